This design comes from an exercise in tuning for small area on the open sky130 flow, not from production work. Where RTL was checked, it was by simulation tests only, not by an equivalence proof against the original. Order is by start time. A run may have started before the one above it ended, and the first run may already hold edits. Some runs may be left out. An edit can pass the tests and still lose a function that they never use. No functional check of the RTL was part of run 4. No activity file was given, so power comes from the tool's default toggle rates.

==> design/flow/design.v <==
`timescale 1ns/100ps
module echo_header_builder #(
    parameter logic [31:0] board_ip        = {8'd192, 8'd168, 8'd0, 8'd2},
    parameter logic [47:0] default_dst_mac = 48'hff_ff_ff_ff_ff_ff,
    parameter logic [31:0] default_dst_ip  = {8'd192, 8'd168, 8'd0, 8'd3}
) (
    input  logic                      gmii_tx_clk,
    input  logic                      rst,
    input  logic                      tx_start,
    input  logic [15:0]               tx_byte_num,
    input  logic [47:0]               dst_mac,
    input  logic [31:0]               dst_ip,
    input  logic [15:0]               icmp_id,
    input  logic [15:0]               icmp_seq,
    input  logic [31:0]               data_sum,
    input  logic                      frame_done,
    output logic                      busy,
    output logic                      hdr_req,
    input  logic                      hdr_ack,
    output logic [287:0]              hdr        
);
    localparam logic [7:0]  ip_ver_ihl        = 8'h45;      
    localparam logic [15:0] ip_flags_frag     = 16'h4000;   
    localparam logic [7:0]  ip_ttl            = 8'h80;
    localparam logic [7:0]  ip_proto_icmp     = 8'h01;
    localparam logic [7:0]  icmp_echo_reply   = 8'h00;
    localparam logic [15:0] ip_icmp_hdr_bytes = 16'd28;
    localparam logic [2:0] st_idle      = 3'd0;
    localparam logic [2:0] st_ip_sum    = 3'd1;
    localparam logic [2:0] st_icmp_sum  = 3'd2;
    localparam logic [2:0] st_req       = 3'd3;
    localparam logic [2:0] st_release   = 3'd4;
    localparam logic [2:0] st_wait_done = 3'd5;
    logic [2:0]   state;
    logic [1:0]   step;         
    logic [15:0]  ip_id;
    logic         accept;
    logic [15:0]  len_q;
    logic [15:0]  total_len;
    logic [47:0]  mac_q;
    logic [31:0]  ip_q;
    logic [15:0]  id_q;
    logic [15:0]  seq_q;
    logic [31:0]  data_sum_q;
    logic [31:0]  sum;
    logic [15:0]  ip_csum;
    logic [15:0]  icmp_csum;
    assign busy   = (state != st_idle) && !frame_done;
    assign accept = tx_start && !busy;
    always_ff @(posedge gmii_tx_clk or posedge rst) begin
        if (rst) begin
            state   <= st_idle;
            step    <= 2'd0;
            ip_id   <= 16'd0;
            hdr_req <= 1'b0;
        end else if (accept) begin
            state <= st_ip_sum;
            step  <= 2'd0;
            ip_id <= ip_id + 16'd1;     
        end else begin
            case (state)
                st_ip_sum: begin
                    step <= step + 2'd1;
                    if (step == 2'd3)
                        state <= st_icmp_sum;
                end
                st_icmp_sum: begin
                    step <= step + 2'd1;
                    if (step == 2'd3)
                        state <= st_req;
                end
                st_req: begin
                    if (!hdr_req) begin
                        if (!hdr_ack)                
                            hdr_req <= 1'b1;
                    end else if (hdr_ack) begin
                        hdr_req <= 1'b0;
                        state   <= st_release;
                    end
                end
                st_release: if (!hdr_ack) state <= st_wait_done;
                st_wait_done: if (frame_done) state <= st_idle;
                default: state <= st_idle;
            endcase
        end
    end
    always_ff @(posedge gmii_tx_clk) begin
        if (accept) begin
            len_q      <= tx_byte_num;
            total_len  <= tx_byte_num + ip_icmp_hdr_bytes;
            mac_q      <= (dst_mac != 48'd0) ? dst_mac : default_dst_mac;
            ip_q       <= (dst_ip != 32'd0) ? dst_ip : default_dst_ip;
            id_q       <= icmp_id;
            seq_q      <= icmp_seq;
            data_sum_q <= data_sum;
        end
        if (state == st_ip_sum) begin
            case (step)
                2'd0: sum <= {16'h0000, ip_ver_ihl, 8'h00} + {16'h0000, total_len}
                             + {16'h0000, ip_id} + {16'h0000, ip_flags_frag}
                             + {16'h0000, ip_ttl, ip_proto_icmp}
                             + {16'h0000, board_ip[31:16]} + {16'h0000, board_ip[15:0]}
                             + {16'h0000, ip_q[31:16]} + {16'h0000, ip_q[15:0]};
                2'd3: ip_csum <= ~sum[15:0];
                default: sum <= {16'h0000, sum[31:16]} + {16'h0000, sum[15:0]};    
            endcase
        end else if (state == st_icmp_sum) begin
            case (step)
                2'd0: sum <= {16'h0000, icmp_echo_reply, 8'h00} + {16'h0000, id_q}
                             + {16'h0000, seq_q} + data_sum_q;
                2'd3: icmp_csum <= ~sum[15:0];
                default: sum <= {16'h0000, sum[31:16]} + {16'h0000, sum[15:0]};
            endcase
        end
    end
    assign hdr = {
        mac_q,
        ip_ver_ihl, 8'h00, total_len,             
        ip_id, ip_flags_frag,
        ip_ttl, ip_proto_icmp, ip_csum,
        board_ip,
        ip_q,
        icmp_echo_reply, 8'h00, icmp_csum,        
        id_q, seq_q,
        len_q
    };
endmodule
`timescale 1ns/100ps
module payload_fifo #(
    parameter int fifo_depth = 64     
) (
    input  logic                        gmii_tx_clk,
    input  logic                        rst,
    input  logic                        wr,
    input  logic [7:0]                  wdata,
    output logic                        full,
    input  logic                        rd,
    output logic [7:0]                  rdata,
    output logic [$clog2(fifo_depth):0] count
);
    localparam int aw = $clog2(fifo_depth);
    logic [7:0]    mem [fifo_depth];
    logic [aw-1:0] wptr;
    logic [aw-1:0] rptr;
    logic          wr_ok;
    logic          rd_ok;
    assign full  = count == fifo_depth[aw:0];
    assign wr_ok = wr && !full;
    assign rd_ok = rd && (count != '0);
    always_ff @(posedge gmii_tx_clk or posedge rst) begin
        if (rst) begin
            wptr  <= '0;
            rptr  <= '0;
            count <= '0;
        end else begin
            if (wr_ok)
                wptr <= wptr + 1'b1;
            if (rd_ok)
                rptr <= rptr + 1'b1;
            case ({wr_ok, rd_ok})
                2'b10:   count <= count + 1'b1;
                2'b01:   count <= count - 1'b1;
                default: count <= count;
            endcase
        end
    end
    always_ff @(posedge gmii_tx_clk) begin
        if (wr_ok)
            mem[wptr] <= wdata;
        if (rd_ok)
            rdata <= mem[rptr];     
    end
endmodule
`timescale 1ns/100ps
module gmii_frame_tx #(
    parameter logic [47:0] board_mac  = 48'h00_11_22_33_44_55,
    parameter int          fifo_depth = 64
) (
    input  logic                        gmii_tx_clk,
    input  logic                        rst,
    input  logic                        hdr_req,
    output logic                        hdr_ack,
    input  logic [287:0]                hdr,
    output logic                        fifo_rd,
    input  logic [7:0]                  fifo_data,
    input  logic [$clog2(fifo_depth):0] fifo_count,
    output logic                        gmii_tx_en,
    output logic [7:0]                  gmii_txd,
    output logic                        frame_done
);
    localparam logic [15:0] eth_type_ipv4     = 16'h0800;
    localparam logic [15:0] ip_icmp_hdr_bytes = 16'd28;
    localparam logic [15:0] min_payload_bytes = 16'd18;
    localparam logic [7:0]  preamble_byte     = 8'h55;
    localparam logic [7:0]  sfd_byte          = 8'hd5;
    localparam logic [15:0] preamble_len      = 16'd8;    
    localparam logic [15:0] eth_hdr_len       = 16'd14;
    localparam logic [2:0] ph_idle     = 3'd0;
    localparam logic [2:0] ph_preamble = 3'd1;
    localparam logic [2:0] ph_eth_hdr  = 3'd2;
    localparam logic [2:0] ph_ip_hdr   = 3'd3;
    localparam logic [2:0] ph_payload  = 3'd4;
    localparam logic [2:0] ph_fcs      = 3'd5;
    function automatic logic [31:0] crc32_step(input logic [31:0] crc_in, input logic [7:0] data);
        logic [31:0] c;
        integer i;
        c = crc_in;
        for (i = 0; i < 8; i = i + 1) begin
            if (c[0] ^ data[i])
                c = (c >> 1) ^ 32'hedb8_8320;
            else
                c = c >> 1;
        end
        crc32_step = c;
    endfunction
    logic [2:0]   phase;
    logic [15:0]  cnt;           
    logic [31:0]  crc;
    logic [287:0] hdr_q;
    logic [47:0]  hdr_dst_mac;
    logic [223:0] hdr_words;
    logic [15:0]  hdr_payload_len;
    logic [111:0] eth_hdr;
    logic [15:0]  pay_total;     
    logic [31:0]  word;
    logic         rd_valid;
    logic         tx_en_q;
    logic         start;
    logic         last_byte;
    logic [7:0]   tx_byte;
    assign hdr_dst_mac     = hdr_q[287:240];
    assign hdr_words       = hdr_q[239:16];      
    assign hdr_payload_len = hdr_q[15:0];
    assign eth_hdr   = {hdr_dst_mac, board_mac, eth_type_ipv4};
    assign pay_total = (hdr_payload_len > min_payload_bytes) ? hdr_payload_len
                                                             : min_payload_bytes;
    assign word      = hdr_words[32 * (6 - cnt[4:2]) +: 32];
    assign start     = (phase == ph_idle) && hdr_req && !hdr_ack;
    assign fifo_rd = (fifo_count != '0) &&
                     (((phase == ph_ip_hdr) && (cnt == 16'd27) && (hdr_payload_len != 16'd0)) ||
                      ((phase == ph_payload) && (cnt + 16'd1 < hdr_payload_len)));
    always_comb begin
        tx_byte   = 8'h00;
        last_byte = 1'b0;
        case (phase)
            ph_preamble: begin
                last_byte = cnt == preamble_len - 16'd1;
                tx_byte   = last_byte ? sfd_byte : preamble_byte;
            end
            ph_eth_hdr: begin
                tx_byte   = eth_hdr[8 * (eth_hdr_len - 16'd1 - cnt) +: 8];
                last_byte = cnt == eth_hdr_len - 16'd1;
            end
            ph_ip_hdr: begin
                tx_byte   = word[8 * (3 - cnt[1:0]) +: 8];     
                last_byte = cnt == {11'd0, ip_icmp_hdr_bytes[4:0]} - 16'd1;
            end
            ph_payload: begin
                tx_byte   = rd_valid ? fifo_data : 8'h00;      
                last_byte = cnt == pay_total - 16'd1;
            end
            ph_fcs: begin
                tx_byte   = ~crc[8 * cnt[1:0] +: 8];            
                last_byte = cnt == 16'd3;
            end
            default: ;
        endcase
    end
    always_ff @(posedge gmii_tx_clk or posedge rst) begin
        if (rst) begin
            phase      <= ph_idle;
            cnt        <= 16'd0;
            crc        <= '1;
            hdr_ack    <= 1'b0;
            rd_valid   <= 1'b0;
            gmii_tx_en <= 1'b0;
            tx_en_q    <= 1'b0;
            frame_done <= 1'b0;
        end else begin
            rd_valid   <= fifo_rd;
            gmii_tx_en <= phase != ph_idle;
            tx_en_q    <= gmii_tx_en;
            frame_done <= tx_en_q && !gmii_tx_en;     
            if (hdr_ack && !hdr_req)
                hdr_ack <= 1'b0;
            if (phase == ph_idle) begin
                cnt <= 16'd0;
                crc <= '1;
                if (start) begin
                    hdr_ack <= 1'b1;
                    phase   <= ph_preamble;
                end
            end else begin
                if (phase == ph_eth_hdr || phase == ph_ip_hdr || phase == ph_payload)
                    crc <= crc32_step(crc, tx_byte);
                if (last_byte) begin
                    cnt <= 16'd0;
                    case (phase)
                        ph_preamble: phase <= ph_eth_hdr;
                        ph_eth_hdr:  phase <= ph_ip_hdr;
                        ph_ip_hdr:   phase <= ph_payload;
                        ph_payload:  phase <= ph_fcs;
                        default:     phase <= ph_idle;
                    endcase
                end else begin
                    cnt <= cnt + 16'd1;
                end
            end
        end
    end
    always_ff @(posedge gmii_tx_clk) begin
        if (start)
            hdr_q <= hdr;
        gmii_txd <= tx_byte;
    end
endmodule
`timescale 1ns/100ps
module icmp_echo_tx #(
    parameter logic [47:0] board_mac       = 48'h00_11_22_33_44_55,
    parameter logic [31:0] board_ip        = {8'd192, 8'd168, 8'd0, 8'd2},
    parameter logic [47:0] default_dst_mac = 48'hff_ff_ff_ff_ff_ff,
    parameter logic [31:0] default_dst_ip  = {8'd192, 8'd168, 8'd0, 8'd3},
    parameter int          fifo_depth      = 64
) (
    input  logic                      gmii_tx_clk,
    input  logic                      rst,
    input  logic                      tx_start,
    input  logic [15:0]               tx_byte_num,
    input  logic [47:0]               dst_mac,
    input  logic [31:0]               dst_ip,
    input  logic [15:0]               icmp_id,
    input  logic [15:0]               icmp_seq,
    input  logic [31:0]               data_sum,      
    input  logic [7:0]                payload_data,
    input  logic                      payload_wr,
    output logic                      payload_full,
    output logic                      gmii_tx_en,
    output logic [7:0]                gmii_txd,
    output logic                      busy,
    output logic                      tx_done
);
    logic                        fifo_rd;
    logic [7:0]                  fifo_data;
    logic [$clog2(fifo_depth):0] fifo_count;
    logic                        hdr_req;
    logic                        hdr_ack;
    logic [287:0]                hdr;
    echo_header_builder #(
        .board_ip        (board_ip),
        .default_dst_mac (default_dst_mac),
        .default_dst_ip  (default_dst_ip)
    ) u_builder (
        .gmii_tx_clk (gmii_tx_clk),
        .rst         (rst),
        .tx_start    (tx_start),
        .tx_byte_num (tx_byte_num),
        .dst_mac     (dst_mac),
        .dst_ip      (dst_ip),
        .icmp_id     (icmp_id),
        .icmp_seq    (icmp_seq),
        .data_sum    (data_sum),
        .frame_done  (tx_done),
        .busy        (busy),
        .hdr_req     (hdr_req),
        .hdr_ack     (hdr_ack),
        .hdr         (hdr)
    );
    payload_fifo #(
        .fifo_depth (fifo_depth)
    ) u_fifo (
        .gmii_tx_clk (gmii_tx_clk),
        .rst         (rst),
        .wr          (payload_wr),
        .wdata       (payload_data),
        .full        (payload_full),
        .rd          (fifo_rd),
        .rdata       (fifo_data),
        .count       (fifo_count)
    );
    gmii_frame_tx #(
        .board_mac  (board_mac),
        .fifo_depth (fifo_depth)
    ) u_framer (
        .gmii_tx_clk (gmii_tx_clk),
        .rst         (rst),
        .hdr_req     (hdr_req),
        .hdr_ack     (hdr_ack),
        .hdr         (hdr),
        .fifo_rd     (fifo_rd),
        .fifo_data   (fifo_data),
        .fifo_count  (fifo_count),
        .gmii_tx_en  (gmii_tx_en),
        .gmii_txd    (gmii_txd),
        .frame_done  (tx_done)      
    );
endmodule
==> design/flow/run.sh <==
#!/bin/bash
# synth_recipe.tcl (not shown) runs the flow's synth.tcl, then flattens the netlist and writes it again
# the make line also repeats each setting of config.mk as NAME=value (left out here)
make -C /OpenROAD-flow-scripts/flow DESIGN_CONFIG=/design/flow/config.mk WORK_HOME=/design/flow/orfs CLKGATE_MAP_FILE= SYNTH_SCRIPT=/design/flow/synth_recipe.tcl finish
==> design/flow/config.mk <==
export PLATFORM = sky130hd
export DESIGN_NAME = icmp_echo_tx
export DESIGN_NICKNAME = icmp_echo_tx
export VERILOG_FILES = /design/flow/design.v
export SDC_FILE = /design/flow/constraint.sdc
export NUM_CORES = 4
export LEC_CHECK = 0
export CAP_MARGIN = 20
export CORE_MARGIN = 2
export CORE_UTILIZATION = 45
export PLACE_DENSITY = 0.6
export SLEW_MARGIN = 20
==> design/flow/constraint.sdc <==
create_clock -name core_clock -period 8.0 [get_ports {gmii_tx_clk}]
set_input_delay 1.6000 -clock core_clock [delete_from_list [all_inputs] [get_ports {gmii_tx_clk}]]
set_output_delay 1.6000 -clock core_clock [all_outputs]
set_load 0.01 [all_outputs]
==> notes.md, run 1 <==
core area between 100,000 and 150,000 um2; Longest Clk Path Bufs 3; worst reg-to-reg setup slack between 1500 and 2000 ps; non-filler cells in the finished layout between 4,000 and 5,000; hold path start u_builder.icmp_csum[1]; flops & latches, synth 1,053; Hold Path Stages 0; Vias/cell approximately 5.7; Synth top cells by count edfxtp_1 (948), mux4_2 (195), nor2_1 (185); Clock Latency Late Sink between 700 and 800 ps; final WL approximately 120 mm; Final Wtd Congestion 0.915; Synth cell types 105; dpl cells about 4,400; met2 Usage GRT a little over a third; WHS Endpoint u_framer.hdr_q[49]; Row Count ~120; Die ar. roughly 110,000 um2; CP arrival about 7000 ps; syn nets around 3,300; initial antenna violation count 5; CTS clock-pin slew for the worst setup and hold paths around 60 ps; Initial DRT Pass Iterations 5; Main synth FF type edfxtp_1; Initial DRC Count between 2,000 and 3,000; Tot GR Track Use 21.7%; pwr/cell area 394 nW/um2; endpoints failing setup 0; CTS tree done; area grow syn2layout 13.8%; crit path max fanout 21; worst-margin pin slew ~1100 ps; Tmin final 6440 ps; CTS H-tree depth 3; # Max-Cap Violations 0; GRT overflow 0; Hold Slack roughly 390 ps; number of global-route vias before repair ~27,000; startpoint types flop; Rel. slew slack a little over a quarter; CTS buffer count 109; Peak Freq around 160 MHz; total number of vias ~27,000; Seq/Total Area, Yosys 65.5%; height of the die approximately 330 um; Worst Path Class, Setup reg -> reg; Root Buffer clkbuf_16; Mapped Avg Cell Area between 15 and 20 um2; synthesized cell area around 47,000 um2; Setup crit end kind flop; Yosys top cell area share 59.9%; Final ANT Viol Nets 0; placed wire-length estimate 80.6 mm; antenna cells 0; met3 Use GR roughly 3.3%; Required @ worst endpoint ~8600 ps; r2r endpoint u_fifo.count[6]; residual DRC count 0; hold buffers post-CTS 0; global routing's busiest layer met2; Mapped Cells between 2,000 and 3,000; I/O Buffers 183; first-pass GRT wire length 174 mm; M1 GR Usage between 30 and 40%; CTS sink cnt ~1,100; leakage power between 15 and 20 nW; Die Wd approximately 330 um; Yosys top cell by area edfxtp_1; Ports about 180; Initial Util between 40% and 50%; RSZ-0062 raised after global routing no; pin count of the biggest net entering global routing 167; post-cts resize count 0; final hold violation count 0; final-report max-slew violation count 0; top cells by area, synth edfxtp_1 (60%), mux4_2 (9.2%), dfrtp_1 (3.4%), ha_1 (3.2%), xnor2_1 (2.4%); setup_tns 0 ps; RR Startpoint u_framer.cnt[3]; most common cell in the synthesized netlist edfxtp_1; share of cells above drive strength 1 16.6%; Final Skew 55.5 ps; NumNets Final 3,495; number of setup buffers added after CTS 0; logic depth of the worst register-to-register path 24; run status finished clean; worst hold path class reg -> reg; VDD IR max ~0.00036 V; Post-synth EDFFs 948; WL per Instance ~25 um; warnings from Yosys 3; Final period util ~81%; Post-synth ARST share 9.21%
## kinds of logic (layout without fill, tap and decap cells)
logic type	count (synthesis)	after routing	synth area share [%]
DFF	1053	1053	65.5
and+or+nand+nor	636	636	6.76
muxes	244	244	10.3
buffers and inverters	289	559	2.72
adders and majority gates	158	158	4.72
AOI/OAI and AO/OA	386	386	5.50
xor gates and xnor gates	220	220	4.55
## layout make-up
type,instances,area (um2)
clock buffers,146,2900
fillers,8552,50900
flip-flops and latches,1053,31100
inverters,142,536
well taps,1391,1740
multi-input cells,1644,15200
repair buffers,215,2070
clock inverters,56,547
## cell usage in the layout, fill, tap and decap left out, drive strengths merged, types with 29 or more instances in the layout
cell and count:
fa 35, nor2 185, nand3 48, buf 40, nor3 36, clkinv 45
edfxtp 948, nand2 128, clkdlybuf4s50 175, dfstp 32, clkbuf 146, mux4 195
mux2i 43, xnor2 137, inv 145, or2 58, and3 43, ha 123
nor4 29, a21oi 90, xor2 82, o21ai 86, dfrtp 65
## registers in the layout (all words and copies together), names as in the netlist, 3 cells and up, named ones only
| register | cells |
|---|---|
| u_fifo.rdata | 8 |
| u_framer.gmii_txd | 8 |
| u_builder.sum | 32 |
| u_fifo.mem | 512 |
| u_fifo.wptr | 6 |
| u_builder.data_sum_q | 32 |
| u_framer.crc | 32 |
| u_fifo.count | 7 |
| u_builder.ip_id | 16 |
| u_builder.total_len | 16 |
| u_builder.seq_q | 16 |
| u_builder.mac_q | 48 |
| u_builder.id_q | 16 |
| u_fifo.rptr | 6 |
| u_builder.ip_csum | 16 |
| u_builder.state | 3 |
| u_builder.len_q | 14 |
| u_builder.ip_q | 32 |
| u_framer.cnt | 16 |
| u_builder.icmp_csum | 16 |
| u_framer.hdr_q | 190 |
## metal layers
metal,vias to the layer above,part of all wire (%)
li1,11800,-
met1,13700,44
met2,858,48
met3,153,5.9
met4,2,2.0
met5,-,0.012
## worst max path at each step
stage	end	cells after the start	start
floorplan	u_builder.hdr_req	4	tx_start
global placement	u_fifo.count[6]	24	u_framer.cnt[3]
detailed placement	u_fifo.count[6]	24	u_framer.cnt[3]
CTS	u_fifo.count[6]	24	u_framer.cnt[3]
global route	u_fifo.count[6]	24	u_framer.cnt[3]
finish	u_fifo.count[6]	24	u_framer.cnt[3]
## metrics by stage
| step | setup slack (ps) | total power, mW | utilization, % | instance area [um2] |
|---|---|---|---|---|
| after global routing | 953 | 22.5 | 51.5 | 54100 |
| after global placement | 1770 | 16.3 | 48.2 | 50600 |
| after floorplan | 341 | 14.2 | - | 47500 |
| after detailed placement | 1650 | 16.5 | 48.2 | 50600 |
| after CTS | 1640 | 21.4 | 51.5 | 54000 |
| final | 1560 | 21.3 | 51.5 | 54100 |
## power by group
part / switching [mW] / internal, mW
clock: 2.16 / 2.73
combinational: 5.02 / 3.59
sequential: 0.638 / 7.15
total: 7.81 / 13.5
## worst max-delay path: stages, from the launching register on
cell and delay, ps:
dfrtp_1 880, and2_0 490, nand3_1 250, nor2_1 230, and3_1 210, and3_1 240
nand3_1 120, xnor2_1 220, ha_1 290, a21o_1 190, a211oi_1 220, o21ai_0 110
o21ai_0 470, and2_1 530, ha_1 370, inv_1 120, fa_1 400, inv_1 80
a21oi_1 60, o21bai_1 220, a21o_1 160, a21oi_1 80, xnor2_1 160, nor2_1 70
xor2_1 150
==> inputs of run 2 (changes only) <==
==> design/flow/design.v (replaced) <==
`timescale 1ns/100ps
module csum_ring (
    input  logic       gmii_tx_clk,
    input  logic       load,
    input  logic [7:0] init_head,
    input  logic [7:0] init_tail,
    input  logic [7:0] op,
    output logic [7:0] head,
    output logic [7:0] tail
);
    logic       c;
    logic [8:0] s;
    assign s = {1'b0, head} + {1'b0, op} + {8'h00, c};
    always_ff @(posedge gmii_tx_clk) begin
        head <= load ? init_head : tail;
        tail <= load ? init_tail : s[7:0];
        c    <= load ? 1'b0 : s[8];
    end
endmodule
`timescale 1ns/100ps
module payload_fifo #(
    parameter int fifo_depth = 64     
) (
    input  logic                        gmii_tx_clk,
    input  logic                        rst,
    input  logic                        wr,
    input  logic [7:0]                  wdata,
    output logic                        full,
    input  logic                        rd,       
    output logic [7:0]                  rdata,    
    output logic                        empty
);
    localparam int aw = $clog2(fifo_depth);
    logic [8*fifo_depth-1:0] sr;
    logic [aw:0]             count;
    logic                    wr_ok;
    assign full  = count[aw];
    assign empty = count == '0;
    assign wr_ok = wr && !full;
    assign rdata = sr[8*count[aw-1:0] +: 8];
    always_ff @(posedge gmii_tx_clk or posedge rst) begin
        if (rst)
            count <= '0;
        else if (wr_ok && !rd)
            count <= count + 1'b1;
        else if (!wr_ok && rd)
            count <= count - 1'b1;
    end
    always_ff @(posedge gmii_tx_clk) begin
        if (wr_ok)
            sr <= {sr[8*fifo_depth-9:0], wdata};
    end
endmodule
`timescale 1ns/100ps
module crc32_byte (
    input  logic [31:0] crc_in,
    input  logic [7:0]  x,
    output logic [31:0] crc_out
);
    logic [31:0] c;
    always_comb begin
        c = {24'h0, x};
        for (int i = 0; i < 8; i++)
            c = c[0] ? ((c >> 1) ^ 32'hedb8_8320) : (c >> 1);
        crc_out = {8'h00, crc_in[31:8]} ^ c;
    end
endmodule
`timescale 1ns/100ps
module icmp_echo_tx #(
    parameter logic [47:0] board_mac       = 48'h00_11_22_33_44_55,
    parameter logic [31:0] board_ip        = {8'd192, 8'd168, 8'd0, 8'd2},
    parameter logic [47:0] default_dst_mac = 48'hff_ff_ff_ff_ff_ff,
    parameter logic [31:0] default_dst_ip  = {8'd192, 8'd168, 8'd0, 8'd3},
    parameter int          fifo_depth      = 64
) (
    input  logic                      gmii_tx_clk,
    input  logic                      rst,
    input  logic                      tx_start,
    input  logic [15:0]               tx_byte_num,
    input  logic [47:0]               dst_mac,
    input  logic [31:0]               dst_ip,
    input  logic [15:0]               icmp_id,
    input  logic [15:0]               icmp_seq,
    input  logic [31:0]               data_sum,      
    input  logic [7:0]                payload_data,
    input  logic                      payload_wr,
    output logic                      payload_full,
    output logic                      gmii_tx_en,
    output logic [7:0]                gmii_txd,
    output logic                      busy,
    output logic                      tx_done
);
    localparam logic [6:0] t_hold = 7'd78;
    localparam logic [6:0] t_done = 7'd85;
    localparam logic [31:0] ip_const = 32'h4500 + 32'h4000 + 32'h8001 + 32'd28
                                     + {16'h0, board_ip[31:16]} + {16'h0, board_ip[15:0]};
    localparam logic [16:0] ip_fold  = {1'b0, ip_const[31:16]} + {1'b0, ip_const[15:0]};
    localparam logic [15:0] ip_init  = ip_fold[15:0] + {15'h0, ip_fold[16]};
    logic [6:0]  t;
    logic        accept;
    logic [10:0] n;             
    logic        n_nz;
    logic        fifo_rd;
    logic        fifo_empty;
    logic [7:0]  fifo_data;
    logic        rd_valid;
    logic [7:0]  tx_byte;
    logic [31:0] crc;
    logic [31:0] crc_next;
    logic [7:0]  crc_x;
    assign busy    = (t != 7'd0) && (t != t_done);
    assign tx_done = t == t_done;
    assign accept  = tx_start && !busy;
    assign gmii_tx_en = (t >= 7'd12) && (t <= 7'd83);
    assign n_nz    = n != 11'd0;
    always_ff @(posedge gmii_tx_clk or posedge rst) begin
        if (rst)
            t <= 7'd0;
        else if (accept)
            t <= 7'd1;
        else if (t == 7'd0 || t == t_done)
            t <= 7'd0;
        else if (t != t_hold || !n_nz)
            t <= t + 7'd1;
    end
    always_ff @(posedge gmii_tx_clk) begin
        if (accept)
            n <= tx_byte_num[10:0];
        else if (t >= 7'd60 && n_nz)
            n <= n - 11'd1;
    end
    logic [7:0] mac_r [6];
    logic       mac_dflt;
    always_ff @(posedge gmii_tx_clk) begin
        for (int i = 0; i < 6; i++)
            mac_r[i] <= accept ? dst_mac[8*(5-i) +: 8] : mac_r[(i+1)%6];
        if (accept)
            mac_dflt <= dst_mac == 48'd0;
    end
    logic [31:0] ip_v;
    logic [7:0]  ip_r [4];
    assign ip_v = dst_ip | ((dst_ip == 32'd0) ? default_dst_ip : 32'd0);
    always_ff @(posedge gmii_tx_clk) begin
        for (int i = 0; i < 4; i++)
            ip_r[i] <= accept ? ip_v[8*(3-i) +: 8] : ip_r[(i+1)%4];
    end
    logic [31:0] idseq_v;
    logic [7:0]  idseq_r [4];
    assign idseq_v = {icmp_id, icmp_seq};
    always_ff @(posedge gmii_tx_clk) begin
        for (int i = 0; i < 4; i++)
            idseq_r[i] <= accept ? idseq_v[8*(3-i) +: 8] : idseq_r[(i+1)%4];
    end
    logic [7:0] dsh_lo;
    logic [1:0] dsh_hi;
    always_ff @(posedge gmii_tx_clk) begin
        dsh_lo <= accept ? data_sum[23:16] : {6'd0, dsh_hi};
        dsh_hi <= accept ? data_sum[25:24] : 2'd0;
    end
    logic [7:0] id_head;
    logic [7:0] id_tail;
    logic       id_turn;
    logic       id_c;
    logic [7:0] id_sum;
    assign id_turn = (t == 7'd6) || (t == 7'd7) || (t == 7'd37) || (t == 7'd38);
    assign id_sum  = id_head + {7'd0, (t == 7'd6) || ((t == 7'd7) && id_c)};
    always_ff @(posedge gmii_tx_clk) begin
        id_c <= &id_head;
    end
    always_ff @(posedge gmii_tx_clk or posedge rst) begin
        if (rst) begin
            id_head <= 8'd0;
            id_tail <= 8'd0;
        end else if (id_turn) begin
            id_head <= id_tail;
            id_tail <= id_sum;
        end
    end
    logic [7:0] ip_op;
    logic [7:0] ip_cs;
    logic [7:0] icmp_op;
    logic [7:0] icmp_cs;
    always_comb begin
        ip_op = 8'd0;
        if (t >= 7'd1 && t <= 7'd4) ip_op = ip_r[0];
        if (t == 7'd5)              ip_op = {5'd0, n[10:8]};
        if (t == 7'd6 || t == 7'd7) ip_op = id_sum;
        if (t == 7'd8)              ip_op = n[7:0];
        icmp_op = dsh_lo;
        if (t >= 7'd4 && t <= 7'd7) icmp_op = idseq_r[1];
    end
    csum_ring u_ip_sum (
        .gmii_tx_clk (gmii_tx_clk),
        .load        (accept),
        .init_head   (ip_init[15:8]),
        .init_tail   (ip_init[7:0]),
        .op          (ip_op),
        .head        (ip_cs),
        .tail        ()
    );
    csum_ring u_icmp_sum (
        .gmii_tx_clk (gmii_tx_clk),
        .load        (accept),
        .init_head   (data_sum[7:0]),
        .init_tail   (data_sum[15:8]),
        .op          (icmp_op),
        .head        (),
        .tail        (icmp_cs)
    );
    payload_fifo #(
        .fifo_depth (fifo_depth)
    ) u_fifo (
        .gmii_tx_clk (gmii_tx_clk),
        .rst         (rst),
        .wr          (payload_wr),
        .wdata       (payload_data),
        .full        (payload_full),
        .rd          (fifo_rd),
        .rdata       (fifo_data),
        .empty       (fifo_empty)
    );
    assign fifo_rd = (t >= 7'd60) && n_nz && !fifo_empty;
    always_ff @(posedge gmii_tx_clk) begin
        rd_valid <= fifo_rd;
    end
    logic [10:0] total_len;
    assign total_len = n + 11'd28;
    always_comb begin
        tx_byte = 8'h00;
        case (t)
            7'd11, 7'd12, 7'd13, 7'd14,
            7'd15, 7'd16, 7'd17:          tx_byte = 8'h55;
            7'd18:                        tx_byte = 8'hd5;
            7'd19, 7'd20, 7'd21,
            7'd22, 7'd23, 7'd24:          tx_byte = mac_r[0] | {8{mac_dflt}};
            7'd25:                        tx_byte = board_mac[47:40];
            7'd26:                        tx_byte = board_mac[39:32];
            7'd27:                        tx_byte = board_mac[31:24];
            7'd28:                        tx_byte = board_mac[23:16];
            7'd29:                        tx_byte = board_mac[15:8];
            7'd30:                        tx_byte = board_mac[7:0];
            7'd31:                        tx_byte = 8'h08;
            7'd32:                        tx_byte = 8'h00;
            7'd33:                        tx_byte = 8'h45;
            7'd34:                        tx_byte = 8'h00;
            7'd35:                        tx_byte = {5'd0, total_len[10:8]};
            7'd36:                        tx_byte = total_len[7:0];
            7'd37, 7'd38:                 tx_byte = id_tail;
            7'd39:                        tx_byte = 8'h40;
            7'd40:                        tx_byte = 8'h00;
            7'd41:                        tx_byte = 8'h80;
            7'd42:                        tx_byte = 8'h01;
            7'd43, 7'd44:                 tx_byte = ~ip_cs;
            7'd45:                        tx_byte = board_ip[31:24];
            7'd46:                        tx_byte = board_ip[23:16];
            7'd47:                        tx_byte = board_ip[15:8];
            7'd48:                        tx_byte = board_ip[7:0];
            7'd49, 7'd50, 7'd51, 7'd52:   tx_byte = ip_r[0];
            7'd53, 7'd54:                 tx_byte = 8'h00;
            7'd55, 7'd56:                 tx_byte = ~icmp_cs;
            7'd57, 7'd58, 7'd59, 7'd60:   tx_byte = idseq_r[0];
            7'd79, 7'd80, 7'd81, 7'd82:   tx_byte = ~crc[7:0];
            default:                      tx_byte = (t >= 7'd61 && t <= 7'd78 && rd_valid) ? fifo_data : 8'h00;
        endcase
    end
    assign crc_x = (t >= 7'd79) ? 8'h00 : (crc[7:0] ^ tx_byte);
    crc32_byte u_crc (
        .crc_in  (crc),
        .x       (crc_x),
        .crc_out (crc_next)
    );
    always_ff @(posedge gmii_tx_clk) begin
        crc      <= (t < 7'd19) ? 32'hffff_ffff : crc_next;
        gmii_txd <= tx_byte;
    end
endmodule
==> notes.md, run 2 <==
final WL between 70 and 80 mm; Yosys top cell area share approximately 50%; CP arrival ~6100 ps; Post-synth EDFFs ~520; Main synth FF type edfxtp_1; pwr/cell area between 300 and 400 nW/um2; WL per Instance 21.4 um; endpoints failing setup 0; Multi-input gate area about 11,000 um2; flops & latches, synth between 700 and 800; warnings from Yosys 7; Setup crit end kind flop; NetSw approximately 3.3 mW; commonest non-fill, non-tap cells in the layout edfxtp_1 (524), nand2_1 (470), dfxtp_1 (198); share of cells above drive strength 1 between 10% and 20%; Die ar. about 73,000 um2; total number of vias roughly 19,000; Peak Freq about 180 MHz; first-pass GRT wire length between 100 and 150 mm; Final Wtd Congestion between 0.9 and 1; number of fillers in the final layout around 6,000; crit path max fanout 17; biggest regs u_fifo.sr (512), mac_r (48); Synth cell types 106; Initial DRT Pass Iterations 5; Reg power frac a little under half; synthesized cell area 31,800 um2; Vias/cell 5.58; Post-synth ARST share under 10%; run status finished clean; CTS clock-pin slew for the worst setup and hold paths 60 ps; Yosys top cell by area edfxtp_1; CTS H-tree depth 3; internal power roughly 8.3 mW; top cells by area, synth edfxtp_1 (49%), dfxtp_1 (12%), mux4_2 (6.3%), nand2_1 (5.6%), dfrtp_1 (2.4%); I/O Buffers approximately 170; Tot GR Track Use 20.2%; Final ANT Viol Nets 0; most common cell in the synthesized netlist edfxtp_1; Initial Util between 40% and 50%; RSZ-0062 raised after global routing no; number of global-route vias before repair 19,400; Final period util between 60% and 70%; Rel. slew slack a little under a quarter; worst-margin pin slew about 1100 ps; Tmin final around 5600 ps; placed inst area about 34,000 um2; Register Area just over 20,000 um2; final-report max-slew violation count 0; pin count of the biggest net entering global routing 168; Mapped Cells between 2,000 and 2,500; CTS tree done; Layout Utilization 52.7%; height of the die 270 um; Clk pwr share 32.2%; number of setup buffers added after CTS 0; NumNets Final about 2,700; hold buffers post-CTS 0; Clock Latency Late Sink between 600 and 700 ps; GRT overflow 0; Root Buffer clkbuf_16; design area 36,900 um2; residual DRC count 0; # Max-Cap Violations 0; Final Skew about 30 ps; commonest non-fill, non-tap cell in the layout edfxtp_1; Row Count 97; Synth top cells by count edfxtp_1 (524), nand2_1 (471), dfxtp_1 (198); antenna cells 0; leakage power approximately 14 nW; Seq/Total Area, Yosys 64.3%; Logic pwr share between 20% and 30%; Hold Slack 410 ps; CTS buffer count roughly 80; Required @ worst endpoint 8490 ps; Final Power about 12 mW; placed wire-length estimate 47.8 mm; Most flops, register u_fifo.sr; Worst Path Class, Setup reg -> reg; startpoint types flop; initial antenna violation count 1; core area 70,000 um2; Die Wd between 200 and 300 um; VDD IR max between 0.00015 and 0.0002 V; area grow syn2layout 16.0%; Initial DRC Count around 1,800; final hold violation count 0; Longest Clk Path Bufs 3; Ports around 180; Largest register FFs ~510; worst hold path class reg -> reg; Mapped Avg Cell Area between 10 and 15 um2; post-cts resize count 0; syn nets between 2,000 and 3,000; Sw Ratio between 20 and 30%; setup_tns 0 ps; CTS sink cnt between 700 and 800
run 2: cells by family after synthesis:
kind of cell	share of synthesized area, %
xor gates and xnor gates	2.57
muxes	10.5
adders and majority gates	1.46
AOI/OAI and AO/OA	6.99
buffers and inverters	2.73
and+or+nand+nor	11.5
DFF	64.3
run 2: worst paths after layout:
kind,from,end,slack (ps),cells after the start
hold reg to reg,u_ip_sum.tail[7],u_ip_sum.head[7],410,1
min in group asynchronous,rst,id_head[3],1380,3
hold / removal,u_ip_sum.tail[7],u_ip_sum.head[7],410,1
setup reg to reg,t[0],crc[7],2400,12
max in group asynchronous,rst,u_fifo.count[0],6290,3
setup / recovery,t[0],crc[7],2400,12
run 2: per-layer routing:
metal  track usage (%)  wire [um]
met3              3.41       3260
met5                 0          0
met1              28.4      33700
met2              32.2      34900
met4              6.33       2140
run 2: worst max-delay path, stage by stage (launching register included):
cell	delay (ps)
dfrtp_1	540
inv_1	110
ha_1	490
o32ai_1	450
a22oi_1	170
a2111oi_4	530
nand3_1	420
nor4_1	1080
o21ai_0	400
a211oi_1	510
o21ai_2	220
mux2i_1	190
a2111o_1	350
run 2: layout make-up:
class                           instances  area share [%]
Sequential cell                       752            55.5
Multi-Input combinational cell       1391            28.5
Clock buffer                          101            5.95
Timing Repair Buffer                  195            5.24
Tap cell                              940            3.19
Clock inverter                         46            1.23
Inverter                               39           0.404
run 2: power groups by stage:
stage / clock (mW) / sequential, mW / combinational, mW
final: 3.71 / 5.47 / 2.35
after global routing: 3.96 / 5.55 / 2.55
after CTS: 3.82 / 5.49 / 2.39
after detailed placement: 0 / 5.55 / 2.38
after global placement: 0 / 5.52 / 2.36
after floorplan: 0 / 5.39 / 1.94
run 2: per-stage QoR:
step,cells,setup slack [ps]
5_1_grt,3464,2170
3_3_place_gp,3317,2750
6_report,3464,2400
2_1_floorplan,2311,-3430
4_1_cts,3464,2600
3_5_place_dp,3317,2640
==> inputs of run 3 (changes only) <==
--- a/design/flow/design.v
+++ b/design/flow/design.v
@@ -38,5 +38,12 @@
     assign empty = count == '0;
     assign wr_ok = wr && !full;
-    assign rdata = sr[8*count[aw-1:0] +: 8];
+    logic [fifo_depth-1:0] sel;
+    always_comb begin
+        for (int i = 0; i < fifo_depth; i++)
+            sel[i] = count[aw-1:0] == i[aw-1:0];
+        rdata = 8'h00;
+        for (int i = 0; i < fifo_depth; i++)
+            rdata = rdata | (sr[8*i +: 8] & {8{sel[i]}});
+    end
     always_ff @(posedge gmii_tx_clk or posedge rst) begin
         if (rst)
--- a/design/flow/config.mk
+++ b/design/flow/config.mk
@@ -8,5 +8,6 @@
 export CAP_MARGIN = 20
 export CORE_MARGIN = 2
-export CORE_UTILIZATION = 45
-export PLACE_DENSITY = 0.6
+export CORE_UTILIZATION = 65
+export CTS_BUF_LIST = sky130_fd_sc_hd__clkbuf_4 sky130_fd_sc_hd__clkbuf_8
+export PLACE_DENSITY = 0.75
 export SLEW_MARGIN = 20
==> notes.md, run 3 <==
crit path max fanout 17; Final ANT Viol Nets 0; first-pass GRT wire length 124 mm; Final Wtd Congestion ~0.94; NumNets Final between 3,000 and 4,000; Clock Latency Late Sink 740 ps; Rel. slew slack 22.3%; Die Wd roughly 220 um; non-filler cells in the finished layout approximately 3,500; max incr delay on CP approximately 800 ps; CP arrival approximately 4000 ps; commonest non-fill, non-tap cell in the layout edfxtp_1; Synth top cells by count edfxtp_1 (524), nand3_1 (483), nand2_1 (461); final hold violation count 0; Yosys top cell by area edfxtp_1; Mapped Cells 2,667; area grow syn2layout 13.4%; commonest non-fill, non-tap cells in the layout edfxtp_1 (524), nand3_1 (483), nand2_1 (460); Final Power ~11 mW; Die ar. between 40,000 and 50,000 um2; Required @ worst endpoint 6400 ps; startpoint types flop; Final period util between 60% and 70%; flops & latches, synth ~750; WL per Instance around 23 um; initial antenna violation count 3; Post-synth EDFFs 524; Main synth FF type edfxtp_1; GRT overflow 0; CTS buffer count about 120; warnings from Yosys 7; pin count of the biggest net entering global routing 198; Most flops, register u_fifo.sr; Vias/cell about 6.4; pwr/cell area 298 nW/um2; Tmin final approximately 5500 ps; CTS tree done; syn nets 2,872; Initial DRT Pass Iterations 8; Critical Path, Cell by Cell inv_1 -> ha_1 -> nand2_1 -> nor4_1 -> a31o_2 -> inv_1 -> clkdlybuf4s50_1; Layout Utilization 74.6%; most used cell, CP inv_1; CTS clock-pin slew for the worst setup and hold paths 60 ps; Final Skew 36.1 ps; total number of vias 22,600; RSZ-0062 raised after global routing no; Root Buffer clkbuf_8; run status finished clean; most common cell in the synthesized netlist edfxtp_1; hold buffers post-CTS 0; Largest register FFs between 500 and 600; Row Count 80; Ports 184; number of global-route vias before repair approximately 22,000; Setup crit end kind primary output; Worst Path Class, Setup reg -> out; Longest Clk Path Bufs 3; # Max-Cap Violations 0; final worst slack roughly 2500 ps; residual DRC count 0; CTS sink cnt 752; final-report max-slew violation count 0; synthesized cell area 31,300 um2; Post-synth ARST share 3.99%; Mapped Avg Cell Area approximately 12 um2; dpl cells 3,304; biggest regs u_fifo.sr (512), mac_r (48); worst hold path class reg -> reg; critical path's top delay family simple AND/OR/NAND/NOR gates; Hold Slack roughly 400 ps; Peak Freq roughly 180 MHz; number of setup buffers added after CTS 0; Buf/Inv on CP 3; height of the die approximately 220 um; CTS H-tree depth 3; post-place setup slack between 2000 and 3000 ps; Max stage delay cell, worst path nor4_1; post-cts resize count 0; Seq/Total Area, Yosys around 65%; worst-margin pin slew 1170 ps; VDD IR max around 0.00037 V; Tot GR Track Use around a third; final WL a little over 80 mm; Synth cell types 88; placed wire-length estimate approximately 52 mm; endpoints failing setup 0; leakage power ~13 nW; Initial DRC Count 3,126; core area about 48,000 um2; top cells by area, synth edfxtp_1 (50%), dfxtp_1 (13%), nand3_1 (7.7%), nand2_1 (5.5%), nand4_1 (2.6%); Yosys top cell area share between 50% and 60%; Initial Util between 60% and 70%; share of cells above drive strength 1 around a tenth; I/O Buffers 172
## run 3: cells by family after synthesis
group	after synthesis	synth area share, %
multiplexers	30	1.19
XOR/XNOR	102	3.03
buffers and inverters	215	3.48
AO/OA/AOI/OAI	196	4.17
flip-flops	752	65.2
AND/OR/NAND/NOR	1338	21.4
adder cells (fa/ha/maj)	34	1.47
## run 3: power breakdown
group,internal (mW),switching (mW)
Sequential,5.01,0.444
Combinational,0.512,1.45
Clock,1.68,1.51
Total,7.20,3.41
## run 3: through the flow
stage / cell area [um2] / TNS [ps]
global route: 35600 / 0
CTS: 35500 / 0
floorplan: 31400 / -888740
finish: 35600 / 0
global placement: 33200 / 0
detailed placement: 33200 / 0
## run 3: final cells by class
type | instances | area [um2]
Sequential cell | 752 | 20400
Fill cell | 3212 | 12100
Multi-Input combinational cell | 1700 | 9880
Timing Repair Buffer | 205 | 2030
Clock buffer | 159 | 1980
Tap cell | 615 | 769
Clock inverter | 54 | 325
Inverter | 33 | 126
Antenna cell | 1 | 2.50
## run 3: final timing paths
path	from	to	slack (ps)	cells after the start
max reg2reg	u_fifo.count[0]	crc[18]	2670	12
min	idseq_r[3][2]	idseq_r[2][2]	410	2
min reg2reg	idseq_r[3][2]	idseq_r[2][2]	410	2
min in group asynchronous	rst	id_head[1]	1270	3
max	t[1]	busy	2450	7
max in group asynchronous	rst	id_tail[7]	6390	3
## run 3: tightest hold or removal path, delay by kind of cell (launching register included)
family,cells,cell delay (ps)
simple gates,2,90
flops,1,300
## run 3: routing by layer
layer / vias to the layer above / global-route usage (%) / part of all wire, %
li1: 10100 / - / -
met1: 10800 / 43.5 / 38
met2: 1393 / 50.8 / 46
met3: 239 / 8.64 / 12
met4: 4 / 14.2 / 4.2
met5: - / 0 / 0.031
==> inputs of run 4 (changes only) <==
--- a/design/flow/design.v
+++ b/design/flow/design.v
@@ -142,6 +142,10 @@
         for (int i = 0; i < 6; i++)
             mac_r[i] <= accept ? dst_mac[8*(5-i) +: 8] : mac_r[(i+1)%6];
+    end
+    always_ff @(posedge gmii_tx_clk) begin
         if (accept)
-            mac_dflt <= dst_mac == 48'd0;
+            mac_dflt <= 1'b1;
+        else if (t >= 7'd1 && t <= 7'd6 && mac_r[0] != 8'h00)
+            mac_dflt <= 1'b0;
     end
     logic [31:0] ip_v;
@@ -271,5 +275,9 @@
         endcase
     end
-    assign crc_x = (t >= 7'd79) ? 8'h00 : (crc[7:0] ^ tx_byte);
+    logic crc_on;
+    logic crc_inv;
+    assign crc_on  = (t >= 7'd19) && (t <= 7'd78);
+    assign crc_inv = (t >= 7'd19) && (t <= 7'd22);
+    assign crc_x   = crc_on ? (crc[7:0] ^ tx_byte ^ {8{crc_inv}}) : 8'h00;
     crc32_byte u_crc (
         .crc_in  (crc),
@@ -278,5 +286,5 @@
     );
     always_ff @(posedge gmii_tx_clk) begin
-        crc      <= (t < 7'd19) ? 32'hffff_ffff : crc_next;
+        crc      <= crc_next;
         gmii_txd <= tx_byte;
     end
==> design/flow/flow/run.sh (new file) <==
#!/bin/bash
# Own layout flow: the standard flow (standard.sh) with three changes:
#  - synthesis maps the logic with an area-oriented ABC script (flow/abc_area.script)
#    in place of ORFS's speed script; everything else in synthesis is unchanged
#  - the port buffers are buf_1 cells instead of clkdlybuf4s50_1
#  - clock tree synthesis uses larger sink clusters and inserts no dummy loads
# The tools' logs are ORFS's, under orfs/logs; make's own output goes to flow_make.log.
set -euo pipefail
cd "$(dirname "$0")/.."
W=$PWD
rm -rf "$W/scripts_mod"
cp -r "$FLOW_HOME/scripts" "$W/scripts_mod"
cp "$W/flow/abc_area.script" "$W/scripts_mod/abc_speed.script"
export SCRIPTS_DIR="$W/scripts_mod"
export BUFFER_PORTS_ARGS="-buffer_cell sky130_fd_sc_hd__buf_1"
export CTS_ARGS="-sink_clustering_enable -repair_clock_nets -dont_use_dummy_load -sink_clustering_size 16 -sink_clustering_max_diameter 60 -buf_list {sky130_fd_sc_hd__clkbuf_4 sky130_fd_sc_hd__clkbuf_8}"
bash "$W/standard.sh" > "$W/flow_make.log" 2>&1
==> design/flow/flow/abc_area.script (new file) <==
&get -n
&st
&syn2
&dch -f
&nf -a -R 1000
&st
&syn2
&dch -f
&nf -a -R 1000
&put
topo
stime -c
==> design/flow/standard.sh (new file) <==
#!/bin/bash
# synth_recipe.tcl (not shown) runs the flow's synth.tcl, then flattens the netlist and writes it again
# the make line also repeats each setting of config.mk as NAME=value (left out here)
make -C /OpenROAD-flow-scripts/flow DESIGN_CONFIG=/design/flow/config.mk WORK_HOME=/design/flow/orfs CLKGATE_MAP_FILE= SYNTH_SCRIPT=/design/flow/synth_recipe.tcl "${@:-finish}"
--- a/design/flow/config.mk
+++ b/design/flow/config.mk
@@ -8,6 +8,5 @@
 export CAP_MARGIN = 20
 export CORE_MARGIN = 2
-export CORE_UTILIZATION = 65
-export CTS_BUF_LIST = sky130_fd_sc_hd__clkbuf_4 sky130_fd_sc_hd__clkbuf_8
-export PLACE_DENSITY = 0.75
+export CORE_UTILIZATION = 55
+export PLACE_DENSITY = 0.65
 export SLEW_MARGIN = 20
removed: design/flow/run.sh
==> notes.md, run 4 <==
initial antenna violation count 1; area grow syn2layout 10.1%; top sig layer met5; Ports ~180; largest family of logic cells by synthesized area simple AND/OR/NAND/NOR gates; number of global-route vias before repair 19,000; top cells by area, synth edfxtp_1 (55%), dfxtp_1 (14%), nor2_1 (6.2%), a222oi_1 (3.1%), dfrtp_1 (2.6%); Final ANT Viol Nets 0; CP arrival slightly above 6000 ps; Setup crit end kind flop; height of the die ~230 um; total number of vias 19,800; final hold violation count 0; adder-cell share of the synthesized area under 10%; WL per Instance 27.8 um; I/O Buffers around 170; CTS clock-pin slew for the worst setup and hold paths approximately 100 ps; most common cell in the synthesized netlist edfxtp_1; Mapped Avg Cell Area 13.4 um2; Die ar. ~54,000 um2; CTS tree done; startpoint types flop; Layout Utilization slightly above 60%; biggest regs u_fifo.sr (512), mac_r (48); residual DRC count 0; commonest non-fill, non-tap cells in the layout edfxtp_1 (523), nor2_1 (453), dfxtp_1 (199); Worst Path Class, Setup reg -> reg; NumNets Final 2,622; Row Count 83; compound-cell area share of the yosys netlist around a tenth; Mapped Cells roughly 2,100; Initial DRT Pass Iterations 10; Initial Util a little under three fifths; routed wl met3 between 10 and 15 mm; Clock Latency Late Sink 740 ps; Die Wd 231 um; Required @ worst endpoint ~8500 ps; Yosys top cell area share a little under three fifths; Peak Freq roughly 180 MHz; commonest non-fill, non-tap cell in the layout edfxtp_1; routed metal-1 wirelength roughly 31 mm; number of fillers in the final layout between 4,000 and 5,000; core area 51,200 um2; Longest Clk Path Bufs 3; share of cells above drive strength 1 roughly 6.1%; crit path max fanout 16; # Max-Cap Violations 0; synthesized cell area 28,500 um2; final WL 86.1 mm; xor/xnor share of the synthesized area 3.26%; syn nets between 2,000 and 2,500; Tot GR Track Use roughly a third; leakage power roughly 11 nW; Final Skew between 90 and 100 ps; worst hold path class reg -> reg; Final Wtd Congestion 0.952; Vias/cell between 6 and 7; Post-synth ARST share around 4%; Tmin final approximately 5700 ps; post-cts resize count 0; Initial DRC Count approximately 3,400; Post-synth EDFFs 523; Synth cell types 53; number of setup buffers added after CTS 0; worst-margin pin slew 1160 ps; CTS buffer count 54; RSZ-0062 raised after global routing no; hold buffers post-CTS 0; met2 routed WL a little under 40 mm; Largest register FFs about 510; placed inst area 30,600 um2; CTS H-tree depth 2; flops & latches, synth 752; final-report max-slew violation count 0; design area between 30,000 and 40,000 um2; placed wire-length estimate 58.3 mm; simple-gate area share of the yosys netlist 12.1%; Synth top cells by count edfxtp_1 (523), nor2_1 (469), dfxtp_1 (199); first-pass GRT wire length about 120 mm; CTS sink cnt ~750; Hold Path Stages 0; logic depth of the worst register-to-register path 13; warnings from Yosys 7; multiplexer area fraction after synthesis less than 1%; pwr/cell area approximately 270 nW/um2; Most flops, register u_fifo.sr; Root Buffer clkbuf_8; Final period util 70.7%; Rel. slew slack between 20% and 30%; Main synth FF type edfxtp_1; pin count of the biggest net entering global routing just under 200; run status finished clean; VDD IR max around 0.00021 V; Seq/Total Area, Yosys slightly above 70%; Yosys top cell by area edfxtp_1; GRT overflow 0; endpoints failing setup 0
-- run 4: cell count changes after synthesis, sizes merged, moves of 44 or more --
cell	previous run	this run
a222oi	0	88
nand4	128	29
clkbuf	70	0
nand2	461	131
nand3	483	56
a22oi	10	54
buf	112	0
nor2	57	469
-- run 4: cell families after synthesis --
| logic type | after synthesis |
|---|---|
| compound gates | 376 |
| xor+xnor | 106 |
| fa+ha+maj | 33 |
| buf+inv | 28 |
| flops | 752 |
| mux | 20 |
| simple gates | 802 |
-- run 4: path summary, 6_finish.rpt --
| path | from | end | slack (ps) |
|---|---|---|---|
| worst max-delay path | u_fifo.count[0] | crc[27] | 2340 |
| worst min-delay path | u_fifo.sr[379] | u_fifo.sr[387] | 390 |
| worst max register to register | u_fifo.count[0] | crc[27] | 2340 |
| worst min register to register | u_fifo.sr[379] | u_fifo.sr[387] | 390 |
| max in group asynchronous | rst | t[0] | 6720 |
| min in group asynchronous | rst | u_fifo.count[3] | 930 |
-- run 4: critical path, cell delays in order (launching register included) --
cell	delay, ps
dfrtp_1	500
nand2b_1	640
nor2_2	370
a22o_1	330
a221oi_1	270
nand3_1	130
nor4_1	890
a21oi_1	370
or4_1	690
xnor2_1	340
nor2_1	160
xnor2_1	380
xnor2_1	220
xor2_1	180
-- run 4: through the flow --
step	setup WS, ps	total power, mW	TNS, ps	hold slack [ps]	instances
after floorplan	-3500	6.11	-889160	386	2117
after global placement	2350	6.68	0	393	3041
after detailed placement	2270	6.71	0	394	3041
after CTS	2250	8.44	0	408	3095
after global routing	2080	8.71	0	425	3095
final	2340	8.47	0	394	3096
-- run 4: power by group --
| group | internal (mW) | switching, mW |
|---|---|---|
| Combinational | 0.352 | 0.937 |
| Sequential | 5.01 | 0.405 |
| Clock | 0.604 | 1.16 |
| Total | 5.96 | 2.50 |
-- run 4: final cells by class --
class | instances | area [um2] | area share [%]
well taps | 680 | 851 | 2.72
clock buffers | 54 | 743 | 2.37
flip-flops and latches | 752 | 20400 | 65.2
diodes | 1 | 2.50 | 0.00799
inverters | 28 | 106 | 0.339
repair buffers | 244 | 1210 | 3.88
multi-input cells | 1337 | 7980 | 25.5
-- run 4: metal layers --
layer | global-route usage, % | vias to the layer above
met5 | 0 | -
met4 | 18.0 | 2
met3 | 8.43 | 308
met2 | 49.6 | 1381
met1 | 41.0 | 9490
li1 | - | 8637
==> inputs of run 5 (changes only) <==
--- a/design/flow/design.v
+++ b/design/flow/design.v
@@ -142,10 +142,6 @@
         for (int i = 0; i < 6; i++)
             mac_r[i] <= accept ? dst_mac[8*(5-i) +: 8] : mac_r[(i+1)%6];
-    end
-    always_ff @(posedge gmii_tx_clk) begin
         if (accept)
-            mac_dflt <= 1'b1;
-        else if (t >= 7'd1 && t <= 7'd6 && mac_r[0] != 8'h00)
-            mac_dflt <= 1'b0;
+            mac_dflt <= dst_mac == 48'd0;
     end
     logic [31:0] ip_v;
@@ -275,9 +271,5 @@
         endcase
     end
-    logic crc_on;
-    logic crc_inv;
-    assign crc_on  = (t >= 7'd19) && (t <= 7'd78);
-    assign crc_inv = (t >= 7'd19) && (t <= 7'd22);
-    assign crc_x   = crc_on ? (crc[7:0] ^ tx_byte ^ {8{crc_inv}}) : 8'h00;
+    assign crc_x = (t >= 7'd79) ? 8'h00 : (crc[7:0] ^ tx_byte);
     crc32_byte u_crc (
         .crc_in  (crc),
@@ -286,5 +278,5 @@
     );
     always_ff @(posedge gmii_tx_clk) begin
-        crc      <= crc_next;
+        crc      <= (t < 7'd19) ? 32'hffff_ffff : crc_next;
         gmii_txd <= tx_byte;
     end
==> design/flow/flow/run.sh (replaced) <==
#!/bin/bash
# Own layout flow: the standard flow (standard.sh) with three changes:
#  - synthesis maps the logic with an area-oriented ABC script (flow/abc_area.script)
#    in place of ORFS's speed script; everything else in synthesis is unchanged
#  - the port buffers are buf_1 cells instead of clkdlybuf4s50_1
#  - clock tree synthesis inserts no dummy loads
# Each tool's output goes to the ORFS logs under orfs/logs; make's own output to flow_make.log.
set -euo pipefail
cd "$(dirname "$0")/.."
W=$PWD
rm -rf "$W/scripts_mod"
cp -r "$FLOW_HOME/scripts" "$W/scripts_mod"
cp "$W/flow/abc_area.script" "$W/scripts_mod/abc_speed.script"
export SCRIPTS_DIR="$W/scripts_mod"
export BUFFER_PORTS_ARGS="-buffer_cell sky130_fd_sc_hd__buf_1"
export CTS_ARGS="-sink_clustering_enable -repair_clock_nets -dont_use_dummy_load"
bash "$W/standard.sh" > "$W/flow_make.log" 2>&1
--- a/design/flow/config.mk
+++ b/design/flow/config.mk
@@ -8,5 +8,5 @@
 export CAP_MARGIN = 20
 export CORE_MARGIN = 2
-export CORE_UTILIZATION = 55
-export PLACE_DENSITY = 0.65
+export CORE_UTILIZATION = 45
+export PLACE_DENSITY = 0.6
 export SLEW_MARGIN = 20
==> notes.md, run 5 <==
# Max-Cap Violations 0; core area about 63,000 um2; Post-synth EDFFs around 520; Setup crit end kind flop; endpoints failing setup 0; synthesized cell area 28,500 um2; CTS tree done; Clock Latency Late Sink around 630 ps; Main synth FF type edfxtp_1; CTS buffer count 79; top sig layer met5; final hold violation count 0; startpoint types flop; Initial DRT Pass Iterations 8; NumNets Final 2,663; Initial Util between 40% and 50%; Post-synth ARST share about 4%; Largest register FFs slightly above 500; routed wl met3 between 10 and 15 mm; commonest non-fill, non-tap cell in the layout edfxtp_1; Required @ worst endpoint about 8500 ps; final-report max-slew violation count 0; share of cells above drive strength 1 7.25%; Synth top cells by count edfxtp_1 (524), nor2_1 (474), dfxtp_1 (198); Ports 184; I/O Buffers roughly 170; syn nets around 2,300; number of fillers in the final layout ~5,500; top cells by area, synth edfxtp_1 (55%), dfxtp_1 (14%), nor2_1 (6.2%), a22oi_1 (3.0%), dfrtp_1 (2.6%); post-cts resize count 0; total number of vias 20,400; pin count of the biggest net entering global routing around 190; Vias/cell approximately 6.2; commonest non-fill, non-tap cells in the layout edfxtp_1 (524), nor2_1 (452), dfxtp_1 (198); placed inst area 30,900 um2; Tmin final 6120 ps; Seq/Total Area, Yosys a little under three quarters; worst-margin pin slew between 1000 and 1500 ps; CP arrival ~6600 ps; Worst Path Class, Setup reg -> reg; flops & latches, synth roughly 750; CTS sink cnt roughly 750; Final period util approximately 76%; largest family of logic cells by synthesized area simple AND/OR/NAND/NOR gates; Hold Slack around 410 ps; Final Wtd Congestion 0.951; Peak Freq about 160 MHz; height of the die between 200 and 300 um; Rel. slew slack between 10% and 20%; area grow syn2layout 15.1%; Initial DRC Count about 3,200; Row Count 92; Final Skew around 44 ps; RSZ-0062 raised after global routing no; Root Buffer clkbuf_16; met2 routed WL approximately 40 mm; routed metal-1 wirelength about 35 mm; residual DRC count 0; Yosys top cell area share between 50% and 60%; CTS H-tree depth 3; biggest regs u_fifo.sr (512), mac_r (48); GRT overflow 0; adder-cell share of the synthesized area ~1.6%; multiplexer area fraction after synthesis 0.750%; Yosys top cell by area edfxtp_1; leakage power 11.6 nW; VDD IR max between 0.0002 and 0.00025 V; Final ANT Viol Nets 0; final WL just over 90 mm; simple-gate area share of the yosys netlist approximately 12%; number of setup buffers added after CTS 0; Die ar. around 65,000 um2; Mapped Cells between 2,000 and 2,500; Synth cell types 52; Longest Clk Path Bufs 3; xor/xnor share of the synthesized area ~2.8%; Most flops, register u_fifo.sr; most common cell in the synthesized netlist edfxtp_1; Tot GR Track Use 27.3%; run status finished clean; compound-cell area share of the yosys netlist roughly a tenth; placed wire-length estimate ~60 mm; hold buffers post-CTS 0; design area around 33,000 um2; first-pass GRT wire length ~130 mm; initial antenna violation count 5; Mapped Avg Cell Area between 10 and 15 um2; pwr/cell area 296 nW/um2; WL per Instance between 20 and 30 um; number of global-route vias before repair between 15,000 and 20,000; CTS clock-pin slew for the worst setup and hold paths 50 ps; crit path max fanout 17; warnings from Yosys 7; Die Wd between 200 and 300 um; worst hold path class reg -> reg
run 5: cell types whose count changed in the layout (fill, tap and decap cells not counted), moves of 14 or more:
| cell | before | now |
|---|---|---|
| a222oi_1 | 88 | 70 |
| a22o_1 | 30 | 16 |
| a22oi_1 | 54 | 114 |
| clkbuf_16 | 0 | 79 |
| clkbuf_8 | 54 | 0 |
| nand3_1 | 56 | 32 |
| nand4_1 | 29 | 54 |
| o21ai_0 | 65 | 46 |
| xnor2_1 | 77 | 54 |
run 5: critical path, stage by stage (launching register included):
cell      delay [ps]
dfrtp_1          490
or2_0            870
nor2_1           460
buf_4            320
a222oi_1         390
nand3_1          120
nor4_1           370
nand2_1           90
o21ai_0          740
o211ai_1         490
o21ai_1          720
xor2_1           450
xnor2_1          250
xnor2_1          160
nand2_1           60
run 5: kinds of logic (layout without fill, tap and decap cells):
family,count (synthesis),count (layout)
AND/OR/NAND/NOR,820,820
flip-flops,752,752
AO/OA/AOI/OAI,394,394
XOR/XNOR,91,91
adder cells (fa/ha/maj),33,33
buffers and inverters,28,347
multiplexers,19,19
other,0,2
run 5: cell type report:
class | instances | area [um2] | share of cell area, %
inverter | 28 | 109 | 0.331
multi-input combinational | 1357 | 8090 | 24.6
sequential | 752 | 20400 | 62.2
timing repair buffer | 240 | 1170 | 3.56
tap | 846 | 1060 | 3.22
antenna | 2 | 5.00 | 0.0152
clock buffer | 79 | 1980 | 6.02
run 5: where the power goes:
part	switching (mW)	total [mW]	internal (mW)
clock	1.37	3.10	1.73
combinational	0.892	1.20	0.312
sequential	0.396	5.42	5.02
total	2.66	9.72	7.06
run 5: per-stage QoR:
stage | util [%] | cells | setup WS, ps | power (mW) | TNS, ps
2_1_floorplan | - | 2137 | -3500 | 6.09 | -889160
3_3_place_gp | 49.1 | 3223 | 1940 | 6.59 | 0
3_5_place_dp | 49.1 | 3223 | 1780 | 6.62 | 0
4_1_cts | 52.3 | 3302 | 1770 | 9.71 | 0
5_1_grt | 52.3 | 3302 | 1380 | 10.0 | 0
6_report | 52.3 | 3304 | 1880 | 9.72 | 0
run 5: path summary, 6_finish.rpt:
path	startpoint	end	slack [ps]	depth (start not counted)
min reg2reg	u_ip_sum.tail[6]	u_ip_sum.head[6]	410	1
max	u_fifo.count[1]	crc[25]	1880	14
max in group asynchronous	rst	t[5]	6610	3
min in group asynchronous	rst	id_head[4]	1050	3
min	u_ip_sum.tail[6]	u_ip_sum.head[6]	410	1
max reg2reg	u_fifo.count[1]	crc[25]	1880	14
run 5: per-layer routing:
metal	global-route usage (%)	vias up
li1	-	8790
met1	36.8	9952
met2	41.4	1420
met3	8.21	275
met4	11.0	2
met5	0	-
==> inputs of run 6 (changes only) <==
--- a/design/flow/design.v
+++ b/design/flow/design.v
@@ -10,10 +10,17 @@
 );
     logic       c;
-    logic [8:0] s;
-    assign s = {1'b0, head} + {1'b0, op} + {8'h00, c};
+    logic [7:0] s;
+    logic [8:0] k;
+    always_comb begin
+        k[0] = c;
+        for (int i = 0; i < 8; i++) begin
+            s[i]   = head[i] ^ op[i] ^ k[i];
+            k[i+1] = (head[i] & op[i]) | (head[i] & k[i]) | (op[i] & k[i]);
+        end
+    end
     always_ff @(posedge gmii_tx_clk) begin
         head <= load ? init_head : tail;
-        tail <= load ? init_tail : s[7:0];
-        c    <= load ? 1'b0 : s[8];
+        tail <= load ? init_tail : s;
+        c    <= load ? 1'b0 : k[8];
     end
 endmodule
@@ -46,11 +53,18 @@
             rdata = rdata | (sr[8*i +: 8] & {8{sel[i]}});
     end
+    logic [aw:0] count_next;
+    always_comb begin
+        logic k;
+        k = wr_ok ^ rd;
+        for (int i = 0; i <= aw; i++) begin
+            count_next[i] = count[i] ^ k;
+            k             = k & (count[i] ^ rd);
+        end
+    end
     always_ff @(posedge gmii_tx_clk or posedge rst) begin
         if (rst)
             count <= '0;
-        else if (wr_ok && !rd)
-            count <= count + 1'b1;
-        else if (!wr_ok && rd)
-            count <= count - 1'b1;
+        else
+            count <= count_next;
     end
     always_ff @(posedge gmii_tx_clk) begin
@@ -121,4 +135,19 @@
     assign gmii_tx_en = (t >= 7'd12) && (t <= 7'd83);
     assign n_nz    = n != 11'd0;
+    logic [6:0]  t_inc;
+    logic [10:0] n_dec;
+    always_comb begin
+        logic k;
+        k = 1'b1;
+        for (int i = 0; i < 7; i++) begin
+            t_inc[i] = t[i] ^ k;
+            k        = k & t[i];
+        end
+        k = 1'b1;
+        for (int i = 0; i < 11; i++) begin
+            n_dec[i] = n[i] ^ k;
+            k        = k & !n[i];
+        end
+    end
     always_ff @(posedge gmii_tx_clk or posedge rst) begin
         if (rst)
@@ -129,5 +158,5 @@
             t <= 7'd0;
         else if (t != t_hold || !n_nz)
-            t <= t + 7'd1;
+            t <= t_inc;
     end
     always_ff @(posedge gmii_tx_clk) begin
@@ -135,5 +164,5 @@
             n <= tx_byte_num[10:0];
         else if (t >= 7'd60 && n_nz)
-            n <= n - 11'd1;
+            n <= n_dec;
     end
     logic [7:0] mac_r [6];
@@ -142,6 +171,10 @@
         for (int i = 0; i < 6; i++)
             mac_r[i] <= accept ? dst_mac[8*(5-i) +: 8] : mac_r[(i+1)%6];
+    end
+    always_ff @(posedge gmii_tx_clk) begin
         if (accept)
-            mac_dflt <= dst_mac == 48'd0;
+            mac_dflt <= 1'b1;
+        else if (t >= 7'd1 && t <= 7'd6 && mac_r[0] != 8'h00)
+            mac_dflt <= 1'b0;
     end
     logic [31:0] ip_v;
@@ -171,5 +204,12 @@
     logic [7:0] id_sum;
     assign id_turn = (t == 7'd6) || (t == 7'd7) || (t == 7'd37) || (t == 7'd38);
-    assign id_sum  = id_head + {7'd0, (t == 7'd6) || ((t == 7'd7) && id_c)};
+    always_comb begin
+        logic k;
+        k = (t == 7'd6) || ((t == 7'd7) && id_c);
+        for (int i = 0; i < 8; i++) begin
+            id_sum[i] = id_head[i] ^ k;
+            k         = k & id_head[i];
+        end
+    end
     always_ff @(posedge gmii_tx_clk) begin
         id_c <= &id_head;
@@ -231,6 +271,14 @@
         rd_valid <= fifo_rd;
     end
+    localparam logic [10:0] tl_add = 11'd28;
     logic [10:0] total_len;
-    assign total_len = n + 11'd28;
+    always_comb begin
+        logic k;
+        k = 1'b0;
+        for (int i = 0; i < 11; i++) begin
+            total_len[i] = n[i] ^ tl_add[i] ^ k;
+            k            = (n[i] & tl_add[i]) | (n[i] & k) | (tl_add[i] & k);
+        end
+    end
     always_comb begin
         tx_byte = 8'h00;
@@ -271,5 +319,9 @@
         endcase
     end
-    assign crc_x = (t >= 7'd79) ? 8'h00 : (crc[7:0] ^ tx_byte);
+    logic crc_on;
+    logic crc_inv;
+    assign crc_on  = (t >= 7'd19) && (t <= 7'd78);
+    assign crc_inv = (t >= 7'd19) && (t <= 7'd22);
+    assign crc_x   = crc_on ? (crc[7:0] ^ tx_byte ^ {8{crc_inv}}) : 8'h00;
     crc32_byte u_crc (
         .crc_in  (crc),
@@ -278,5 +330,5 @@
     );
     always_ff @(posedge gmii_tx_clk) begin
-        crc      <= (t < 7'd19) ? 32'hffff_ffff : crc_next;
+        crc      <= crc_next;
         gmii_txd <= tx_byte;
     end
==> design/flow/flow/run.sh (replaced) <==
#!/bin/bash
# Own layout flow: the standard flow (standard.sh) with three changes:
#  - synthesis maps the logic with an area-oriented ABC script (flow/abc_area.script)
#    in place of ORFS's speed script; everything else in synthesis is unchanged
#  - the port buffers are buf_1 cells instead of clkdlybuf4s50_1
#  - clock tree synthesis uses larger sink clusters and inserts no dummy loads
# The tools' logs are ORFS's, under orfs/logs; make's own output goes to flow_make.log.
set -euo pipefail
cd "$(dirname "$0")/.."
W=$PWD
rm -rf "$W/scripts_mod"
cp -r "$FLOW_HOME/scripts" "$W/scripts_mod"
cp "$W/flow/abc_area.script" "$W/scripts_mod/abc_speed.script"
export SCRIPTS_DIR="$W/scripts_mod"
export BUFFER_PORTS_ARGS="-buffer_cell sky130_fd_sc_hd__buf_1"
export CTS_ARGS="-sink_clustering_enable -repair_clock_nets -dont_use_dummy_load -sink_clustering_size 14 -sink_clustering_max_diameter 60 -buf_list {sky130_fd_sc_hd__clkbuf_4 sky130_fd_sc_hd__clkbuf_8}"
bash "$W/standard.sh" > "$W/flow_make.log" 2>&1
==> design/flow/flow/abc_area.script (replaced) <==
strash
dc2
dch -f
amap -F 4 -A 4
topo
stime -c
--- a/design/flow/config.mk
+++ b/design/flow/config.mk
@@ -6,7 +6,7 @@
 export NUM_CORES = 4
 export LEC_CHECK = 0
-export CAP_MARGIN = 20
+export CAP_MARGIN = 10
 export CORE_MARGIN = 2
-export CORE_UTILIZATION = 45
-export PLACE_DENSITY = 0.6
-export SLEW_MARGIN = 20
+export CORE_UTILIZATION = 62
+export PLACE_DENSITY = 0.72
+export SLEW_MARGIN = 10
==> notes.md, run 6 <==
CTS sink cnt ~750; Root Buffer clkbuf_8; CTS buffer count 61; Tot GR Track Use 35.0%; Setup crit end kind flop; endpoints failing setup 0; pin count of the biggest net entering global routing 198; flops & latches, synth around 750; top cells by area, synth edfxtp_1 (56%), dfxtp_1 (14%), a22o_1 (4.0%), a222oi_1 (4.0%), dfrtp_1 (2.7%); Post-synth ARST share under 10%; warnings from Yosys 7; worst hold path class reg -> reg; Initial Util a little over three fifths; Worst Path Class, Setup reg -> reg; Mapped Avg Cell Area between 10 and 15 um2; Rel. slew slack -0.901%; Final Wtd Congestion between 1 and 1.5; WL per Instance approximately 29 um; hold buffers post-CTS 0; Final ANT Viol Nets 0; syn nets 2,149; CP arrival approximately 7000 ps; placed wire-length estimate about 57 mm; Yosys top cell by area edfxtp_1; Post-synth EDFFs ~520; Row Count 77; Initial DRC Count around 4,300; RSZ-0062 raised after global routing no; GRT overflow 0; Mapped Cells a little under 2,000; Ports 184; final hold violation count 0; Initial DRT Pass Iterations 10; Final period util slightly below 80%; area grow syn2layout 10.2%; met3 Use GR a little under an eighth; CTS clock-pin slew for the worst setup and hold paths about 90 ps; Synth top cells by count edfxtp_1 (523), dfxtp_1 (199), nor2_1 (183); first-pass GRT wire length about 120 mm; final WL 82.1 mm; number of global-route vias before repair about 18,000; total number of vias 19,500; layout check failures max-capacitance violations, max-slew violations; global routing's busiest layer met1; post-cts resize count 0; initial antenna violation count 1; biggest regs u_fifo.sr (512), mac_r (48); Yosys top cell area share 56.2%; CTS H-tree depth 2; Seq/Total Area, Yosys between 70% and 80%; most common cell in the synthesized netlist edfxtp_1; M1 GR Usage between 50% and 60%; RR Startpoint t[4]; # Max-Cap Violations 1; height of the die between 200 and 250 um; Tmin final about 6200 ps; core area roughly 44,000 um2; residual DRC count 0; commonest non-fill, non-tap cell in the layout edfxtp_1; Die ar. 46,800 um2; I/O Buffers 172; Final Skew slightly above 80 ps; worst-margin pin slew around 1500 ps; Main synth FF type edfxtp_1; Die Wd ~220 um; NumNets Final approximately 2,500; Clock Latency Late Sink 720 ps; final-report max-slew violation count 9; Longest Clk Path Bufs 3; Hold Slack roughly 380 ps; Largest register FFs 512; crit path max fanout 10; CP startpoint t[4]; commonest non-fill, non-tap cells in the layout edfxtp_1 (523), dfxtp_1 (199), nor2_1 (174); met2 Usage GRT approximately half; Synth cell types 43; run status complete, but fails checks; hold path start u_fifo.sr[17]; setup_tns 0 ps; synthesized cell area around 28,000 um2; startpoint types flop; share of cells above drive strength 1 6.53%; Most flops, register u_fifo.sr; Vias/cell between 6 and 7; CTS tree done; number of setup buffers added after CTS 0; Peak Freq approximately 160 MHz; Required @ worst endpoint between 8000 and 9000 ps
## run 6: cell count changes in the layout (fill, tap and decap cells not counted), moves of 19 or more
cell,previous run,this run
clkinv_1,26,110
nand2_1,138,116
a222oi_1,70,111
xnor2_1,54,0
clkbuf_16,79,0
clkbuf_8,0,61
xor2_1,37,0
mux2_1,19,0
a22oi_1,114,59
a22o_1,16,127
o21ai_0,46,83
nor2_1,452,174
o22ai_1,4,39
## run 6: worst max-delay path, cell delays in order, from the launching register on
cell and delay [ps]:
dfrtp_1 490, nor2_1 180, nand2_1 180, nor2_1 270, clkinv_1 180, nor3_1 440, nor2_1 230, nor2_1 150
ha_1 250, nor2_1 150, o22ai_1 110, fa_1 390, fa_1 440, fa_1 440, fa_1 450, fa_1 460
fa_1 450, fa_1 410, clkinv_1 70, fa_1 400, nand2_1 60
## run 6: logic make-up after synthesis
logic type | after synthesis | synth area share (%)
AOI/OAI and AO/OA | 561 | 15.4
adders and majority gates | 48 | 2.58
buffers and inverters | 112 | 1.50
DFF | 752 | 73.1
and+or+nand+nor | 456 | 7.38
## run 6: worst paths after layout
path                                          to  slack [ps]  depth (start not counted)
worst max-delay path            u_ip_sum.tail[7]        1760                         20
worst min-delay path               u_fifo.sr[25]         380                          0
worst max register to register  u_ip_sum.tail[7]        1760                         20
worst min register to register     u_fifo.sr[25]         380                          0
max in group asynchronous             id_tail[0]        6670                          3
min in group asynchronous        u_fifo.count[3]         970                          3
## run 6: final cells by class
type	instances	area [um2]
multi-input cells	1065	7120
well taps	592	741
fillers	3180	13500
diodes	3	7.51
inverters	112	449
repair buffers	245	1190
clock buffers	61	840
flip-flops and latches	752	20400
## run 6: stage by stage
stage / util, % / instances / area, um2 / setup slack (ps)
detailed placement: 67.6 / 2765 / 29900 / 1840
CTS: 69.4 / 2826 / 30800 / 1820
finish: 69.5 / 2830 / 30800 / 1760
floorplan: - / 1929 / 28000 / 909
global route: 69.5 / 2828 / 30800 / 1240
global placement: 67.6 / 2765 / 29900 / 1860
## run 6: metal layers
metal | routed length (um) | part of all wire [%] | vias to the layer above
met3 | 12500 | 15 | 229
met2 | 34200 | 42 | 1420
li1 | - | - | 8366
met5 | 0 | 0 | -
met4 | 3310 | 4.0 | 0
met1 | 32100 | 39 | 9461
Power of run 6 is not shown: the default activity estimate is doubtful for this run.
==> inputs of run 7 (changes only) <==
--- a/design/flow/config.mk
+++ b/design/flow/config.mk
@@ -6,7 +6,7 @@
 export NUM_CORES = 4
 export LEC_CHECK = 0
-export CAP_MARGIN = 10
+export CAP_MARGIN = 20
 export CORE_MARGIN = 2
-export CORE_UTILIZATION = 62
-export PLACE_DENSITY = 0.72
-export SLEW_MARGIN = 10
+export CORE_UTILIZATION = 55
+export PLACE_DENSITY = 0.65
+export SLEW_MARGIN = 20
==> notes.md, run 7 <==
share of cells above drive strength 1 roughly 6.8%; Mapped Cells 1,929; startpoint types flop; WL per Instance 28.5 um; biggest regs u_fifo.sr (512), mac_r (48); CP arrival 6820 ps; logic depth of the worst register-to-register path 20; worst-margin pin slew between 1000 and 1500 ps; Rel. slew slack between 10% and 20%; hold buffers post-CTS 0; CTS sink cnt ~750; residual DRC count 0; Die Wd between 200 and 250 um; Initial DRT Pass Iterations 9; final hold violation count 0; Peak Freq 160 MHz; CTS clock-pin slew for the worst setup and hold paths 90 ps; # Max-Cap Violations 0; total number of vias approximately 19,000; CTS H-tree depth 3; RR Startpoint t[4]; CTS buffer count 66; Die ar. ~53,000 um2; Final Wtd Congestion about 1; worst hold path class reg -> reg; Yosys top cell area share 56.2%; Most flops, register u_fifo.sr; syn nets 2,149; Hold Path Stages 1; dpl cells approximately 2,800; final-report max-slew violation count 0; crit path max fanout 10; hold path start crc[9]; Seq/Total Area, Yosys about 73%; Tmin final 6240 ps; Initial Util a little under three fifths; post-cts resize count 0; CTS tree done; Mapped Avg Cell Area around 14 um2; flops & latches, synth about 750; number of setup buffers added after CTS 0; RSZ-0062 raised after global routing no; Final Skew ~75 ps; warnings from Yosys 7; Initial DRC Count 3,226; Tot GR Track Use 31.4%; Layout Utilization around three fifths; Synth cell types between 40 and 50; height of the die between 200 and 250 um; run status finished clean; I/O Buffers approximately 170; Post-synth ARST share approximately 4%; synthesized cell area approximately 28,000 um2; Post-synth EDFFs between 500 and 600; Synth top cells by count edfxtp_1 (523), dfxtp_1 (199), nor2_1 (183); final WL ~83 mm; first-pass GRT wire length 120 mm; number of fillers in the final layout 3,920; pin count of the biggest net entering global routing ~220; top cells by area, synth edfxtp_1 (56%), dfxtp_1 (14%), a22o_1 (4.0%), a222oi_1 (4.0%), dfrtp_1 (2.7%); NumNets Final between 2,000 and 2,500; Worst Path Class, Setup reg -> reg; Yosys top cell by area edfxtp_1; number of global-route vias before repair 18,100; Largest register FFs a little over 500; most common cell in the synthesized netlist edfxtp_1; initial antenna violation count 0; Final period util 78.0%; area grow syn2layout 10.8%; GRT overflow 0; Vias/cell 6.61; Root Buffer clkbuf_8; Setup crit end kind flop; Clock Latency Late Sink 670 ps; Longest Clk Path Bufs 3; core area about 50,000 um2; commonest non-fill, non-tap cell in the layout edfxtp_1; Ports around 180; Final ANT Viol Nets 0; endpoints failing setup 0; r2r endpoint u_ip_sum.tail[7]; antenna cells 0; Main synth FF type edfxtp_1; setup_tns 0 ps; worst reg-to-reg setup slack about 1800 ps; commonest non-fill, non-tap cells in the layout edfxtp_1 (523), dfxtp_1 (199), nor2_1 (177); Row Count a little over 80; WHS Endpoint crc[1]; Required @ worst endpoint 8580 ps; placed wire-length estimate around 58 mm; non-filler cells in the finished layout between 2,000 and 3,000
## run 7: kinds of logic after synthesis
logic type | Yosys count | share of synthesized area [%]
buffers and inverters | 112 | 1.50
adders and majority gates | 48 | 2.58
and+or+nand+nor | 456 | 7.38
DFF | 752 | 73.1
AOI/OAI and AO/OA | 561 | 15.4
## run 7: metal layers
layer	global-route usage [%]	share of wire (%)
met4	11.2	3.9
met2	45.5	43
met5	0	0
met3	10.0	13
met1	44.8	40
## run 7: worst max-delay path: stages, from the launching register on
cell      delay [ps]
dfrtp_1          500
nor2_1           190
nand2_1          170
nor2_1           270
clkinv_1         160
nor3_1           440
nor2_1           220
nor2_1           150
ha_1             250
nor2_1           120
o22ai_1          130
fa_1             410
fa_1             450
fa_1             440
fa_1             440
fa_1             430
fa_1             430
fa_1             400
clkinv_1          70
fa_1             400
nand2_1           60
## run 7: how the worst max path moves through the flow
stage / start / end / slack (ps)
3_5_place_dp: t[4] / u_ip_sum.tail[7] / 1880
2_1_floorplan: t[1] / ip_r[3][0] / 910
6_report: t[4] / u_ip_sum.tail[7] / 1760
3_3_place_gp: u_fifo.count[0] / crc[23] / 1930
5_1_grt: t[0] / crc[22] / 1090
4_1_cts: t[4] / u_ip_sum.tail[7] / 1810
## run 7: cell type report
class / count / area (um2) / share of cell area [%]
Multi-Input combinational cell: 1065 / 7120 / 23.0
Timing Repair Buffer: 248 / 1220 / 3.93
Tap cell: 672 / 841 / 2.71
Inverter: 112 / 449 / 1.45
Clock buffer: 66 / 908 / 2.93
Sequential cell: 752 / 20400 / 66.0
## run 7: stage by stage
stage / area [um2] / setup WS (ps) / hold slack [ps]
floorplan: 28000 / 909 / 394
CTS: 31000 / 1810 / 423
global route: 31000 / 1090 / 434
detailed placement: 30100 / 1880 / 409
finish: 31000 / 1760 / 419
global placement: 30100 / 1930 / 396
Power of run 7 is not shown: the default activity estimate is doubtful for this run.
==> inputs of run 8 (changes only) <==
--- a/design/flow/design.v
+++ b/design/flow/design.v
@@ -281,42 +281,50 @@
         end
     end
+    logic [7:0] hdr_const;
     always_comb begin
-        tx_byte = 8'h00;
         case (t)
             7'd11, 7'd12, 7'd13, 7'd14,
-            7'd15, 7'd16, 7'd17:          tx_byte = 8'h55;
-            7'd18:                        tx_byte = 8'hd5;
-            7'd19, 7'd20, 7'd21,
-            7'd22, 7'd23, 7'd24:          tx_byte = mac_r[0] | {8{mac_dflt}};
-            7'd25:                        tx_byte = board_mac[47:40];
-            7'd26:                        tx_byte = board_mac[39:32];
-            7'd27:                        tx_byte = board_mac[31:24];
-            7'd28:                        tx_byte = board_mac[23:16];
-            7'd29:                        tx_byte = board_mac[15:8];
-            7'd30:                        tx_byte = board_mac[7:0];
-            7'd31:                        tx_byte = 8'h08;
-            7'd32:                        tx_byte = 8'h00;
-            7'd33:                        tx_byte = 8'h45;
-            7'd34:                        tx_byte = 8'h00;
-            7'd35:                        tx_byte = {5'd0, total_len[10:8]};
-            7'd36:                        tx_byte = total_len[7:0];
-            7'd37, 7'd38:                 tx_byte = id_tail;
-            7'd39:                        tx_byte = 8'h40;
-            7'd40:                        tx_byte = 8'h00;
-            7'd41:                        tx_byte = 8'h80;
-            7'd42:                        tx_byte = 8'h01;
-            7'd43, 7'd44:                 tx_byte = ~ip_cs;
-            7'd45:                        tx_byte = board_ip[31:24];
-            7'd46:                        tx_byte = board_ip[23:16];
-            7'd47:                        tx_byte = board_ip[15:8];
-            7'd48:                        tx_byte = board_ip[7:0];
-            7'd49, 7'd50, 7'd51, 7'd52:   tx_byte = ip_r[0];
-            7'd53, 7'd54:                 tx_byte = 8'h00;
-            7'd55, 7'd56:                 tx_byte = ~icmp_cs;
-            7'd57, 7'd58, 7'd59, 7'd60:   tx_byte = idseq_r[0];
-            7'd79, 7'd80, 7'd81, 7'd82:   tx_byte = ~crc[7:0];
-            default:                      tx_byte = (t >= 7'd61 && t <= 7'd78 && rd_valid) ? fifo_data : 8'h00;
+            7'd15, 7'd16, 7'd17:          hdr_const = 8'h55;
+            7'd18:                        hdr_const = 8'hd5;
+            7'd25:                        hdr_const = board_mac[47:40];
+            7'd26:                        hdr_const = board_mac[39:32];
+            7'd27:                        hdr_const = board_mac[31:24];
+            7'd28:                        hdr_const = board_mac[23:16];
+            7'd29:                        hdr_const = board_mac[15:8];
+            7'd30:                        hdr_const = board_mac[7:0];
+            7'd31:                        hdr_const = 8'h08;
+            7'd33:                        hdr_const = 8'h45;
+            7'd39:                        hdr_const = 8'h40;
+            7'd41:                        hdr_const = 8'h80;
+            7'd42:                        hdr_const = 8'h01;
+            7'd45:                        hdr_const = board_ip[31:24];
+            7'd46:                        hdr_const = board_ip[23:16];
+            7'd47:                        hdr_const = board_ip[15:8];
+            7'd48:                        hdr_const = board_ip[7:0];
+            default:                      hdr_const = 8'h00;
         endcase
     end
+    logic s_mac, s_tlhi, s_tllo, s_id, s_ipcs, s_ip, s_icmpcs, s_idseq, s_pay, s_fcs;
+    assign s_mac    = (t >= 7'd19) && (t <= 7'd24);
+    assign s_tlhi   = t == 7'd35;
+    assign s_tllo   = t == 7'd36;
+    assign s_id     = (t == 7'd37) || (t == 7'd38);
+    assign s_ipcs   = (t == 7'd43) || (t == 7'd44);
+    assign s_ip     = (t >= 7'd49) && (t <= 7'd52);
+    assign s_icmpcs = (t == 7'd55) || (t == 7'd56);
+    assign s_idseq  = (t >= 7'd57) && (t <= 7'd60);
+    assign s_pay    = (t >= 7'd61) && (t <= 7'd78) && rd_valid;
+    assign s_fcs    = (t >= 7'd79) && (t <= 7'd82);
+    assign tx_byte = hdr_const
+                   | ({8{s_mac}}    & (mac_r[0] | {8{mac_dflt}}))
+                   | ({8{s_tlhi}}   & {5'd0, total_len[10:8]})
+                   | ({8{s_tllo}}   & total_len[7:0])
+                   | ({8{s_id}}     & id_tail)
+                   | ({8{s_ipcs}}   & ~ip_cs)
+                   | ({8{s_ip}}     & ip_r[0])
+                   | ({8{s_icmpcs}} & ~icmp_cs)
+                   | ({8{s_idseq}}  & idseq_r[0])
+                   | ({8{s_pay}}    & fifo_data)
+                   | ({8{s_fcs}}    & ~crc[7:0]);
     logic crc_on;
     logic crc_inv;
--- a/design/flow/flow/run.sh
+++ b/design/flow/flow/run.sh
@@ -14,4 +14,4 @@
 export SCRIPTS_DIR="$W/scripts_mod"
 export BUFFER_PORTS_ARGS="-buffer_cell sky130_fd_sc_hd__buf_1"
-export CTS_ARGS="-sink_clustering_enable -repair_clock_nets -dont_use_dummy_load -sink_clustering_size 14 -sink_clustering_max_diameter 60 -buf_list {sky130_fd_sc_hd__clkbuf_4 sky130_fd_sc_hd__clkbuf_8}"
+export CTS_ARGS="-sink_clustering_enable -repair_clock_nets -dont_use_dummy_load -sink_clustering_size 9 -sink_clustering_max_diameter 45 -buf_list {sky130_fd_sc_hd__clkbuf_2 sky130_fd_sc_hd__clkbuf_4}"
 bash "$W/standard.sh" > "$W/flow_make.log" 2>&1
==> design/flow/flow/abc_area.script (replaced) <==
strash
dc2
dc2
dch -f
amap
topo
stime -c
==> notes.md, run 8 <==
run status finished clean; first-pass GRT wire length 122 mm; Final period util between 80% and 90%; Die ar. 52,500 um2; Setup crit end kind flop; pin count of the biggest net entering global routing between 150 and 200; synthesized cell area approximately 28,000 um2; Largest register FFs 512; Tot GR Track Use about a third; Root Buffer clkbuf_4; WL per Instance 29.2 um; CP arrival about 7400 ps; Yosys top cell area share 56.3%; residual DRC count 0; Final Wtd Congestion 0.965; Vias/cell 6.66; flops & latches, synth between 700 and 800; CTS H-tree depth 3; crit path max fanout 9; height of the die approximately 230 um; endpoints failing setup 0; Post-synth EDFFs ~520; compound-cell area share of the yosys netlist between 10% and 20%; number of setup buffers added after CTS 0; worst reg-to-reg setup slack between 1000 and 1500 ps; Initial DRC Count between 3,000 and 4,000; number of global-route vias before repair between 15,000 and 20,000; worst hold path class reg -> reg; setup_tns 0 ps; final hold violation count 0; startpoint types flop; top cells by area, synth edfxtp_1 (56%), dfxtp_1 (14%), o22a_1 (4.2%), a222oi_1 (3.8%), nor2_1 (2.8%); xor/xnor share of the synthesized area 0.0628%; syn nets roughly 2,100; Seq/Total Area, Yosys 73.3%; Final Skew approximately 120 ps; Mapped Cells between 1,500 and 2,000; share of cells above drive strength 1 8.79%; Multi-input gate area 7130 um2; most common cell in the synthesized netlist edfxtp_1; multiplexer area fraction after synthesis 0%; RSZ-0062 raised after global routing no; initial antenna violation count 2; Main synth FF type edfxtp_1; Register Area roughly 20,000 um2; Synth top cells by count edfxtp_1 (523), nor2_1 (208), dfxtp_1 (199); Final ANT Viol Nets 0; commonest non-fill, non-tap cells in the layout edfxtp_1 (523), dfxtp_1 (199), nor2_1 (187); Rel. slew slack between 20% and 30%; Synth cell types 46; worst-margin pin slew between 1000 and 1500 ps; post-cts resize count 0; Longest Clk Path Bufs 3; CTS buffer count approximately 100; total number of vias between 15,000 and 20,000; largest family of logic cells by synthesized area compound AO/OA/AOI/OAI gates; NumNets Final 2,455; GRT overflow 0; Tmin final between 6000 and 7000 ps; Yosys top cell by area edfxtp_1; CTS tree done; number of fillers in the final layout ~4,000; area grow syn2layout 10.3%; Row Count 82; CTS sink cnt 752; Clock Latency Late Sink 920 ps; core area between 50,000 and 60,000 um2; # Max-Cap Violations 0; biggest regs u_fifo.sr (512), mac_r (48); placed wire-length estimate between 50 and 60 mm; hold buffers post-CTS 0; simple-gate area share of the yosys netlist approximately 6.7%; warnings from Yosys 7; Mapped Avg Cell Area between 10 and 15 um2; Initial Util ~56%; Die Wd 229 um; Peak Freq between 150 and 200 MHz; final-report max-slew violation count 0; Worst Path Class, Setup reg -> reg; I/O Buffers about 170; Post-synth ARST share around 4.0%; CTS clock-pin slew for the worst setup and hold paths around 100 ps; Ports between 150 and 200; Initial DRT Pass Iterations 11; commonest non-fill, non-tap cell in the layout edfxtp_1; Required @ worst endpoint 8810 ps; Most flops, register u_fifo.sr; final WL 84.8 mm; adder-cell share of the synthesized area between 2 and 3%
run 8: final cells by class:
cell class              count  share of cell area (%)
inverters                 104                    1.36
well taps                 672                    2.73
multi-input cells        1033                    23.2
flip-flops and latches    752                    66.4
diodes                      2                  0.0163
repair buffers            240                    3.83
clock buffers             102                    2.49
run 8: per-layer routing:
layer	up-vias	wire [um]	track usage, %
li1	8332	-	-
met1	9432	33000	45.0
met2	1329	36300	46.3
met3	254	11600	10.8
met4	0	3960	13.4
met5	-	0	0
run 8: cells by family after synthesis:
| kind of cell | Yosys count |
|---|---|
| buf+inv | 104 |
| xor+xnor | 2 |
| compound gates | 566 |
| fa+ha+maj | 50 |
| simple gates | 415 |
| flops | 752 |
run 8: final timing paths:
| path | to | startpoint | cells past startpoint |
|---|---|---|---|
| min in group asynchronous | id_tail[4] | rst | 2 |
| max reg2reg | u_ip_sum.tail[7] | t[5] | 22 |
| min | u_fifo.sr[312] | u_fifo.sr[304] | 0 |
| max | u_ip_sum.tail[7] | t[5] | 22 |
| min reg2reg | u_fifo.sr[312] | u_fifo.sr[304] | 0 |
| max in group asynchronous | u_fifo.count[0] | rst | 2 |
run 8: worst max-delay path, cell delays in order (launching register included):
cell and delay, ps:
dfrtp_1 490, nor2_1 230, clkinv_1 110, nor2_1 410, clkinv_1 300, nor2_1 190, clkinv_1 160, nor2_1 190
a21oi_1 170, nor2_1 190, ha_1 260, o21ai_0 160, o21ai_0 180, fa_1 420, fa_1 430, fa_1 430
fa_1 420, fa_1 420, fa_1 420, fa_1 400, clkinv_1 70, fa_1 410, nand2_1 60
run 8: through the flow:
step | setup WS (ps) | util (%) | instance area (um2) | cells | hold WS [ps]
after global routing | 1030 | 61.5 | 30800 | 2905 | 405
after detailed placement | 1500 | 59.9 | 30000 | 2800 | 412
final | 1450 | 61.5 | 30800 | 2905 | 399
after global placement | 1520 | 59.9 | 30000 | 2800 | 396
after CTS | 1540 | 61.4 | 30700 | 2902 | 402
after floorplan | 1020 | - | 27900 | 1889 | 394
Power of run 8 is not shown: the default activity estimate is doubtful for this run.
==> inputs of run 9 (changes only) <==
--- a/design/flow/flow/run.sh
+++ b/design/flow/flow/run.sh
@@ -14,4 +14,4 @@
 export SCRIPTS_DIR="$W/scripts_mod"
 export BUFFER_PORTS_ARGS="-buffer_cell sky130_fd_sc_hd__buf_1"
-export CTS_ARGS="-sink_clustering_enable -repair_clock_nets -dont_use_dummy_load -sink_clustering_size 9 -sink_clustering_max_diameter 45 -buf_list {sky130_fd_sc_hd__clkbuf_2 sky130_fd_sc_hd__clkbuf_4}"
+export CTS_ARGS="-sink_clustering_enable -repair_clock_nets -dont_use_dummy_load -sink_clustering_size 14 -sink_clustering_max_diameter 60 -buf_list {sky130_fd_sc_hd__clkbuf_4 sky130_fd_sc_hd__clkbuf_8}"
 bash "$W/standard.sh" > "$W/flow_make.log" 2>&1
==> notes.md, run 9 <==
run status finished clean; share of cells above drive strength 1 between 7 and 8%; Synth top cells by count edfxtp_1 (523), nor2_1 (208), dfxtp_1 (199); total number of vias between 15,000 and 20,000; Seq/Total Area, Yosys approximately three quarters; residual DRC count 0; Largest register FFs slightly above 500; final WL 84.8 mm; RR Startpoint t[5]; Peak Freq roughly 150 MHz; routed wl met3 11.4 mm; logic depth of the worst register-to-register path 22; CTS H-tree depth 3; Die ar. 52,500 um2; WHS Endpoint ip_r[1][0]; max incr delay on CP just under 500 ps; final hold violation count 0; commonest non-fill, non-tap cell in the layout edfxtp_1; syn nets 2,111; Final period util between 80 and 90%; design area 30,900 um2; Tot GR Track Use 32.1%; WL per Instance approximately 30 um; # Max-Cap Violations 0; biggest regs u_fifo.sr (512), mac_r (48); Initial DRT Pass Iterations 10; Hold Path Stages 1; CP arrival ~7200 ps; placed inst area 30,000 um2; crit path max fanout 9; number of global-route vias before repair ~18,000; NumNets Final between 2,000 and 2,500; Required @ worst endpoint 8580 ps; Mapped Cells approximately 1,900; most used cell, CP fa_1; Tmin final approximately 6700 ps; Rel. slew slack 23.8%; CTS buffer count 66; CTS clock-pin slew for the worst setup and hold paths around 90 ps; core area 50,100 um2; Yosys top cell area share between 50% and 60%; met2 routed WL between 30 and 40 mm; Setup crit end kind flop; placed wire-length estimate around 58 mm; pin count of the biggest net entering global routing between 150 and 200; Yosys top cell by area edfxtp_1; initial antenna violation count 1; Initial DRC Count 3,289; warnings from Yosys 7; Mapped Avg Cell Area 14.8 um2; most common cell in the synthesized netlist edfxtp_1; Clock Latency Late Sink ~670 ps; Post-synth ARST share between 3 and 4%; Longest Clk Path Bufs 3; Post-synth EDFFs between 500 and 600; CTS tree done; number of setup buffers added after CTS 0; setup_tns 0 ps; Worst Path Class, Setup reg -> reg; synthesized cell area between 20,000 and 30,000 um2; Final Skew between 60 and 70 ps; Root Buffer clkbuf_8; commonest non-fill, non-tap cells in the layout edfxtp_1 (523), dfxtp_1 (199), nor2_1 (187); Final Wtd Congestion approximately 0.97; Max stage delay cell, worst path dfrtp_1; Critical Path, Cell by Cell nor2_1 -> clkinv_1 -> nor2_1 -> clkinv_1 -> nor2_1 -> clkinv_1 -> nor2_1 -> a21oi_1 -> nor2_1 -> ha_1 -> o21ai_0 -> o21ai_0 -> fa_1 -> fa_1 -> fa_1 -> fa_1 -> fa_1 -> fa_1 -> fa_1 -> clkinv_1 -> fa_1 -> nand2_1; RSZ-0062 raised after global routing no; Final ANT Viol Nets 0; CTS sink cnt approximately 750; Row Count 82; top cells by area, synth edfxtp_1 (56%), dfxtp_1 (14%), o22a_1 (4.2%), a222oi_1 (3.8%), nor2_1 (2.8%); r2r endpoint u_ip_sum.tail[7]; number of fillers in the final layout between 3,000 and 4,000; endpoints failing setup 0; Vias/cell 6.64; height of the die between 200 and 250 um; hold buffers post-CTS 0; Ports about 180; GRT overflow 0; startpoint types flop; flops & latches, synth ~750; worst-margin pin slew between 1000 and 1500 ps; first-pass GRT wire length 122 mm; post-cts resize count 0; Most flops, register u_fifo.sr; Initial Util approximately 56%; worst reg-to-reg setup slack ~1300 ps; Main synth FF type edfxtp_1; routed metal-1 wirelength between 30 and 40 mm; top sig layer met5; final-report max-slew violation count 0; I/O Buffers 172; hold path start ip_r[2][0]; worst hold path class reg -> reg; area grow syn2layout 10.8%; Die Wd between 200 and 250 um; Synth cell types 46
[run 9: changes by cell type in the layout (fill, tap and decap cells not counted), sizes merged]
cell / before / now
clkbuf: 102 / 66
diode: 2 / 1
[run 9: routing by layer]
| layer | up-vias | global-route usage (%) |
|---|---|---|
| met5 | - | 0.460 |
| met4 | 4 | 13.9 |
| met3 | 263 | 11.2 |
| met2 | 1252 | 45.8 |
| met1 | 9321 | 44.7 |
| li1 | 8216 | - |
[run 9: area by class of cell]
type	instances	area, um2	area share [%]
clock buffer	66	908	2.94
tap	672	841	2.72
inverter	104	419	1.36
antenna	1	2.50	0.00809
multi-input combinational	1033	7130	23.1
timing repair buffer	240	1180	3.82
sequential	752	20400	66.1
[run 9: how the worst max path moves through the flow]
| stage | start | cells past startpoint | end |
|---|---|---|---|
| after floorplan | tx_start | 5 | ip_r[3][0] |
| after global placement | t[5] | 22 | u_ip_sum.tail[7] |
| after detailed placement | t[5] | 22 | u_ip_sum.tail[7] |
| after CTS | t[5] | 22 | u_ip_sum.tail[7] |
| after global routing | t[5] | 22 | u_ip_sum.tail[7] |
| final | t[5] | 22 | u_ip_sum.tail[7] |
[run 9: kinds of logic after synthesis]
| kind of cell | Yosys count | synth area share, % |
|---|---|---|
| compound gates | 566 | 15.9 |
| buf+inv | 104 | 1.40 |
| xor+xnor | 2 | 0.0628 |
| flops | 752 | 73.3 |
| simple gates | 415 | 6.74 |
| fa+ha+maj | 50 | 2.67 |
[run 9: metrics by stage]
stage	hold WS [ps]	cells	setup WS, ps	util (%)
floorplan	394	1889	1020	-
global placement	396	2800	1520	59.9
detailed placement	412	2800	1500	59.9
CTS	411	2866	1470	61.7
global route	437	2868	947	61.8
finish	415	2868	1340	61.8
[run 9: critical path, delay by kind of cell, from the launching register on]
kind / cells / cell delay [ps]
simple gates: 6 / 1310
flops: 1 / 490
compound gates: 3 / 510
fa+ha+maj: 9 / 3620
buf+inv: 4 / 670
Power of run 9 is not shown: the default activity estimate is doubtful for this run.
==> inputs of run 10 (changes only) <==
--- a/design/flow/design.v
+++ b/design/flow/design.v
@@ -45,11 +45,20 @@
     assign empty = count == '0;
     assign wr_ok = wr && !full;
-    logic [fifo_depth-1:0] sel;
+    logic [7:0] col;
+    logic [7:0] row;
+    logic [7:0] rowv [8];
     always_comb begin
-        for (int i = 0; i < fifo_depth; i++)
-            sel[i] = count[aw-1:0] == i[aw-1:0];
+        for (int i = 0; i < 8; i++) begin
+            col[i] = count[2:0] == i[2:0];
+            row[i] = count[5:3] == i[2:0];
+        end
+        for (int r = 0; r < 8; r++) begin
+            rowv[r] = 8'h00;
+            for (int c = 0; c < 8; c++)
+                rowv[r] = rowv[r] | (sr[8*(8*r+c) +: 8] & {8{col[c]}});
+        end
         rdata = 8'h00;
-        for (int i = 0; i < fifo_depth; i++)
-            rdata = rdata | (sr[8*i +: 8] & {8{sel[i]}});
+        for (int r = 0; r < 8; r++)
+            rdata = rdata | (rowv[r] & {8{row[r]}});
     end
     logic [aw:0] count_next;
--- a/design/flow/flow/run.sh
+++ b/design/flow/flow/run.sh
@@ -1,8 +1,11 @@
 #!/bin/bash
-# Own layout flow: the standard flow (standard.sh) with three changes:
+# Own layout flow: the standard flow (standard.sh) with these changes:
 #  - synthesis maps the logic with an area-oriented ABC script (flow/abc_area.script)
 #    in place of ORFS's speed script; everything else in synthesis is unchanged
 #  - the port buffers are buf_1 cells instead of clkdlybuf4s50_1
 #  - clock tree synthesis uses larger sink clusters and inserts no dummy loads
+#  - repair_design and repair_timing may resize a cell to one of another footprint
+#    (the platform's MATCH_CELL_FOOTPRINT keeps them to the same footprint), so a weak
+#    driver of a long net can be sized up instead of getting a buffer
 # The tools' logs are ORFS's, under orfs/logs; make's own output goes to flow_make.log.
 set -euo pipefail
@@ -12,4 +15,5 @@
 cp -r "$FLOW_HOME/scripts" "$W/scripts_mod"
 cp "$W/flow/abc_area.script" "$W/scripts_mod/abc_speed.script"
+sed -i '/append_env_var additional_args MATCH_CELL_FOOTPRINT -match_cell_footprint 0/d' "$W/scripts_mod/util.tcl"
 export SCRIPTS_DIR="$W/scripts_mod"
 export BUFFER_PORTS_ARGS="-buffer_cell sky130_fd_sc_hd__buf_1"
==> notes.md, run 10 <==
run status finished clean; top cells by area, synth edfxtp_1 (56%), dfxtp_1 (14%), o22a_1 (3.8%), a222oi_1 (2.9%), dfrtp_1 (2.7%); NumNets Final roughly 2,400; Vias/cell between 6 and 7; Die Wd 229 um; pin count of the biggest net entering global routing ~220; VDD IR max approximately 0.00027 V; antenna cells 0; worst-margin pin slew roughly 1100 ps; Largest register FFs between 500 and 600; Hold Path Stages 0; Hold Slack between 400 and 500 ps; core area 50,100 um2; Clock Latency Late Sink 670 ps; Seq/Total Area, Yosys about 73%; CTS clock-pin slew for the worst setup and hold paths around 100 ps; Final Wtd Congestion 0.935; crit path max fanout 13; Layout Utilization a little over 60%; height of the die between 200 and 250 um; CTS buffer count between 60 and 70; endpoints failing setup 0; area grow syn2layout 9.80%; flops & latches, synth approximately 750; worst reg-to-reg setup slack 1320 ps; Tot GR Track Use about a quarter; final hold violation count 0; post-cts resize count 0; Synth cell types between 40 and 50; CP arrival between 7000 and 8000 ps; number of setup buffers added after CTS 0; synthesized cell area 27,800 um2; pwr/cell area ~280 nW/um2; share of cells above drive strength 1 roughly 5.1%; GRT overflow 0; hold path start u_fifo.sr[55]; Yosys top cell by area edfxtp_1; initial antenna violation count 0; Post-synth EDFFs about 520; biggest regs u_fifo.sr (512), mac_r (48); Post-synth ARST share under 10%; Die ar. 52,400 um2; Root Buffer clkbuf_8; total number of vias around 18,000; Required @ worst endpoint 8600 ps; Initial Util about 56%; WHS Endpoint u_fifo.sr[63]; Longest Clk Path Bufs 3; logic depth of the worst register-to-register path 20; Initial DRC Count around 2,000; RSZ-0062 raised after global routing no; final WL approximately 66 mm; startpoint types flop; Synth top cells by count edfxtp_1 (523), dfxtp_1 (199), nor2_1 (139); Yosys top cell area share 56.4%; Mapped Cells 1,872; final-report max-slew violation count 0; CTS sink cnt ~750; hold buffers post-CTS 0; placed wire-length estimate slightly above 40 mm; I/O Buffers roughly 170; number of fillers in the final layout about 4,000; leakage power around 9.5 nW; commonest non-fill, non-tap cells in the layout edfxtp_1 (523), dfxtp_1 (199), buf_1 (172); design area ~31,000 um2; placed inst area about 30,000 um2; Final period util between 80% and 90%; Final Power between 8 and 9 mW; Most flops, register u_fifo.sr; WL per Instance roughly 24 um; Main synth FF type edfxtp_1; worst hold path class reg -> reg; Mapped Avg Cell Area 14.9 um2; residual DRC count 0; Initial DRT Pass Iterations 8; number of global-route vias before repair 17,300; Worst Path Class, Setup reg -> reg; first-pass GRT wire length 102 mm; syn nets approximately 2,100; CTS tree done; commonest non-fill, non-tap cell in the layout edfxtp_1; Ports roughly 180; RR Startpoint t[4]; Final Skew 55.8 ps; Setup crit end kind flop; most common cell in the synthesized netlist edfxtp_1; Tmin final between 6000 and 7000 ps; Final ANT Viol Nets 0; Rel. slew slack a little under 30%; warnings from Yosys 8; # Max-Cap Violations 0; Row Count 82; Peak Freq 150 MHz; CTS H-tree depth 2; r2r endpoint u_ip_sum.tail[7]
==> run 10: cell count changes after synthesis, moves of 9 or more <==
cell / before / now
nor2_1: 208 / 139
a22oi_1: 34 / 71
a31oi_1: 5 / 38
nand4_1: 38 / 8
a222oi_1: 107 / 82
a21oi_1: 85 / 107
a22o_1: 46 / 24
nand2_1: 60 / 78
o221ai_1: 6 / 18
o22a_1: 133 / 122
a41oi_1: 1 / 11
nand3_1: 26 / 17
==> run 10: how the worst max path moves through the flow <==
stage	from	to	slack, ps	cells past startpoint
after floorplan	payload_wr	u_fifo.sr[0]	-1740	2
after detailed placement	t[4]	u_ip_sum.tail[7]	1360	20
after global placement	t[4]	u_ip_sum.tail[7]	1410	20
after CTS	t[4]	u_ip_sum.tail[7]	1340	20
final	t[4]	u_ip_sum.tail[7]	1320	20
after global routing	t[4]	u_ip_sum.tail[7]	760	20
==> run 10: routing by layer <==
layer / GRT usage, % / wire [um]
met1: 37.9 / 29800
met2: 37.8 / 29900
met3: 4.54 / 5310
met4: 6.74 / 1460
met5: 0 / 0
==> run 10: critical path, stage by stage (launching register included) <==
cell      delay [ps]
dfrtp_1          510
nor2_1           200
clkinv_1         130
nor2_1           360
clkinv_1         200
nor4_1           550
a21oi_1          340
nor2_1           210
ha_1             260
o21ai_0          150
o21ai_0          150
fa_1             440
fa_1             430
fa_1             420
fa_1             420
fa_1             420
fa_1             420
fa_1             420
clkinv_1          90
fa_1             410
nand2_1           60
==> run 10: power by group <==
group	leakage, nW	switching [mW]	total [mW]	internal (mW)
logic	2.72	0.911	1.69	0.779
clock network	0.439	1.16	1.83	0.677
registers	6.32	0.273	4.90	4.63
total	9.48	2.34	8.43	6.09
==> run 10: logic make-up (layout without fill, tap and decap cells) <==
logic type,Yosys count,count (layout),share of synthesized area (%)
buf+inv,103,369,1.39
flops,752,752,73.4
simple gates,339,339,5.52
compound gates,628,628,17.0
fa+ha+maj,50,50,2.68
==> run 10: layout make-up <==
class	instances	area, um2	share of cell area (%)
sequential	752	20400	66.9
multi-input combinational	1017	7100	23.2
timing repair buffer	205	955	3.12
tap	672	841	2.75
clock buffer	61	840	2.75
inverter	103	393	1.29
==> run 10: metrics by stage <==
stage | instances | setup WS [ps] | TNS, ps
2_1_floorplan | 1872 | -1740 | -890120
3_3_place_gp | 2747 | 1410 | 0
6_report | 2810 | 1320 | 0
4_1_cts | 2808 | 1340 | 0
3_5_place_dp | 2747 | 1360 | 0
5_1_grt | 2810 | 757 | 0
==> inputs of run 11 (changes only) <==
==> design/flow/flow/abc_area.script (replaced) <==
strash
dc2
dc2
dch -f
amap -F 4 -A 4
topo
stime -c
==> notes.md, run 11 <==
worst hold path class reg -> reg; Die Wd approximately 230 um; Root Buffer clkbuf_8; Max stage delay cell, worst path nor4_1; Critical Path, Cell by Cell nor2_1 -> clkinv_1 -> nor2_1 -> clkinv_1 -> nor4_1 -> nor2_1 -> nor2_1 -> ha_1 -> nor2_1 -> o22ai_1 -> fa_1 -> fa_1 -> fa_1 -> fa_1 -> fa_1 -> fa_1 -> fa_1 -> clkinv_1 -> fa_1 -> nand2_1; core area 49,900 um2; final-report max-slew violation count 0; Yosys top cell by area edfxtp_1; setup_tns 0 ps; final hold violation count 0; Mapped Cells about 1,800; internal power 6.09 mW; leakage power between 9 and 10 nW; NetSw 2.35 mW; Post-synth ARST share around 4.0%; hold buffers post-CTS 0; Most flops, register u_fifo.sr; Yosys top cell area share around 57%; CTS clock-pin slew for the worst setup and hold paths approximately 100 ps; Seq/Total Area, Yosys about three quarters; Vias/cell between 6 and 7; Final ANT Viol Nets 0; share of cells above drive strength 1 roughly 4.8%; Tot GR Track Use between 20% and 30%; CTS tree done; post-cts resize count 0; Clk pwr share a little over a fifth; syn nets ~2,000; most common cell in the synthesized netlist edfxtp_1; initial antenna violation count 0; synthesized cell area ~28,000 um2; Initial DRT Pass Iterations 8; CP arrival 7270 ps; I/O Buffers approximately 170; Setup crit end kind flop; Worst Path Class, Setup reg -> reg; number of setup buffers added after CTS 0; Reg power frac 58.6%; residual DRC count 0; CTS H-tree depth 2; VDD IR max ~0.00018 V; GRT overflow 0; crit path max fanout 12; pwr/cell area ~280 nW/um2; Initial Util 55.5%; Sw Ratio roughly 28%; Synth cell types 42; Mapped Avg Cell Area around 15 um2; Final Wtd Congestion between 0.9 and 1; endpoints failing setup 0; # Max-Cap Violations 0; Clock Latency Late Sink roughly 690 ps; final WL roughly 67 mm; startpoint types flop; Required @ worst endpoint roughly 8600 ps; Hold Slack 419 ps; flops & latches, synth approximately 750; Peak Freq 150 MHz; number of global-route vias before repair about 17,000; area grow syn2layout 9.79%; biggest regs u_fifo.sr (512), mac_r (48); Die ar. 52,100 um2; Post-synth EDFFs roughly 520; WL per Instance 24.5 um; run status finished clean; placed wire-length estimate 41.1 mm; max incr delay on CP ~560 ps; Initial DRC Count 2,371; total number of vias ~18,000; most used cell, CP fa_1; height of the die 228 um; RSZ-0062 raised after global routing no; NumNets Final around 2,300; Largest register FFs 512; warnings from Yosys 8; Synth top cells by count edfxtp_1 (523), dfxtp_1 (199), o22a_1 (132); commonest non-fill, non-tap cell in the layout edfxtp_1; Row Count 82; Final Power 8.43 mW; pin count of the biggest net entering global routing 179; CTS buffer count about 60; Final period util ~83%; Logic pwr share 19.9%; commonest non-fill, non-tap cells in the layout edfxtp_1 (523), dfxtp_1 (199), buf_1 (172); Ports roughly 180; top cells by area, synth edfxtp_1 (57%), dfxtp_1 (14%), o22a_1 (4.2%), a222oi_1 (4.1%), dfrtp_1 (2.7%); worst-margin pin slew between 1000 and 1500 ps; Tmin final 6670 ps; Final Skew 86.9 ps; first-pass GRT wire length around 100 mm; Rel. slew slack 28.0%; Longest Clk Path Bufs 3; Main synth FF type edfxtp_1; CTS sink cnt 752; Layout Utilization between 60% and 70%
-- run 11: metal layers --
metal	global-route usage (%)	part of all wire, %
met2	37.9	45
met4	8.31	2.7
met5	0	0
met1	39.0	44
met3	4.64	8.7
-- run 11: path summary, 6_finish.rpt --
check / startpoint / end / slack [ps] / depth (start not counted)
hold reg to reg: u_fifo.sr[495] / u_fifo.sr[503] / 420 / 0
max in group asynchronous: rst / t[1] / 6620 / 3
min in group asynchronous: rst / id_tail[5] / 850 / 2
setup / recovery: t[5] / u_ip_sum.tail[7] / 1330 / 20
hold / removal: u_fifo.sr[495] / u_fifo.sr[503] / 420 / 0
setup reg to reg: t[5] / u_ip_sum.tail[7] / 1330 / 20
-- run 11: cells by family (layout without fill, tap and decap cells) --
logic type	Yosys count	in the layout	share of synthesized area, %
xor gates and xnor gates	2	2	0.0633
buffers and inverters	94	354	1.28
AOI/OAI and AO/OA	629	629	17.3
and+or+nand+nor	295	295	4.80
DFF	752	752	73.9
adders and majority gates	50	50	2.70
other	0	1	0
-- run 11: power by group through the flow --
stage          registers, mW  logic, mW  clock network (mW)
6_report                4.94       1.67                1.82
5_1_grt                 4.98       1.88                2.03
4_1_cts                 4.93       1.67                1.89
3_5_place_dp            5.02       1.66                   0
3_3_place_gp            5.01       1.62                   0
2_1_floorplan           4.88       1.24                   0
-- run 11: stage by stage --
step | std cells | instance area [um2] | worst slack [ps]
6_report | 2755 | 30400 | 1330
5_1_grt | 2754 | 30400 | 905
4_1_cts | 2754 | 30400 | 1390
3_5_place_dp | 2693 | 29500 | 1380
3_3_place_gp | 2692 | 29500 | 1450
2_1_floorplan | 1822 | 27700 | -1740
-- run 11: area by class of cell --
class / count / area, um2
Sequential cell: 752 / 20400
Antenna cell: 1 / 2.50
Timing Repair Buffer: 199 / 953
Inverter: 94 / 359
Multi-Input combinational cell: 976 / 6930
Tap cell: 672 / 841
Fill cell: 3937 / 19500
Clock buffer: 61 / 840
-- run 11: worst max-delay path, delay by kind of cell, from the launching register on --
family	cells	cell delay, ps
adders and majority gates	9	3670
and+or+nand+nor	7	1810
DFF	1	550
buffers and inverters	3	470
AOI/OAI and AO/OA	1	100
==> inputs of run 12 (changes only) <==
--- a/design/flow/config.mk
+++ b/design/flow/config.mk
@@ -9,4 +9,4 @@
 export CORE_MARGIN = 2
 export CORE_UTILIZATION = 55
-export PLACE_DENSITY = 0.65
+export PLACE_DENSITY = 0.8
 export SLEW_MARGIN = 20
==> notes.md, run 12 <==
WL per Instance about 24 um; CTS tree done; GRT overflow 0; startpoint types flop; logic depth of the worst register-to-register path 20; Most flops, register u_fifo.sr; Hold Path Stages 1; final hold violation count 0; Vias/cell approximately 6.6; hold buffers post-CTS 0; residual DRC count 0; Seq/Total Area, Yosys ~74%; Root Buffer clkbuf_8; CP startpoint t[5]; synthesized cell area between 20,000 and 30,000 um2; Largest register FFs about 510; total number of vias roughly 18,000; Die ar. 52,100 um2; VDD IR max between 0.0002 and 0.00025 V; Rel. slew slack between 20% and 30%; Tot GR Track Use 24.8%; Mapped Avg Cell Area roughly 15 um2; NumNets Final 2,311; CTS sink cnt roughly 750; Initial DRC Count 2,694; r2r endpoint u_ip_sum.tail[7]; placed inst area 29,500 um2; Post-synth EDFFs around 520; RSZ-0062 raised after global routing no; CP arrival between 7000 and 8000 ps; Tmin final 6530 ps; number of setup buffers added after CTS 0; Yosys top cell by area edfxtp_1; Final Wtd Congestion between 0.9 and 1; Main synth FF type edfxtp_1; initial antenna violation count 2; final worst slack about 1500 ps; Setup crit end kind flop; RR Startpoint t[5]; Initial Util between 50% and 60%; most common cell in the synthesized netlist edfxtp_1; syn nets 2,044; Final period util around 82%; Synth cell types between 40 and 50; Post-synth ARST share between 3 and 4%; worst reg-to-reg setup slack between 1000 and 1500 ps; CTS H-tree depth 3; core area roughly 50,000 um2; height of the die between 200 and 250 um; Final Skew a little over 90 ps; crit path max fanout 12; Required @ worst endpoint ~8600 ps; commonest non-fill, non-tap cell in the layout edfxtp_1; Final ANT Viol Nets 0; post-cts resize count 0; Multi-input gate area just under 7000 um2; I/O Buffers roughly 170; number of fillers in the final layout 3,760; final-report max-slew violation count 0; Longest Clk Path Bufs 3; run status finished clean; Yosys top cell area share a little under three fifths; flops & latches, synth around 750; Clock Latency Late Sink approximately 650 ps; worst hold path class reg -> reg; commonest non-fill, non-tap cells in the layout edfxtp_1 (523), dfxtp_1 (199), buf_1 (172); top cells by area, synth edfxtp_1 (57%), dfxtp_1 (14%), o22a_1 (4.2%), a222oi_1 (4.1%), dfrtp_1 (2.7%); post-place setup slack around 1500 ps; biggest regs u_fifo.sr (512), mac_r (48); CTS clock-pin slew for the worst setup and hold paths around 80 ps; Die Wd roughly 230 um; Peak Freq 153 MHz; share of cells above drive strength 1 ~5%; # Max-Cap Violations 0; CTS buffer count 67; Row Count 82; pwr/cell area 280 nW/um2; area grow syn2layout 9.92%; Mapped Cells 1,822; Ports approximately 180; endpoints failing setup 0; worst-margin pin slew around 1100 ps; leakage power 9.39 nW; Synth top cells by count edfxtp_1 (523), dfxtp_1 (199), o22a_1 (132); Register Area about 20,000 um2; crit path to u_ip_sum.tail[7]; number of global-route vias before repair roughly 18,000; pin count of the biggest net entering global routing ~210; Worst Path Class, Setup reg -> reg; final WL between 60 and 70 mm; Initial DRT Pass Iterations 9; design area 30,400 um2; first-pass GRT wire length ~100 mm; placed wire-length estimate just over 40 mm; warnings from Yosys 8
-- run 12: changes by cell type in the layout (fill, tap and decap cells not counted), sizes merged --
cell,change
clkbuf,+5
clkinv,-1
inv,+1
-- run 12: final cells by class --
type,count,area share [%]
Sequential cell,752,67.2
Multi-Input combinational cell,976,22.8
Clock buffer,67,3.03
Timing Repair Buffer,198,2.98
Tap cell,672,2.77
Inverter,94,1.18
Antenna cell,1,0.00823
-- run 12: layer usage --
metal / vias to the layer above / GRT usage (%) / routed length, um
li1: 8028 / - / -
met1: 8890 / 34.7 / 26300
met2: 1035 / 38.2 / 29900
met3: 160 / 4.89 / 6870
met4: 0 / 10.6 / 2490
met5: - / 0 / 0
-- run 12: per-stage QoR --
stage                     instances  TNS, ps  power, mW  hold WS, ps  utilization [%]
after floorplan                1822  -890120       6.13          394                -
after global placement         2692        0       6.57          397             59.1
after detailed placement       2692        0       6.65          417             59.1
after CTS                      2759        0       8.55          381             61.0
after global routing           2760        0       8.93          407             61.0
final                          2760        0       8.51          382             61.0
-- run 12: worst min path at each step --
stage / from / to / slack (ps)
after floorplan: u_ip_sum.tail[0] / u_ip_sum.head[0] / 390
final: crc[31] / crc[23] / 380
after global routing: u_fifo.sr[12] / u_fifo.sr[20] / 410
after global placement: u_ip_sum.tail[6] / u_ip_sum.head[6] / 400
after detailed placement: u_ip_sum.tail[6] / u_ip_sum.head[6] / 420
after CTS: crc[31] / crc[23] / 380
-- run 12: where the power goes --
| part | total, mW | switching (mW) | internal (mW) |
|---|---|---|---|
| Combinational | 1.65 | 0.881 | 0.774 |
| Clock | 1.91 | 1.16 | 0.751 |
| Sequential | 4.94 | 0.311 | 4.63 |
-- run 12: logic make-up after synthesis --
group / Yosys count / synth area share [%]
xor+xnor: 2 / 0.0633
compound gates: 629 / 17.3
fa+ha+maj: 50 / 2.70
flops: 752 / 73.9
buf+inv: 94 / 1.28
simple gates: 295 / 4.80
-- run 12: critical path, stage by stage (launching register included) --
cell and delay [ps]:
dfrtp_1 520, nor2_1 320, clkinv_1 190, nor2_1 280
clkinv_1 190, nor4_1 510, nor2_1 270, nor2_1 150
ha_1 250, nor2_1 160, o22ai_1 140, fa_1 410
fa_1 430, fa_1 440, fa_1 430, fa_1 430
fa_1 430, fa_1 410, clkinv_1 70, fa_1 410
nand2_1 60
==> inputs of run 13 (changes only) <==
--- a/design/flow/config.mk
+++ b/design/flow/config.mk
@@ -8,5 +8,5 @@
 export CAP_MARGIN = 20
 export CORE_MARGIN = 2
-export CORE_UTILIZATION = 55
-export PLACE_DENSITY = 0.8
+export CORE_UTILIZATION = 60
+export PLACE_DENSITY = 0.7
 export SLEW_MARGIN = 20
==> notes.md, run 13 <==
run status finished clean; pin count of the biggest net entering global routing 220; Die ar. 47,800 um2; total number of vias approximately 18,000; commonest non-fill, non-tap cells in the layout edfxtp_1 (523), dfxtp_1 (199), buf_1 (172); dpl cells 2,620; height of the die roughly 220 um; biggest regs u_fifo.sr (512), mac_r (48); Most flops, register u_fifo.sr; r2r endpoint u_ip_sum.tail[7]; Hold Path Stages 0; CTS tree done; number of setup buffers added after CTS 0; Peak Freq approximately 150 MHz; Synth cell types between 40 and 50; Ports 184; CP startpoint t[5]; post-place setup slack around 1500 ps; initial antenna violation count 1; area grow syn2layout 9.36%; Tot GR Track Use 27.1%; non-filler cells in the finished layout between 2,000 and 3,000; Seq/Total Area, Yosys roughly 74%; syn nets 2,044; Setup crit end kind flop; Clock Latency Late Sink between 700 and 800 ps; core area ~45,000 um2; Synth top cells by count edfxtp_1 (523), dfxtp_1 (199), o22a_1 (132); final WL roughly 65 mm; CTS sink cnt ~750; warnings from Yosys 8; Worst Path Class, Setup reg -> reg; Required @ worst endpoint 8590 ps; startpoint types flop; share of cells above drive strength 1 under 10%; worst-margin pin slew around 1000 ps; Final Skew approximately 73 ps; Post-synth EDFFs 523; endpoints failing setup 0; Row Count slightly below 80; pwr/cell area approximately 280 nW/um2; worst reg-to-reg setup slack around 1500 ps; Longest Clk Path Bufs 3; GRT overflow 0; RR Startpoint t[5]; antenna cells 0; final-report max-slew violation count 0; placed wire-length estimate about 40 mm; Die Wd ~220 um; crit path max fanout 12; RSZ-0062 raised after global routing no; hold buffers post-CTS 0; setup_tns 0 ps; final worst slack ~1500 ps; Yosys top cell by area edfxtp_1; Root Buffer clkbuf_8; leakage power about 9.4 nW; Yosys top cell area share 56.8%; Mapped Cells 1,822; # Max-Cap Violations 0; Main synth FF type edfxtp_1; Rel. slew slack around a third; Final ANT Viol Nets 0; commonest non-fill, non-tap cell in the layout edfxtp_1; Mapped Avg Cell Area roughly 15 um2; NumNets Final 2,306; WHS Endpoint u_fifo.sr[189]; top cells by area, synth edfxtp_1 (57%), dfxtp_1 (14%), o22a_1 (4.2%), a222oi_1 (4.1%), dfrtp_1 (2.7%); I/O Buffers about 170; WL per Instance between 20 and 25 um; most common cell in the synthesized netlist edfxtp_1; Initial DRT Pass Iterations 8; Initial DRC Count 2,640; Post-synth ARST share 3.99%; number of global-route vias before repair about 17,000; Largest register FFs around 510; logic depth of the worst register-to-register path 20; residual DRC count 0; final hold violation count 0; Vias/cell about 6.6; CP arrival around 7100 ps; Tmin final roughly 6500 ps; first-pass GRT wire length between 90 and 100 mm; Hold Slack 400 ps; Final Wtd Congestion 0.952; worst hold path class reg -> reg; post-cts resize count 0; synthesized cell area between 20,000 and 30,000 um2; CTS clock-pin slew for the worst setup and hold paths approximately 100 ps; Initial Util 60.8%; CTS buffer count 61; CTS H-tree depth 2; hold path start u_fifo.sr[181]; Final period util 81.7%; flops & latches, synth 752; Layout Utilization between 60% and 70%; VDD IR max around 0.00022 V
-- run 13: final cells by class --
class / count / area, um2
tap: 600 / 751
inverter: 94 / 359
multi-input combinational: 976 / 6930
fill: 3316 / 15200
sequential: 752 / 20400
timing repair buffer: 199 / 926
clock buffer: 61 / 840
-- run 13: kinds of logic after synthesis --
| group | Yosys count | share of synthesized area (%) |
|---|---|---|
| AOI/OAI and AO/OA | 629 | 17.3 |
| xor gates and xnor gates | 2 | 0.0633 |
| adders and majority gates | 50 | 2.70 |
| buffers and inverters | 94 | 1.28 |
| DFF | 752 | 73.9 |
| and+or+nand+nor | 295 | 4.80 |
-- run 13: stage by stage --
| stage | instance area, um2 | power (mW) |
|---|---|---|
| after floorplan | 27700 | 6.13 |
| after global placement | 29400 | 6.60 |
| after detailed placement | 29400 | 6.66 |
| after CTS | 30200 | 8.45 |
| after global routing | 30200 | 8.83 |
| final | 30200 | 8.40 |
-- run 13: where the power goes --
group / switching [mW] / internal [mW]
clock: 1.14 / 0.677
combinational: 0.880 / 0.777
sequential: 0.300 / 4.63
total: 2.32 / 6.08
-- run 13: worst max path at each step --
stage                     depth (start not counted)  slack, ps                to
after floorplan                                   2      -1740      u_fifo.sr[0]
after global placement                           20       1510  u_ip_sum.tail[7]
after detailed placement                         20       1510  u_ip_sum.tail[7]
after CTS                                        20       1470  u_ip_sum.tail[7]
after global routing                             19       1090           crc[22]
final                                            20       1470  u_ip_sum.tail[7]
-- run 13: worst max-delay path, cell delays in order, from the launching register on --
cell	delay [ps]
dfrtp_1	550
nor2_1	290
clkinv_1	170
nor2_1	280
clkinv_1	200
nor4_1	530
nor2_1	260
nor2_1	160
ha_1	250
nor2_1	120
o22ai_1	110
fa_1	400
fa_1	420
fa_1	450
fa_1	440
fa_1	430
fa_1	420
fa_1	400
clkinv_1	80
fa_1	410
nand2_1	60
-- run 13: layer usage --
metal / vias up / GRT usage (%) / wire (um)
li1: 7992 / - / -
met1: 8741 / 41.3 / 28700
met2: 890 / 40.3 / 29300
met3: 112 / 5.39 / 5830
met4: 2 / 7.25 / 1540
met5: - / 0 / 19
==> inputs of run 14 (changes only) <==
--- a/design/flow/flow/run.sh
+++ b/design/flow/flow/run.sh
@@ -8,4 +8,5 @@
 #    (the platform's MATCH_CELL_FOOTPRINT keeps them to the same footprint), so a weak
 #    driver of a long net can be sized up instead of getting a buffer
+#  - after global routing, cells off the critical paths are sized down (RECOVER_POWER)
 # The tools' logs are ORFS's, under orfs/logs; make's own output goes to flow_make.log.
 set -euo pipefail
@@ -17,4 +18,5 @@
 sed -i '/append_env_var additional_args MATCH_CELL_FOOTPRINT -match_cell_footprint 0/d' "$W/scripts_mod/util.tcl"
 export SCRIPTS_DIR="$W/scripts_mod"
+export RECOVER_POWER=100
 export BUFFER_PORTS_ARGS="-buffer_cell sky130_fd_sc_hd__buf_1"
 export CTS_ARGS="-sink_clustering_enable -repair_clock_nets -dont_use_dummy_load -sink_clustering_size 14 -sink_clustering_max_diameter 60 -buf_list {sky130_fd_sc_hd__clkbuf_4 sky130_fd_sc_hd__clkbuf_8}"
==> notes.md, run 14 <==
Final Skew about 70 ps; Initial DRC Count about 2,600; antenna cells 0; CTS buffer count just over 60; warnings from Yosys 8; CTS sink cnt 752; initial antenna violation count 1; VDD IR max approximately 0.00022 V; NumNets Final about 2,300; Buf/Inv on CP 5; pin count of the biggest net entering global routing 220; first-pass GRT wire length about 99 mm; syn nets 2,044; Ports approximately 180; dpl cells 2,620; crit path max fanout between 150 and 200; I/O Buffers between 150 and 200; post-cts resize count 0; commonest non-fill, non-tap cells in the layout edfxtp_1 (523), dfxtp_1 (199), buf_1 (171); Row Count 78; RSZ-0062 raised after global routing no; hold buffers post-CTS 0; Final Wtd Congestion around 0.95; Seq/Total Area, Yosys roughly 74%; max incr delay on CP 2540 ps; Main synth FF type edfxtp_1; Synth cell types between 40 and 50; CTS H-tree depth 2; pwr/cell area 278 nW/um2; critical path's top delay family buffers and inverters; Die ar. approximately 48,000 um2; Most flops, register u_fifo.sr; Peak Freq 143 MHz; Mapped Cells approximately 1,800; CTS clock-pin slew for the worst setup and hold paths 90 ps; Tot GR Track Use 27.1%; number of setup buffers added after CTS 0; Setup crit end kind flop; most common cell in the synthesized netlist edfxtp_1; Vias/cell ~6.6; commonest non-fill, non-tap cell in the layout edfxtp_1; Tmin final approximately 7000 ps; most used cell, CP clkbuf_1; startpoint types primary input; # Max-Cap Violations 8; worst-margin pin slew 3540 ps; Post-synth ARST share under 10%; Root Buffer clkbuf_8; Crit path depth 6; height of the die ~220 um; logic depth of the worst register-to-register path 20; Mapped Avg Cell Area between 15 and 20 um2; final WL 65.4 mm; share of cells above drive strength 1 around 4.6%; Yosys top cell by area edfxtp_1; endpoints failing setup 0; placed wire-length estimate ~40 mm; Longest Clk Path Bufs 3; setup_tns 0 ps; Die Wd between 200 and 250 um; area grow syn2layout 9.13%; final-report max-slew violation count around 700; layout check failures max-capacitance violations, max-slew violations; non-filler cells in the finished layout 2,682; Worst Path Class, Setup in -> reg; Largest register FFs slightly above 500; CP arrival ~7000 ps; Synth top cells by count edfxtp_1 (523), dfxtp_1 (199), o22a_1 (132); Final period util between 80 and 90%; Initial DRT Pass Iterations 6; Clock Latency Late Sink just over 700 ps; leakage power a little over 9 nW; run status complete, but fails checks; Hold Path Stages 0; total number of vias ~18,000; Post-synth EDFFs between 500 and 600; Initial Util roughly 61%; final hold violation count 0; top cells by area, synth edfxtp_1 (57%), dfxtp_1 (14%), o22a_1 (4.2%), a222oi_1 (4.1%), dfrtp_1 (2.7%); core area approximately 45,000 um2; WL per Instance between 20 and 25 um; Required @ worst endpoint between 8000 and 9000 ps; number of fillers in the final layout 3,328; Rel. slew slack -136%; biggest regs u_fifo.sr (512), mac_r (48); worst hold path class reg -> reg; Final ANT Viol Nets 0; residual DRC count 0; synthesized cell area about 28,000 um2; CTS tree done; flops & latches, synth about 750; number of global-route vias before repair around 17,000; Critical Path, Cell by Cell clkbuf_1 -> nand2_8 -> clkinvlp_2 -> clkbuf_1 -> buf_12 -> clkbuf_2; GRT overflow 0; Max stage delay cell, worst path clkbuf_2; Yosys top cell area share between 50% and 60%
run 14: final cells by class:
| type | count | area (um2) | area share (%) |
|---|---|---|---|
| tap | 600 | 751 | 2.49 |
| timing repair buffer | 199 | 875 | 2.90 |
| inverter | 94 | 357 | 1.18 |
| sequential | 752 | 20400 | 67.7 |
| clock buffer | 61 | 840 | 2.78 |
| multi-input combinational | 976 | 6920 | 22.9 |
run 14: cells by family after synthesis:
family	Yosys count	synth area share (%)
AOI/OAI and AO/OA	629	17.3
xor gates and xnor gates	2	0.0633
adders and majority gates	50	2.70
buffers and inverters	94	1.28
DFF	752	73.9
and+or+nand+nor	295	4.80
run 14: per-layer routing:
| layer | up-vias | share of wire (%) | track usage [%] |
|---|---|---|---|
| met5 | - | 0.029 | 0 |
| met4 | 2 | 2.3 | 7.25 |
| met3 | 102 | 9.1 | 5.39 |
| met2 | 868 | 45 | 40.3 |
| met1 | 8748 | 44 | 41.3 |
| li1 | 7989 | - | - |
run 14: path summary, 6_finish.rpt:
kind	to	slack (ps)	startpoint
setup / recovery	u_fifo.sr[435]	1010	payload_wr
hold / removal	u_fifo.sr[189]	410	u_fifo.sr[181]
setup reg to reg	u_ip_sum.tail[7]	1400	t[5]
hold reg to reg	u_fifo.sr[189]	410	u_fifo.sr[181]
max in group asynchronous	id_tail[0]	6040	rst
min in group asynchronous	t[6]	1220	rst
run 14: worst reg2reg max path, stage by stage (launching register included):
cell      delay, ps
dfrtp_1         550
nor2_1          300
clkinv_1        170
nor2_1          280
clkinv_1        200
nor4_1          550
nor2_1          270
nor2_1          160
ha_1            250
nor2_1          120
o22ai_1         110
fa_1            400
fa_1            420
fa_1            450
fa_1            440
fa_1            430
fa_1            420
fa_1            400
clkinv_1         80
fa_1            410
nand2_1          60
run 14: report_power, final:
group	switching (mW)	internal [mW]
registers	0.299	4.63
clock network	1.13	0.677
logic	0.879	0.784
run 14: stage by stage:
step	power, mW	hold WS, ps	worst slack [ps]	area [um2]	utilization [%]
floorplan	6.13	394	-1740	27700	-
global placement	6.60	396	1510	29400	64.6
detailed placement	6.66	411	1510	29400	64.6
CTS	8.45	415	1470	30200	66.4
global route	8.84	430	561	30200	66.4
finish	8.40	412	1010	30200	66.4

## port drivers added, routing unchanged
How much do the figures lean on ideal ports? The routed layouts below were timed once more, with nothing changed but the port constraints.
Step 1: set_driving_cell puts a clkbuf_16 on gmii_tx_clk and a buf_2 on each other input, an assumption about the parent block.
Step 2 times the ports against the registers' clock, not the clock port: input delays grow and output delays shrink by t, the midpoint of the rising clock arrivals with the driver on.
a / b / c = ideal ports / drivers / drivers and shift; a / b = the first two.
run	t, ns	setup slack, ns	hold WS [ns]	worst data-port slew with drivers (ns)	pins driven straight from the clock port
run 1	0.764	1.558 / 1.558 / 1.558	0.385 / 0.385 / 0.385	0.08	1
run 2	0.674	2.403 / 2.403 / 2.403	0.410 / 0.410 / 0.410	0.07	1
run 3	0.786	2.450 / 2.390 / 2.673	0.408 / 0.408 / 0.408	0.09	1
run 4	0.744	2.344 / 2.344 / 2.344	0.394 / 0.394 / 0.394	0.08	1
run 5	0.669	1.884 / 1.884 / 1.884	0.405 / 0.405 / 0.405	0.09	1
run 6	0.732	1.764 / 1.764 / 1.764	0.384 / 0.384 / 0.384	0.10	1
run 7	0.698	1.758 / 1.758 / 1.758	0.419 / 0.419 / 0.419	0.07	1
run 8	0.916	1.451 / 1.451 / 1.451	0.399 / 0.399 / 0.399	0.06	1
run 9	0.710	1.336 / 1.336 / 1.336	0.415 / 0.415 / 0.415	0.06	1
run 10	0.718	1.322 / 1.322 / 1.322	0.421 / 0.421 / 0.421	0.07	1
run 11	0.716	1.330 / 1.330 / 1.330	0.419 / 0.419 / 0.419	0.07	1
run 12	0.667	1.473 / 1.473 / 1.473	0.382 / 0.382 / 0.382	0.07	1
run 13	0.719	1.467 / 1.467 / 1.467	0.400 / 0.400 / 0.400	0.06	1
run 14	0.719	1.006 / 1.038 / 0.319	0.412 / 0.412 / 0.412	0.06	1
For run 14, which loses most, drivers alone change the setup slack by +0.032 ns; drivers and shift together by -0.687 ns.
